From an optimization exercise on the open Yosys and OpenROAD flow, aimed at small area, a short achievable clock period and few clock cycles per item; shortcuts taken in it are not production practice. Only simulation tests tie the RTL to the original design; equivalence was not proved. Runs are listed by start time; runs that overlapped did not see each other's results, and the first one shown may already differ from the original design. Some runs may be left out. An edit can pass the tests and still lose a function that they never use.

==> flow/design.v <==
`default_nettype none
package ray_pkg;
    localparam int FRAC_BITS = 8;
    localparam int COORD_W = 10;
    typedef logic [15:0] fix_t;
    typedef logic [COORD_W-1:0] coord_t;
    typedef struct packed {
        logic [2:0] red;
        logic [3:0] green;
        logic [2:0] blue;
    } color_t;
    typedef struct packed {
        logic   valid;
        coord_t pixel_x;
        coord_t pixel_y;
        fix_t   height;
        fix_t   descent;
        fix_t   depth;
        logic   hit;
        logic   max_depth;
    } ray_t;
    typedef struct packed {
        logic [3:0] red_shift;
        logic [3:0] green_shift;
        logic [3:0] blue_shift;
        logic [3:0] fog_shift;
        logic       red_enable;
        logic       green_enable;
        logic       blue_enable;
        logic       fog_enable;
    } shade_cfg_t;
endpackage
`default_nettype wire
`default_nettype none
module pixel_scan #(
    parameter int LANES = 5
) (
    input  wire                     clk,
    input  wire                     reset,
    input  wire  [LANES-1:0]        i_req,
    input  wire  [LANES-1:0][15:0]  i_depth,
    input  wire  [LANES-1:0][3:0]   i_row,
    input  wire                     i_load,      
    input  wire  [15:0]             i_load_depth,
    output logic [LANES-1:0]        o_grant,
    output logic [LANES-1:0]        o_sel,       
    output logic [15:0]             o_depth,
    output logic [3:0]              o_row
);
    logic [15:0] depth_g;
    logic [3:0]  row_g;
    always_comb begin
        o_grant = '0;
        depth_g = '0;
        row_g = '0;
        for (int i = LANES - 1; i >= 0; i--) begin
            if (i_req[i]) begin
                o_grant = '0;
                o_grant[i] = 1'b1;
                depth_g = i_depth[i];
                row_g = i_row[i];
            end
        end
    end
    always_ff @(posedge clk) begin
        if (reset) begin
            o_sel <= '0;
        end else begin
            o_sel <= o_grant;
        end
        if (i_load) begin
            o_depth <= i_load_depth;
        end else if (i_req != '0) begin
            o_depth <= depth_g;
            o_row <= row_g;
        end
    end
endmodule
`default_nettype wire
`default_nettype none
module ray_stage #(
    parameter logic [7:0] SCALE = 8'd255
) (
    input  wire         clk,
    input  wire         reset,
    input  wire         i_start,       
    input  wire  [7:0]  i_tilt,        
    input  wire  [7:0]  i_tilt_q,      
    input  wire  [15:0] i_eye,         
    input  wire         i_eye_bad,     
    input  wire         i_grant,       
    input  wire         i_wr_block,    
    input  wire         i_ctriv_ok,    
    output logic        o_req,         
    output logic [15:0] o_depth,
    output logic [3:0]  o_row,
    output logic        o_black_we,    
    output logic        o_triv_we,     
    output logic [3:0]  o_triv_row,
    output logic        o_idle_next
);
    localparam logic [1:0] S_DONE = 2'd0;
    localparam logic [1:0] S_LOAD = 2'd1;
    localparam logic [1:0] S_RUN  = 2'd2;
    localparam logic [1:0] S_TRIV = 2'd3;
    localparam logic [8:0] TSCALE = 9'd256 - 9'(SCALE);
    logic [1:0]  st;
    logic [1:0]  st_n;
    logic [3:0]  row;
    logic [11:0] acc;       
    logic [15:0] h;
    logic [15:0] depth;
    logic [7:0]  e;         
    logic [3:0]  b_one;     
    logic [3:0]  b_two;     
    logic [3:0]  b_neg;     
    logic [7:0]  e_ld;
    logic [3:0]  one_ld;
    logic [3:0]  two_ld;
    logic [8:0]  e_ext;
    assign e_ext = {e_ld, 1'b0};
    for (genvar i = 0; i < 4; i++) begin : g_benc
        assign one_ld[i] = e_ext[2*i+1] ^ e_ext[2*i];
        assign two_ld[i] = (e_ext[2*i+2] && !e_ext[2*i+1] && !e_ext[2*i]) ||
                           (!e_ext[2*i+2] && e_ext[2*i+1] && e_ext[2*i]);
    end
    function automatic logic [8:0] freeze_thr(input logic [7:0] e_in);
        case (e_in)
            8'd255:  freeze_thr = 9'd256;
            8'd254:  freeze_thr = 9'd128;
            8'd253:  freeze_thr = 9'd86;
            8'd252:  freeze_thr = 9'd64;
            8'd251:  freeze_thr = 9'd52;
            8'd250:  freeze_thr = 9'd43;
            8'd249:  freeze_thr = 9'd37;
            8'd248:  freeze_thr = 9'd32;
            8'd247:  freeze_thr = 9'd29;
            8'd246:  freeze_thr = 9'd26;
            8'd245:  freeze_thr = 9'd24;
            8'd244:  freeze_thr = 9'd22;
            8'd243:  freeze_thr = 9'd20;
            8'd242:  freeze_thr = 9'd19;
            8'd241:  freeze_thr = 9'd18;
            default: freeze_thr = 9'd0;
        endcase
    endfunction
    logic [19:0] dprod;
    logic [7:0]  dnext;
    logic        triv_next;
    assign dprod = {acc, 8'd0} - 20'(acc) * 20'(TSCALE);
    assign dnext = dprod[15:8];
    assign triv_next = (dprod[19:16] != 4'd0);
    assign e_ld = 8'd0 - dnext;
    logic triv_q;
    logic nxv;
    logic        hit;
    logic [17:0] mxs;
    logic        mx;
    logic        frz;
    logic        fin;
    logic        show;
    logic [23:0] prod;
    logic [15:0] hn;
    assign hit  = (h[15:4] == 12'd0);
    assign mxs  = 18'(depth) + 18'(h) + 18'h3CE00;
    assign mx   = !mxs[17];
    assign frz  = (e == 8'd0) || ((h[15:9] == 7'd0) && (h[8:0] < freeze_thr(e)));
    assign fin  = hit || mx || frz;
    assign show = hit && !mx;
    logic [3:0][23:0] brow;
    logic [23:0]      brow4;
    for (genvar i = 0; i < 4; i++) begin : g_brow
        logic [16:0] mag;
        logic [16:0] x;
        assign mag = ({17{b_one[i]}} & {1'b0, h}) | ({17{b_two[i]}} & {h, 1'b0});
        assign x   = mag ^ {17{b_neg[i]}};
        if (i == 0) begin : g_first
            assign brow[i] = 24'({!b_neg[i], x});
        end else begin : g_next
            assign brow[i] = 24'({!b_neg[i], x, 1'b0, b_neg[i-1]}) << (2 * i - 2);
        end
    end
    assign brow4 = {e[7] ? h : 16'd0, 1'b0, b_neg[3], 6'd0};
    logic [23:0] s1, c1, s2, c2, s3, c3, s4, c4;
    assign s1 = brow[0] ^ brow[1] ^ brow[2];
    assign c1 = ((brow[0] & brow[1]) | (brow[0] & brow[2]) | (brow[1] & brow[2])) << 1;
    assign s2 = brow[3] ^ brow4 ^ 24'h5600FF;
    assign c2 = ((brow[3] & brow4) | (brow[3] & 24'h5600FF) | (brow4 & 24'h5600FF)) << 1;
    assign s3 = s1 ^ c1 ^ s2;
    assign c3 = ((s1 & c1) | (s1 & s2) | (c1 & s2)) << 1;
    assign s4 = s3 ^ c3 ^ c2;
    assign c4 = ((s3 & c3) | (s3 & c2) | (c3 & c2)) << 1;
    assign prod = s4 + c4;
    assign hn   = prod[23:8];
    logic leave;
    logic last;
    logic load;
    logic triv_now;
    logic triv_wait;
    assign o_req      = (st == S_RUN) && fin && show;
    assign o_black_we = (st == S_RUN) && fin && !show && !i_wr_block;
    assign leave      = o_black_we || (o_req && i_grant);
    assign last       = (row == 4'd10);
    assign load       = (st == S_LOAD) || (leave && !last && nxv);
    assign triv_now   = leave && !last && nxv && triv_q && i_ctriv_ok &&
                        !o_black_we && !i_wr_block;
    assign triv_wait  = (st == S_TRIV) && i_ctriv_ok && !i_wr_block;
    assign o_triv_we  = triv_now || triv_wait;
    assign o_triv_row = (st == S_TRIV) ? row : row + 4'd1;
    assign o_depth    = depth;
    assign o_row      = row;
    always_comb begin
        st_n = st;
        if (i_start) begin
            st_n = S_LOAD;
        end else if (st == S_LOAD) begin
            st_n = (triv_next || i_eye_bad) ? S_TRIV : S_RUN;
        end else if (triv_now || triv_wait || (leave && last)) begin
            st_n = S_DONE;
        end else if (leave) begin
            st_n = !nxv ? S_LOAD : (triv_q || i_eye_bad) ? S_TRIV : S_RUN;
        end
    end
    assign o_idle_next = !i_start && ((st == S_DONE) || triv_now || triv_wait ||
                                      (leave && last));
    always_ff @(posedge clk) begin
        if (reset) begin
            st <= S_DONE;
        end else begin
            st <= st_n;
        end
        triv_q <= triv_next;
        nxv <= !(i_start || load);
        if (i_start) begin
            row <= 4'd0;
        end else if (leave && !last) begin
            row <= row + 4'd1;
        end
        if (i_start) begin
            acc <= 12'(i_tilt);
        end else if (load) begin
            acc   <= acc + 12'(i_tilt_q);
            h     <= i_eye;
            depth <= 16'd0;
            e     <= e_ld;
            b_one <= one_ld;
            b_two <= two_ld;
            b_neg <= {e_ld[7], e_ld[5], e_ld[3], e_ld[1]};
        end else if (st == S_RUN && !fin) begin
            h     <= hn;
            depth <= depth + h;
        end
    end
endmodule
`default_nettype wire
`default_nettype none
module ray_shader (
    input  wire  [15:0]              i_depth,
    input  var ray_pkg::shade_cfg_t i_shade,
    output ray_pkg::color_t          o_color
);
    logic [7:0] fog;
    logic [7:0] red;
    logic [7:0] green;
    logic [7:0] blue;
    function automatic logic [7:0] scaled_depth(input logic [15:0] depth,
                                                input logic [3:0] shift);
        logic [31:0] scaled;
        scaled = {16'b0, depth} << shift;
        scaled_depth = scaled[15:8];
    endfunction
    function automatic logic [7:0] shade_channel(input logic [7:0] raw,
                                                 input logic enable,
                                                 input logic fog_enable,
                                                 input logic [7:0] fog_value);
        logic [7:0] value;
        value = enable ? raw : 8'd0;
        if (fog_enable) begin
            value = (fog_value < value) ? value - fog_value : 8'd0;
        end
        shade_channel = value;
    endfunction
    assign fog = scaled_depth(i_depth, i_shade.fog_shift);
    assign red = shade_channel(scaled_depth(i_depth, i_shade.red_shift),
                               i_shade.red_enable, i_shade.fog_enable, fog);
    assign green = shade_channel(scaled_depth(i_depth, i_shade.green_shift),
                                 i_shade.green_enable, i_shade.fog_enable, fog);
    assign blue = shade_channel(scaled_depth(i_depth, i_shade.blue_shift),
                                i_shade.blue_enable, i_shade.fog_enable, fog);
    assign o_color.red = red[7:5];
    assign o_color.green = green[7:4];
    assign o_color.blue = blue[7:5];
endmodule
`default_nettype wire
`default_nettype none
module frame_buffer (
    input  wire                   clk,
    input  wire  [14:0][10:0]     i_we,       
    input  wire  [14:0][9:0]      i_wdata,    
    input  var ray_pkg::coord_t  i_read_x,
    input  var ray_pkg::coord_t  i_read_y,
    output ray_pkg::color_t       o_color
);
    logic [14:0][10:0][9:0] mem;
    for (genvar c = 0; c < 15; c++) begin : g_col
        for (genvar r = 0; r < 11; r++) begin : g_row
            always_ff @(posedge clk) begin
                if (i_we[c][r]) begin
                    mem[c][r] <= i_wdata[c];
                end
            end
        end
    end
    logic [3:0]  xf;
    logic [4:0]  yr;
    logic [14:0] col_sel;
    logic [10:0] row_sel;
    assign xf = i_read_x[4] ? ~i_read_x[3:0] : i_read_x[3:0];
    assign yr = i_read_y[4:0];
    for (genvar c = 0; c < 15; c++) begin : g_csel
        if (c == 14) begin : g_last
            assign col_sel[c] = (xf[3:1] == 3'd7);
        end else begin : g_one
            assign col_sel[c] = (xf == 4'(c));
        end
    end
    for (genvar r = 0; r < 11; r++) begin : g_rsel
        assign row_sel[r] = (yr == 5'(r + 13));
    end
    logic [14:0][9:0] col_val;
    logic [9:0]       rd;
    always_comb begin
        for (int c = 0; c < 15; c++) begin
            col_val[c] = '0;
            for (int r = 0; r < 11; r++) begin
                col_val[c] = col_val[c] | (mem[c][r] & {10{row_sel[r]}});
            end
        end
        rd = '0;
        for (int c = 0; c < 15; c++) begin
            rd = rd | (col_val[c] & {10{col_sel[c]}});
        end
    end
    always_ff @(posedge clk) begin
        o_color <= rd;
    end
endmodule
`default_nettype wire
`default_nettype none
module ray_march_top #(
    parameter int            SCREEN_WIDTH  = 32,
    parameter int            SCREEN_HEIGHT = 24,
    parameter int            RAY_STAGES    = 3,
    parameter ray_pkg::fix_t EPSILON       = 16'h0010,
    parameter ray_pkg::fix_t MAX_DIST      = 16'h3200
) (
    input  wire                      clk,
    input  wire                      reset,
    input  wire                      i_start,
    input  var ray_pkg::fix_t       i_eye_height,
    input  wire [7:0]                i_tilt_step,
    input  var ray_pkg::shade_cfg_t i_shade,
    input  var ray_pkg::coord_t     i_read_x,
    input  var ray_pkg::coord_t     i_read_y,
    output ray_pkg::color_t          o_color,
    output logic                     o_done
);
    localparam int LANES = 15;
    localparam int GROUPS = 3;
    localparam int PER_GROUP = LANES / GROUPS;
    localparam logic [119:0] SCALES = {
        8'd255, 8'd253, 8'd250, 8'd246, 8'd242, 8'd237, 8'd232, 8'd226,
        8'd220, 8'd214, 8'd208, 8'd202, 8'd196, 8'd190, 8'd184
    };
    logic busy;
    logic start;
    logic [7:0] tilt_q;
    ray_pkg::shade_cfg_t shade_q;
    logic eye_bad;
    logic eye_bad_in;
    logic ctriv_ok;
    logic ctriv_calc;
    ray_pkg::color_t ctriv;
    assign start = i_start && !busy;
    assign eye_bad_in = (i_eye_height < EPSILON) || (i_eye_height >= MAX_DIST);
    logic [LANES-1:0]       req;
    logic [LANES-1:0]       grant;
    logic [LANES-1:0]       sel;
    logic [LANES-1:0][15:0] depth;
    logic [LANES-1:0][3:0]  row;
    logic [LANES-1:0]       black_we;
    logic [LANES-1:0]       triv_we;
    logic [LANES-1:0][3:0]  triv_row;
    logic [LANES-1:0]       idle_next;
    logic [GROUPS-1:0][PER_GROUP-1:0]       g_req;
    logic [GROUPS-1:0][PER_GROUP-1:0]       g_grant;
    logic [GROUPS-1:0][PER_GROUP-1:0]       g_sel;
    logic [GROUPS-1:0][PER_GROUP-1:0][15:0] g_depth;
    logic [GROUPS-1:0][PER_GROUP-1:0][3:0]  g_row;
    logic [GROUPS-1:0][15:0]                sh_depth;
    logic [GROUPS-1:0][3:0]                 sh_row;
    logic [GROUPS-1:0][9:0]                 sh_color;
    for (genvar c = 0; c < LANES; c++) begin : g_lane
        ray_stage #(
            .SCALE (SCALES[8*c +: 8])
        ) u_lane (
            .clk         (clk),
            .reset       (reset),
            .i_start     (start),
            .i_tilt      (i_tilt_step),
            .i_tilt_q    (tilt_q),
            .i_eye       (i_eye_height),
            .i_eye_bad   (eye_bad),
            .i_grant     (grant[c]),
            .i_wr_block  (sel[c]),
            .i_ctriv_ok  (ctriv_ok),
            .o_req       (req[c]),
            .o_depth     (depth[c]),
            .o_row       (row[c]),
            .o_black_we  (black_we[c]),
            .o_triv_we   (triv_we[c]),
            .o_triv_row  (triv_row[c]),
            .o_idle_next (idle_next[c])
        );
        assign g_req[c % GROUPS][c / GROUPS] = req[c];
        assign g_depth[c % GROUPS][c / GROUPS] = depth[c];
        assign g_row[c % GROUPS][c / GROUPS] = row[c];
        assign grant[c] = g_grant[c % GROUPS][c / GROUPS];
        assign sel[c] = g_sel[c % GROUPS][c / GROUPS];
    end
    for (genvar g = 0; g < GROUPS; g++) begin : g_group
        pixel_scan #(
            .LANES (PER_GROUP)
        ) u_port (
            .clk          (clk),
            .reset        (reset),
            .i_req        (g_req[g]),
            .i_depth      (g_depth[g]),
            .i_row        (g_row[g]),
            .i_load       ((g == 0) && start),
            .i_load_depth (i_eye_height),
            .o_grant      (g_grant[g]),
            .o_sel        (g_sel[g]),
            .o_depth      (sh_depth[g]),
            .o_row        (sh_row[g])
        );
        ray_shader u_shader (
            .i_depth (sh_depth[g]),
            .i_shade (shade_q),
            .o_color (sh_color[g])
        );
    end
    logic [LANES-1:0][10:0] we;
    logic [LANES-1:0][9:0]  wdata;
    for (genvar c = 0; c < LANES; c++) begin : g_wport
        for (genvar r = 0; r < 11; r++) begin : g_wrow
            assign we[c][r] = (sel[c] && sh_row[c % GROUPS] == 4'(r)) ||
                              (black_we[c] && row[c] == 4'(r)) ||
                              (triv_we[c] && triv_row[c] <= 4'(r));
        end
        assign wdata[c] = sel[c] ? sh_color[c % GROUPS] :
                          triv_we[c] ? ctriv : 10'd0;
    end
    frame_buffer u_frame_buffer (
        .clk      (clk),
        .i_we     (we),
        .i_wdata  (wdata),
        .i_read_x (i_read_x),
        .i_read_y (i_read_y),
        .o_color  (o_color)
    );
    always_ff @(posedge clk) begin
        if (reset) begin
            busy <= 1'b0;
            o_done <= 1'b0;
            ctriv_ok <= 1'b0;
            ctriv_calc <= 1'b0;
        end else begin
            o_done <= busy && (&idle_next) && (req == '0);
            if (start) begin
                busy <= 1'b1;
            end else if (busy && (&idle_next) && (req == '0)) begin
                busy <= 1'b0;
            end
            ctriv_calc <= start;
            if (start) begin
                ctriv_ok <= 1'b0;
            end else if (ctriv_calc) begin
                ctriv_ok <= 1'b1;
            end
        end
        if (start) begin
            tilt_q <= i_tilt_step;
            shade_q <= i_shade;
            eye_bad <= eye_bad_in;
        end
        if (ctriv_calc) begin
            ctriv <= eye_bad ? 10'd0 : sh_color[0];
        end
    end
endmodule
`default_nettype wire
==> flow/run.sh <==
#!/bin/bash
# synth_recipe.tcl (not shown) runs the flow's synth.tcl, then flattens the netlist and writes it again
# the make line also repeats each setting of config.mk as NAME=value (left out here)
make -C /OpenROAD-flow-scripts/flow DESIGN_CONFIG=/design/flow/config.mk WORK_HOME=/design/flow/orfs CLKGATE_MAP_FILE= SYNTH_SCRIPT=/design/flow/synth_recipe.tcl finish
==> flow/config.mk <==
export PLATFORM = sky130hd
export DESIGN_NAME = ray_march_top
export DESIGN_NICKNAME = ray_march_top
export VERILOG_FILES = /design/flow/design.v
export SDC_FILE = /design/flow/constraint.sdc
export NUM_CORES = 4
export LEC_CHECK = 0
export CAP_MARGIN = 20
export CORE_MARGIN = 2
export CORE_UTILIZATION = 50
export SETUP_SLACK_MARGIN = 5
export SLEW_MARGIN = 20
export SYNTH_MEMORY_MAX_BITS = 8192
export TNS_END_PERCENT = 0
==> flow/constraint.sdc <==
create_clock -name core_clock -period 10.0 [get_ports {clk}]
set_input_delay 2.0000 -clock core_clock [delete_from_list [all_inputs] [get_ports {clk}]]
set_output_delay 2.0000 -clock core_clock [all_outputs]
set_load 0.01 [all_outputs]
==> results of run 1 <==
cells by family (layout without fill, tap and decap cells):
logic type,Yosys count,after routing,synth area share [%]
AOI/OAI and AO/OA,5464,5465,17.5
and+or+nand+nor,4587,4593,10.4
buffers and inverters,3502,3820,6.13
DFF,2783,2783,37.9
adders and majority gates,2638,2638,18.3
xor gates and xnor gates,1967,1967,8.01
muxes,322,322,1.82
other,0,35,0
synthesized netlist by cell type, types with 209 or more instances:
| cell type | n |
|---|---|
| nand3_1 | 263 |
| a22oi_1 | 1493 |
| o21ai_0 | 988 |
| dfxtp_1 | 209 |
| mux2i_1 | 222 |
| xor2_1 | 404 |
| nor2b_1 | 213 |
| nor2_1 | 1045 |
| ha_1 | 1800 |
| a21o_1 | 270 |
| fa_1 | 837 |
| xnor2_1 | 1563 |
| and2_1 | 299 |
| nor3_1 | 323 |
| edfxtp_1 | 2574 |
| nand2_1 | 1436 |
| clkbuf_1 | 1137 |
| a21oi_1 | 920 |
| inv_1 | 2121 |
| a22o_1 | 263 |
placed cells by master (no fill, tap or decap), types with 122 or more instances in the layout:
cell type / count
clkbuf_16: 329
a31oi_1: 146
edfxtp_1: 2574
buf_4: 874
or3_1: 123
a21oi_1: 866
nand2_1: 1412
o21a_1: 122
xor2_1: 402
a22oi_1: 1483
ha_1: 1785
dfxtp_1: 209
xnor2_1: 1552
a22o_1: 263
nor2b_1: 209
a222oi_1: 158
o21ai_0: 883
mux2i_1: 221
a21o_1: 268
o21bai_1: 130
nand2b_1: 189
fa_1: 835
nor2_1: 1015
and2_1: 294
nor3_1: 307
inv_1: 2109
nand3_1: 262
metal layers:
metal | GRT usage, % | share of wire (%) | up-vias
met1 | 42.9 | 42 | 82800
met2 | 48.9 | 45 | 7184
met5 | 0 | 0.013 | -
met4 | 13.5 | 4.7 | 14
met3 | 5.53 | 9.0 | 1160
li1 | - | - | 77000
stage by stage:
stage / utilization [%] / worst slack, ps / hold slack (ps) / instance area [um^2] / cells
3_3_place_gp: 51.8 / 2810 / 501 / 221000 / 26100
5_1_grt: 56.0 / 4200 / 564 / 240000 / 27300
3_5_place_dp: 51.8 / 2730 / 512 / 222000 / 26100
6_report: 56.0 / 4370 / 534 / 240000 / 27300
2_1_floorplan: - / 4220 / 467 / 215000 / 21300
4_1_cts: 55.9 / 4600 / 530 / 239000 / 27300
worst min-delay path by stage:
| stage | start | to | slack [ps] | cells past startpoint |
|---|---|---|---|---|
| global placement | g_lane[14].u_lane.acc[10] | g_lane[14].u_lane.acc[10] | 500 | 2 |
| CTS | g_lane[14].u_lane.acc[10] | g_lane[14].u_lane.acc[10] | 530 | 2 |
| finish | g_lane[14].u_lane.acc[10] | g_lane[14].u_lane.acc[10] | 530 | 2 |
| floorplan | g_lane[14].u_lane.nxv | g_lane[14].u_lane.st[1] | 470 | 2 |
| detailed placement | g_lane[14].u_lane.acc[10] | g_lane[14].u_lane.acc[10] | 510 | 2 |
| global route | g_lane[14].u_lane.acc[10] | g_lane[14].u_lane.acc[10] | 560 | 2 |
state kept, by name, indices dropped and copies added, names as in the netlist, 8 cells and up:
| name | count |
|---|---|
| u_frame_buffer.mem | 1650 |
| g_lane.u_lane.depth | 240 |
| g_lane.u_lane.h | 240 |
| g_lane.u_lane.acc | 180 |
| g_lane.u_lane.b_two | 60 |
| g_lane.u_lane.row | 60 |
| g_lane.u_lane.b_one | 59 |
| g_lane.u_lane.b_neg | 56 |
| g_lane.u_lane.e | 50 |
| g_group.u_port.o_depth | 48 |
| g_lane.u_lane.st | 30 |
| shade_q | 20 |
| g_group.u_port.o_sel | 15 |
| g_lane.u_lane.nxv | 15 |
| g_lane.u_lane.triv_q | 15 |
| g_group.u_port.o_row | 12 |
| ctriv | 10 |
| u_frame_buffer.o_color | 10 |
| tilt_q | 8 |
layout make-up:
cell class / instances / area share, %
multi-input cells: 15000 / 51.3
diodes: 35 / 0.0365
inverters: 2186 / 3.48
repair buffers: 1045 / 3.78
repair inverters: 1 / 0.00209
well taps: 5687 / 2.97
clock inverters: 188 / 0.871
flip-flops and latches: 2783 / 34.0
clock buffers: 400 / 3.59
worst max-delay path: cells and delay by family, from the launching register on:
| kind | cells | cell delay [ps] |
|---|---|---|
| AND/OR/NAND/NOR | 5 | 1950 |
| AO/OA/AOI/OAI | 6 | 1940 |
| adder cells (fa/ha/maj) | 2 | 640 |
| flip-flops | 1 | 450 |
| buffers and inverters | 2 | 300 |
repair_timing:
action | in CTS | in global routing
setup buffers | 600 | 21
endpoints found under the setup margin | 4791 | 4694
hold buffers | 0 | 0
pin swaps | 112 | 21
resized for setup | 462 | 24
gates cloned | 10 | 0
==> metrics.csv, run 1 <==
stage;metric;value;unit
synth;synthesized area per cell;10.1;um^2
cells_and_area;Post-layout nets;24000;
floorplan;die area;436000;um^2
cells_and_area;Storage cell area;81500;um^2
floorplan;std cell rows;240;
cells_and_area;fraction of final layout cells sized beyond drive strength 1;9.96;%
sta;Layout Skew;84.2;ps
setup_path;slowest CP cell;nand2_1;
setup_path;worst-path fanout max;17;
sta;minimum clock period;5630;ps
detailed_routing;vias per cell;6.16;
sta;setup TNS;0;ps
setup_path;CP Capture Point;u_frame_buffer.mem[836];
global_route;pin count of the biggest net entering global routing;102;
detailed_routing;Post-DRT Antenna Nets;0;
cells_and_area;Layout area overhead;11.4;%
synth;Post-synth EDFFs;2574;
setup_path;r2r worst-path depth;15;
sta;Final Setup Violations;0;
floorplan;Chip Height;660;um
cts;Clock Tree Root;clkbuf_16;
synth;synth top area cells;edfxtp_1, ha_1, fa_1, xnor2_1, a22oi_1;
detailed_routing;DR vias;168000;
cts;H-tree levels;5;
job;# Max-Cap Violations;0;
synth;main flop type after synthesis;edfxtp_1;
global_route;gr usage total;31.4;%
sta;Final Hold Viols;0;
setup_path;path type of the worst setup path;reg -> reg;
setup_path;Setup crit start kind;flop;
sta;Slew Limit Headroom;15.2;%
synth;sequential share of the synthesized area;37.9;%
hold_path;worst hold path class;reg -> reg;
global_route;grt ovf;0;
synth;synthesized area;215000;um^2
synth;post-synth top area share;35.9;%
placed_design;IO Port Bufs;67;
detailed_routing;initial detailed-routing violation count;18700;
setup_path;Worst R2R Setup Slack;4370;ps
placed_design;Post-DP HPWL;478;mm
detailed_routing;drt pass-1 iters;9;
synth;YS warnings;19;
cts;number of CTS-inserted buffers;321;
setup_path;crit end category;flop;
setup_path;critical-path cell list;ha_1 > inv_1 > fa_1 > nand2b_1 > a21o_1 > a21oi_2 > a211oi_1 > or4b_1 > a221oi_4 > nor4b_4 > buf_6 > nand4_1 > a211oi_2 > o21ai_0 > nand2_1;
cts;TritonCTS clock tree;built;
placed_design;Placer Congestion;0.936;
cts;CTS clk-pin slew, worst paths;60;ps
setup_path;Worst R2R End;u_frame_buffer.mem[836];
global_route;first-pass GRT wire length;1040;mm
global_route;vias in the first global route;160000;
detailed_routing;drc violations;0;
cts;deepest clock path buffer count;4;
setup_path;worst r2r src;g_lane[7].u_lane.h[0];
sta;unrepaired setup endpoints after global routing;true;
setup_path;CP arrival;6220;ps
synth;distinct cell type count after synthesis;109;
synth;Async S/R FF share, synth;0;%
sta;Slew Limit Fails;0;
floorplan;I/O pins;78;
synth;number of cells produced by synthesis;21300;
synth;#FFs+latches synth;2783;
detailed_routing;drt wl/cell;25.6;um
setup_path;Worst path max stage delay;640;ps
setup_path;crit path from;g_lane[7].u_lane.h[0];
sta;Worst-Margin Slew;1270;ps
floorplan;Die Width;660;um
floorplan;Core Box Area;428000;um^2
sta;Tcrit/Tclk final;56.3;%
floorplan;Starting Density;50.3;%
cts;worst-skew pair later-pin latency;980;ps
detailed_routing;Post-Route WL;700;mm
global_route;initial antenna violation count;33;
cells_and_area;multi-input logic area;123000;um^2
setup_path;Required @ worst endpoint;10590;ps
sta;fmax;178;MHz
cts;clock sinks;2783;
cells_and_area;Fill cells;37200;
synth;syn nets;24000;
outcome;status;complete, no violations;
synth;post-synth top area cell;edfxtp_1;
Testbench counts, summed over its fixed seeds: cycles 2,189, frames 48.
Power of run 1 is left out: the tool's default activity adds up to more than one toggle a clock period on the data nets, which glitch-free logic cannot reach.
==> run 2, diff against run 1 <==
--- a/flow/design.v
+++ b/flow/design.v
@@ -110,5 +110,5 @@
     logic [11:0] acc;       
     logic [15:0] h;
-    logic [15:0] depth;
+    logic [13:0] depth;     
     logic [7:0]  e;         
     logic [3:0]  b_one;     
@@ -154,4 +154,12 @@
     logic triv_q;
     logic nxv;
+    assign e[1] = b_neg[0];
+    assign e[3] = b_neg[1];
+    assign e[5] = b_neg[2];
+    assign e[7] = b_neg[3];
+    assign e[0] = b_one[0];
+    assign e[2] = b_one[1] ^ e[1];
+    assign e[4] = b_one[2] ^ e[3];
+    assign e[6] = b_one[3] ^ e[5];
     logic        hit;
     logic [17:0] mxs;
@@ -202,5 +210,6 @@
     assign leave      = o_black_we || (o_req && i_grant);
     assign last       = (row == 4'd10);
-    assign load       = (st == S_LOAD) || (leave && !last && nxv);
+    assign load       = ((st == S_LOAD) && ((row == 4'd0) || nxv)) ||
+                        (leave && !last && nxv);
     assign triv_now   = leave && !last && nxv && triv_q && i_ctriv_ok &&
                         !o_black_we && !i_wr_block;
@@ -208,5 +217,5 @@
     assign o_triv_we  = triv_now || triv_wait;
     assign o_triv_row = (st == S_TRIV) ? row : row + 4'd1;
-    assign o_depth    = depth;
+    assign o_depth    = 16'(depth);
     assign o_row      = row;
     always_comb begin
@@ -215,5 +224,9 @@
             st_n = S_LOAD;
         end else if (st == S_LOAD) begin
-            st_n = (triv_next || i_eye_bad) ? S_TRIV : S_RUN;
+            if (row == 4'd0) begin
+                st_n = i_eye_bad ? S_TRIV : S_RUN;
+            end else if (nxv) begin
+                st_n = (triv_q || i_eye_bad) ? S_TRIV : S_RUN;
+            end
         end else if (triv_now || triv_wait || (leave && last)) begin
             st_n = S_DONE;
@@ -242,6 +255,5 @@
             acc   <= acc + 12'(i_tilt_q);
             h     <= i_eye;
-            depth <= 16'd0;
-            e     <= e_ld;
+            depth <= 14'd0;
             b_one <= one_ld;
             b_two <= two_ld;
@@ -249,5 +261,5 @@
         end else if (st == S_RUN && !fin) begin
             h     <= hn;
-            depth <= depth + h;
+            depth <= depth + h[13:0];
         end
     end
@@ -298,4 +310,5 @@
     input  wire  [14:0][10:0]     i_we,       
     input  wire  [14:0][9:0]      i_wdata,    
+    input  wire  [14:0][10:0]     i_fwd,      
     input  var ray_pkg::coord_t  i_read_x,
     input  var ray_pkg::coord_t  i_read_y,
@@ -342,6 +355,18 @@
         end
     end
+    logic [14:0] col_fwd;
+    logic        fwd_hit;
+    logic [9:0]  fwd_data;
+    always_comb begin
+        fwd_hit = 1'b0;
+        fwd_data = '0;
+        for (int c = 0; c < 15; c++) begin
+            col_fwd[c] = |(i_fwd[c] & row_sel);
+            fwd_hit = fwd_hit | (col_sel[c] & col_fwd[c]);
+            fwd_data = fwd_data | (i_wdata[c] & {10{col_sel[c]}});
+        end
+    end
     always_ff @(posedge clk) begin
-        o_color <= rd;
+        o_color <= fwd_hit ? fwd_data : rd;
     end
 endmodule
@@ -453,7 +478,9 @@
     logic [LANES-1:0][10:0] we;
     logic [LANES-1:0][9:0]  wdata;
+    logic [LANES-1:0][10:0] sh_we;
     for (genvar c = 0; c < LANES; c++) begin : g_wport
         for (genvar r = 0; r < 11; r++) begin : g_wrow
-            assign we[c][r] = (sel[c] && sh_row[c % GROUPS] == 4'(r)) ||
+            assign sh_we[c][r] = sel[c] && sh_row[c % GROUPS] == 4'(r);
+            assign we[c][r] = sh_we[c][r] ||
                               (black_we[c] && row[c] == 4'(r)) ||
                               (triv_we[c] && triv_row[c] <= 4'(r));
@@ -466,4 +493,5 @@
         .i_we     (we),
         .i_wdata  (wdata),
+        .i_fwd    (sh_we),
         .i_read_x (i_read_x),
         .i_read_y (i_read_y),
@@ -477,8 +505,8 @@
             ctriv_calc <= 1'b0;
         end else begin
-            o_done <= busy && (&idle_next) && (req == '0);
+            o_done <= busy && (&idle_next);
             if (start) begin
                 busy <= 1'b1;
-            end else if (busy && (&idle_next) && (req == '0)) begin
+            end else if (busy && (&idle_next)) begin
                 busy <= 1'b0;
             end
==> metrics.csv, run 2 <==
stage;metric;value;unit;change
placed_design;IO Port Bufs;67;;unchanged
detailed_routing;vias per cell;6.16;;about the same
cells_and_area;fraction of final layout cells sized beyond drive strength 1;10.8;%;was 9.96%
synth;post-synth top area cell;edfxtp_1;;unchanged
hold_path;worst hold path class;reg -> reg;;unchanged
synth;main flop type after synthesis;edfxtp_1;;unchanged
sta;minimum clock period;5670;ps;was 5630 ps
synth;YS warnings;19;;unchanged
sta;setup TNS;0;ps;unchanged
global_route;pin count of the biggest net entering global routing;105;;was 102
synth;number of cells produced by synthesis;21100;;was 21300
synth;post-synth top area share;35.2;%;was 35.9%
detailed_routing;DR vias;168000;;about the same
outcome;status;complete, no violations;;unchanged
sta;Layout Skew;75.0;ps;was 84.2 ps
sta;Final WS setup;4330;ps;was 4370 ps
cells_and_area;Most flops, register;u_frame_buffer.mem;;unchanged
sta;unrepaired setup endpoints after global routing;true;;unchanged
placed_design;Post-DP HPWL;466;mm;was 478 mm
sta;Final Hold Viols;0;;unchanged
setup_path;Setup crit start kind;flop;;unchanged
global_route;vias in the first global route;159000;;was 160000
cells_and_area;Post-layout nets;24000;;about the same
cts;deepest clock path buffer count;4;;unchanged
cells_and_area;Layout area overhead;11.4;%;about the same
cells_and_area;Fill cells;36800;;was 37200
synth;synthesized area;213000;um^2;was 215000 um^2
setup_path;crit end category;flop;;unchanged
floorplan;std cell rows;239;;was 240
cts;hold-fix buffer count after cts;0;;unchanged
synth;Post-synth EDFFs;2495;;was 2574
detailed_routing;Post-Route WL;691;mm;was 700 mm
setup_path;Required @ worst endpoint;10810;ps;was 10590 ps
global_route;first-pass GRT wire length;1020;mm;was 1040 mm
synth;synth top area cells;edfxtp_1, ha_1, fa_1, xnor2_1, a22oi_1;;unchanged
floorplan;Starting Density;50.2;%;was 50.3%
sta;Final Setup Violations;0;;unchanged
cells_and_area;Regs by FF count;u_frame_buffer.mem (1650), g_lane.u_lane.h (240), g_lane.u_lane.depth (210);;was u_frame_buffer.mem (1650), g_lane.u_lane.depth (240), g_lane.u_lane.h (240)
synth;syn nets;23800;;was 24000
sta;Worst-Margin Slew;1180;ps;was 1270 ps
placed_design;Placer Congestion;0.938;;was 0.936
detailed_routing;drc violations;0;;unchanged
sta;Slew Limit Headroom;20.7;%;was 15.2%
cells_and_area;Largest register FFs;1650;;unchanged
floorplan;Core Box Area;424000;um^2;was 428000 um^2
floorplan;I/O pins;78;;unchanged
placed_design;Place WS;3080;ps;was 2730 ps
sta;fmax;176;MHz;was 178 MHz
synth;Async S/R FF share, synth;0;%;unchanged
detailed_routing;drt pass-1 iters;10;;was 9
global_route;gr usage total;31.1;%;was 31.4%
sta;Tcrit/Tclk final;56.7;%;was 56.3%
cts;clock sinks;2704;;was 2783
synth;Synth top cells by count;edfxtp_1, inv_1, ha_1;;unchanged
synth;sequential share of the synthesized area;37.2;%;was 37.9%
cts;CTS clk-pin slew, worst paths;60;ps;about the same
cells_and_area;commonest non-fill, non-tap cell in the layout;edfxtp_1;;unchanged
cts;number of CTS-inserted buffers;311;;was 321
setup_path;path type of the worst setup path;reg -> reg;;unchanged
floorplan;Chip Height;656;um;was 660 um
sta;Slew Limit Fails;0;;unchanged
detailed_routing;initial detailed-routing violation count;19400;;was 18700
synth;distinct cell type count after synthesis;115;;was 109
floorplan;die area;431000;um^2;was 436000 um^2
global_route;initial antenna violation count;38;;was 33
cts;worst-skew pair later-pin latency;960;ps;was 980 ps
detailed_routing;drt wl/cell;25.3;um;was 25.6 um
cts;Clock Tree Root;clkbuf_16;;unchanged
setup_path;CP arrival;6490;ps;was 6220 ps
cts;H-tree levels;5;;unchanged
cells_and_area;most frequent cells in the layout;edfxtp_1, inv_1, ha_1, xnor2_1, nand2_1;;was edfxtp_1, inv_1, ha_1, xnor2_1, a22oi_1
detailed_routing;Post-DRT Antenna Nets;0;;unchanged
job;# Max-Cap Violations;0;;unchanged
synth;#FFs+latches synth;2704;;was 2783
cts;TritonCTS clock tree;built;;unchanged
setup_path;Worst R2R Setup Slack;4330;ps;was 4370 ps
global_route;grt ovf;0;;unchanged
setup_path;worst-path fanout max;13;;was 17
synth;synthesized area per cell;10.1;um^2;about the same
synth;count leader, synth;edfxtp_1;;unchanged
floorplan;Die Width;656;um;was 660 um
-- run 2: cell count changes in the layout (fill, tap and decap cells not counted), sizes merged, moves of 80 or more --
cell,delta
a22oi,-177
buf,+161
a21oi,-137
o21ai,-111
a221oi,+99
mux2,+80
-- run 2: kinds of logic after synthesis --
logic type / after synthesis / share of synthesized area [%]
compound gates: 5312 / 17.6
xor+xnor: 1936 / 7.97
fa+ha+maj: 2607 / 18.3
buf+inv: 3519 / 6.25
flops: 2704 / 37.2
mux: 386 / 2.07
simple gates: 4640 / 10.7
-- run 2: layout make-up --
cell class | instances | area, um^2 | area share (%)
multi-input combinational | 14900 | 122000 | 51.6
antenna | 26 | 65.1 | 0.0274
clock buffer | 395 | 8360 | 3.52
sequential | 2704 | 79100 | 33.4
timing repair buffer | 1207 | 10200 | 4.29
timing repair inverter | 1 | 5.00 | 0.00211
inverter | 2199 | 8380 | 3.53
tap | 5663 | 7090 | 2.99
clock inverter | 177 | 1510 | 0.636
-- run 2: per-layer routing --
metal | share of wire, % | vias to the layer above | GRT usage, %
met5 | 0.0068 | - | 0.0997
met4 | 4.5 | 6 | 12.8
met3 | 8.9 | 1255 | 4.21
met2 | 45 | 7488 | 49.0
met1 | 42 | 82600 | 43.1
li1 | - | 76700 | -
-- run 2: timing repair --
item	4_1_cts	5_1_grt
gates cloned	8	2
setup buffers	531	197
pin swaps	62	98
resized for setup	274	215
setup endpoints to repair	4770	4791
-- run 2: path summary, 6_finish.rpt --
| check | start | to | cells past startpoint |
|---|---|---|---|
| max reg2reg | g_lane[14].u_lane.h[0] | g_lane[14].u_lane.nxv | 15 |
| min | g_lane[8].u_lane.st[1] | g_lane[8].u_lane.st[1] | 2 |
| max | g_lane[14].u_lane.h[0] | g_lane[14].u_lane.nxv | 15 |
| min reg2reg | g_lane[8].u_lane.st[1] | g_lane[8].u_lane.st[1] | 2 |
-- run 2: through the flow --
step                cell area (um^2)  std cells  hold WS, ps  utilization, %
floorplan                     213000      21100          430               -
global placement              219000      25900          528            51.7
detailed placement            219000      25900          538            51.7
CTS                           234000      27000          547            55.3
global route                  237000      27200          588            55.9
finish                        237000      27300          549            56.0
-- run 2: critical path: stages, from the launching register on --
cell and delay (ps):
edfxtp_1 650, ha_1 290, inv_1 70, fa_1 400
nor2b_1 270, o31ai_1 160, a211oi_1 330, o21ai_0 280
nor3_1 250, o21ai_0 270, a211oi_4 720, nor3_2 240
a221oi_2 320, buf_4 390, nand2_1 400, inv_1 480
Testbench counts for the RTL of run 2, summed over its fixed seeds: cycles 2,141, frames 48.
Power of run 2 is left out for the same reason.
==> run 3, diff against run 2 <==
--- a/flow/design.v
+++ b/flow/design.v
@@ -96,4 +96,5 @@
     output logic [3:0]  o_row,
     output logic        o_black_we,    
+    output logic [3:0]  o_black_row,
     output logic        o_triv_we,     
     output logic [3:0]  o_triv_row,
@@ -206,13 +207,18 @@
     logic triv_now;
     logic triv_wait;
+    logic black_fin;
+    logic blk_pend;
+    logic [3:0] blk_row;
     assign o_req      = (st == S_RUN) && fin && show;
-    assign o_black_we = (st == S_RUN) && fin && !show && !i_wr_block;
-    assign leave      = o_black_we || (o_req && i_grant);
+    assign black_fin  = (st == S_RUN) && fin && !show;
+    assign o_black_we = blk_pend;
+    assign o_black_row = blk_row;
+    assign leave      = black_fin || (o_req && i_grant);
     assign last       = (row == 4'd10);
     assign load       = ((st == S_LOAD) && ((row == 4'd0) || nxv)) ||
                         (leave && !last && nxv);
     assign triv_now   = leave && !last && nxv && triv_q && i_ctriv_ok &&
-                        !o_black_we && !i_wr_block;
-    assign triv_wait  = (st == S_TRIV) && i_ctriv_ok && !i_wr_block;
+                        !black_fin && !i_wr_block && !blk_pend;
+    assign triv_wait  = (st == S_TRIV) && i_ctriv_ok && !i_wr_block && !blk_pend;
     assign o_triv_we  = triv_now || triv_wait;
     assign o_triv_row = (st == S_TRIV) ? row : row + 4'd1;
@@ -244,4 +250,10 @@
         end
         triv_q <= triv_next;
+        blk_row <= row;
+        if (reset) begin
+            blk_pend <= 1'b0;
+        end else begin
+            blk_pend <= black_fin;
+        end
         nxv <= !(i_start || load);
         if (i_start) begin
@@ -415,4 +427,5 @@
     logic [LANES-1:0][3:0]  row;
     logic [LANES-1:0]       black_we;
+    logic [LANES-1:0][3:0]  black_row;
     logic [LANES-1:0]       triv_we;
     logic [LANES-1:0][3:0]  triv_row;
@@ -444,4 +457,5 @@
             .o_row       (row[c]),
             .o_black_we  (black_we[c]),
+            .o_black_row (black_row[c]),
             .o_triv_we   (triv_we[c]),
             .o_triv_row  (triv_row[c]),
@@ -481,7 +495,8 @@
     for (genvar c = 0; c < LANES; c++) begin : g_wport
         for (genvar r = 0; r < 11; r++) begin : g_wrow
-            assign sh_we[c][r] = sel[c] && sh_row[c % GROUPS] == 4'(r);
+            assign sh_we[c][r] = (sel[c] && sh_row[c % GROUPS] == 4'(r)) ||
+                                 (black_we[c] && black_row[c] == 4'(r));
             assign we[c][r] = sh_we[c][r] ||
-                              (black_we[c] && row[c] == 4'(r)) ||
+                              (black_we[c] && black_row[c] == 4'(r)) ||
                               (triv_we[c] && triv_row[c] <= 4'(r));
         end
==> metrics.csv, run 3 <==
stage;metric;value;unit;change
outcome;status;complete, no violations;;unchanged
cts;deepest clock path buffer count;4;;unchanged
sta;fmax;173;MHz;was 176 MHz
sta;minimum clock period;5790;ps;was 5670 ps
detailed_routing;drc violations;0;;unchanged
global_route;first-pass GRT wire length;1050;mm;was 1020 mm
hold_path;Worst Hold End;g_lane[11].u_lane.blk_row[3];;was g_lane[8].u_lane.st[1]
synth;post-synth top area cell;edfxtp_1;;unchanged
detailed_routing;drt wl/cell;25.9;um;was 25.3 um
setup_path;Required @ worst endpoint;10830;ps;was 10810 ps
cells_and_area;commonest non-fill, non-tap cell in the layout;edfxtp_1;;unchanged
cts;clock sinks;2779;;was 2704
synth;synthesized area;215000;um^2;was 213000 um^2
floorplan;std cell rows;240;;was 239
cells_and_area;most frequent cells in the layout;edfxtp_1, inv_1, ha_1, xnor2_1, nand2_1;;unchanged
global_route;pin count of the biggest net entering global routing;89;;was 105
detailed_routing;vias per cell;6.17;;was 6.16
global_route;vias in the first global route;161000;;was 159000
global_route;initial antenna violation count;42;;was 38
job;# Max-Cap Violations;0;;unchanged
synth;synthesized area per cell;9.99;um^2;was 10.1 um^2
synth;YS warnings;19;;unchanged
cells_and_area;Regs by FF count;u_frame_buffer.mem (1650), g_lane.u_lane.h (240), g_lane.u_lane.depth (210);;unchanged
placed_design;Post-DP HPWL;492;mm;was 466 mm
sta;Final Setup Violations;0;;unchanged
detailed_routing;met3 WL post-DR;61.7;mm;about the same
cts;H-tree levels;5;;unchanged
cells_and_area;Final Core Density;55.6;%;was 56.0%
cts;CTS clk-pin slew, worst paths;60;ps;about the same
sta;Slew Limit Headroom;11.0;%;was 20.7%
setup_path;Setup crit start kind;input pin;;was flop
setup_path;critical-path cell list;clkdlybuf4s50_1 > nand2_1 > or2_2 > nor2_4 > buf_12 > a221oi_1 > a31oi_1 > nor4_1 > and4_1 > a221o_1 > a21oi_1 > o221ai_1 > o21a_1;;was ha_1 > inv_1 > fa_1 > nor2b_1 > o31ai_1 > a211oi_1 > o21ai_0 > nor3_1 > o21ai_0 > a211oi_4 > nor3_2 > a221oi_2 > buf_4 > nand2_1 > inv_1
detailed_routing;Post-Route WL;712;mm;was 691 mm
cells_and_area;Largest register FFs;1650;;unchanged
global_route;grt ovf;0;;unchanged
detailed_routing;Top Metal Used;met5;;unchanged
cts;hold-fix buffer count after cts;0;;unchanged
hold_path;worst hold path class;reg -> reg;;unchanged
placed_design;Placer Congestion;0.950;;was 0.938
synth;distinct cell type count after synthesis;113;;was 115
synth;synth top area cells;edfxtp_1, ha_1, fa_1, xnor2_1, a22oi_1;;unchanged
global_route;gr usage total;32.0;%;was 31.1%
detailed_routing;Post-DRT Antenna Nets;0;;unchanged
setup_path;Crit path max-delay family;simple AND/OR/NAND/NOR gates;;was compound AO/OA/AOI/OAI gates
hold_path;Hold Crit Start;g_lane[11].u_lane.row[3];;was g_lane[8].u_lane.st[1]
cts;TritonCTS clock tree;built;;unchanged
detailed_routing;DR WL met2;315;mm;was 310 mm
cells_and_area;fraction of final layout cells sized beyond drive strength 1;9.02;%;was 10.8%
floorplan;I/O pins;78;;unchanged
cells_and_area;Post-Layout Cell Count;27500;;was 27300
synth;syn nets;24200;;was 23800
synth;post-synth top area share;34.9;%;was 35.2%
setup_path;Worst R2R End;g_lane[3].u_lane.triv_q;;was g_lane[14].u_lane.nxv
synth;Async S/R FF share, synth;0;%;unchanged
cts;worst-skew pair later-pin latency;970;ps;was 960 ps
sta;Layout Skew;91.9;ps;was 75.0 ps
cells_and_area;Most flops, register;u_frame_buffer.mem;;unchanged
detailed_routing;DR vias;170000;;was 168000
cells_and_area;multi-input logic area;123000;um^2;was 122000 um^2
cells_and_area;Layout area overhead;10.6;%;was 11.4%
setup_path;Buf+Inv Stages, Crit Path;2;;was 3
setup_path;crit end category;flop;;unchanged
setup_path;Worst path max stage delay;620;ps;was 720 ps
setup_path;slowest CP cell;clkdlybuf4s50_1;;was a211oi_4
synth;sequential share of the synthesized area;37.5;%;was 37.2%
floorplan;Starting Density;50.2;%;about the same
setup_path;worst r2r src;g_lane[3].u_lane.acc[1];;was g_lane[14].u_lane.h[0]
sta;Final Hold Viols;0;;unchanged
synth;Post-synth EDFFs;2495;;unchanged
setup_path;CP arrival;6630;ps;was 6490 ps
floorplan;Die Width;659;um;was 656 um
sta;Slew Limit Fails;0;;unchanged
floorplan;Chip Height;659;um;was 656 um
setup_path;r2r worst-path depth;23;;was 15
synth;Synth top cells by count;edfxtp_1, inv_1, ha_1;;unchanged
sta;setup TNS;0;ps;unchanged
sta;Tcrit/Tclk final;57.9;%;was 56.7%
floorplan;Core Box Area;428000;um^2;was 424000 um^2
placed_design;IO Port Bufs;67;;unchanged
cells_and_area;Fill cells;37400;;was 36800
floorplan;die area;435000;um^2;was 431000 um^2
synth;count leader, synth;edfxtp_1;;unchanged
sta;unrepaired setup endpoints after global routing;true;;unchanged
sta;Worst-Margin Slew;1320;ps;was 1180 ps
detailed_routing;DRT met1 WL;296;mm;was 288 mm
synth;main flop type after synthesis;edfxtp_1;;unchanged
cells_and_area;Post-layout nets;24100;;was 24000
synth;number of cells produced by synthesis;21500;;was 21100
setup_path;path type of the worst setup path;in -> reg;;was reg -> reg
cells_and_area;Storage cell area;80600;um^2;was 79100 um^2
cts;number of CTS-inserted buffers;314;;was 311
detailed_routing;drt pass-1 iters;8;;was 10
detailed_routing;initial detailed-routing violation count;19500;;was 19400
placed_design;Cells after DPL;26400;;was 25900
cts;Clock Tree Root;clkbuf_16;;unchanged
setup_path;worst-path fanout max;73;;was 13
hold_path;hold-critical path depth;0;;was 2
synth;#FFs+latches synth;2779;;was 2704
setup_path;Worst R2R Setup Slack;4240;ps;was 4330 ps
run 3: changes by cell type in the layout (fill, tap and decap cells not counted), moves of 75 or more:
| cell | previous run | this run |
|---|---|---|
| a21oi_1 | 757 | 903 |
| a221oi_1 | 208 | 130 |
| a22o_1 | 334 | 192 |
| a22oi_1 | 1274 | 1379 |
| and3_1 | 115 | 190 |
| buf_4 | 1029 | 787 |
| dfxtp_1 | 209 | 284 |
| nand2_1 | 1347 | 1481 |
| o21ai_0 | 795 | 878 |
run 3: cell type report:
| type | instances | share of cell area, % |
|---|---|---|
| clock buffer | 401 | 3.56 |
| antenna | 32 | 0.0337 |
| sequential | 2779 | 33.9 |
| tap | 5687 | 2.99 |
| clock inverter | 172 | 0.765 |
| multi-input combinational | 15200 | 51.7 |
| inverter | 2221 | 3.56 |
| timing repair buffer | 963 | 3.50 |
run 3: layer usage:
metal  global-route usage [%]  up-vias
met3                     5.02     1315
li1                         -    77400
met5                        0        -
met2                     50.0     7415
met4                     15.1       24
met1                     43.7    83400
run 3: through the flow:
| stage | setup slack [ps] | hold slack (ps) | instance area [um^2] |
|---|---|---|---|
| 6_report | 4210 | 410 | 238000 |
| 5_1_grt | 4030 | 424 | 238000 |
| 4_1_cts | 4390 | 407 | 237000 |
| 3_5_place_dp | 3190 | 399 | 222000 |
| 3_3_place_gp | 3230 | 384 | 222000 |
| 2_1_floorplan | 4450 | 329 | 215000 |
run 3: cells by family (layout without fill, tap and decap cells):
logic type	after synthesis	in the layout	synth area share, %
compound gates	5470	5475	17.4
xor+xnor	1945	1945	7.93
fa+ha+maj	2592	2592	18.0
buf+inv	3515	3757	6.18
flops	2779	2779	37.5
mux	347	347	1.83
other cells	0	32	0
simple gates	4844	4846	11.1
run 3: how the worst max path moves through the flow:
stage,cells past startpoint,slack [ps],startpoint,to
after detailed placement,17,3190,g_lane[14].u_lane.h[0],u_frame_buffer.mem[1598]
after global placement,14,3230,g_lane[3].u_lane.h[0],u_frame_buffer.mem[332]
after global routing,19,4030,g_lane[0].u_lane.h[4],g_lane[0].u_lane.h[15]
final,13,4210,i_read_y[2],u_frame_buffer.o_color[2]
after floorplan,21,4450,g_lane[8].u_lane.b_one[1],g_lane[8].u_lane.h[14]
after CTS,19,4390,g_lane[9].u_lane.b_one[1],g_lane[9].u_lane.h[15]
run 3: timing repair:
item | 4_1_cts | 5_1_grt
setup buffers | 437 | 35
cloned | 9 | 0
resized for setup | 358 | 13
endpoints found under the setup margin | 4623 | 4671
pin swaps | 82 | 4
Testbench counts for the RTL of run 3, summed over its fixed seeds: cycles 2,141, frames 48.
Power of run 3 is left out for the same reason.
==> run 4, diff against run 3 <==
--- a/flow/config.mk
+++ b/flow/config.mk
@@ -6,4 +6,5 @@
 export NUM_CORES = 4
 export LEC_CHECK = 0
+export ABC_AREA = 1
 export CAP_MARGIN = 20
 export CORE_MARGIN = 2
==> metrics.csv, run 4 <==
stage;metric;value;unit;change
outcome;status;failed layout checks;;was complete, no violations
outcome;Failed Checks;capacitance limit, slew limit;;
setup_path;path type of the worst setup path;in -> reg;;unchanged
detailed_routing;vias per cell;5.83;;was 6.17
floorplan;Starting Density;50.2;%;about the same
cells_and_area;fraction of final layout cells sized beyond drive strength 1;10.8;%;was 9.02%
synth;YS warnings;19;;unchanged
cells_and_area;Post-layout nets;28700;;was 24100
setup_path;worst-path fanout max;13;;was 73
cts;hold-fix buffer count after cts;0;;unchanged
floorplan;die area;445000;um^2;was 435000 um^2
detailed_routing;drt wl/cell;23.9;um;was 25.9 um
synth;count leader, synth;nand2_1;;was edfxtp_1
cts;clock sinks;2779;;unchanged
cells_and_area;most frequent cells in the layout;nand2_1, inv_1, edfxtp_1, ha_1, xor2_1;;was edfxtp_1, inv_1, ha_1, xnor2_1, nand2_1
detailed_routing;drc violations;0;;unchanged
setup_path;Worst R2R End;u_frame_buffer.o_color[8];;was g_lane[3].u_lane.triv_q
global_route;grt ovf;0;;unchanged
setup_path;Worst R2R Setup Slack;4780;ps;was 4240 ps
setup_path;worst r2r src;shade_q[5];;was g_lane[3].u_lane.acc[1]
sta;minimum clock period;5300;ps;was 5790 ps
detailed_routing;DR vias;188000;;was 170000
job;# Max-Cap Violations;1;;was 0
synth;post-synth top area cell;edfxtp_1;;unchanged
sta;Final Hold Viols;0;;unchanged
sta;unrepaired setup endpoints after global routing;true;;unchanged
setup_path;Required @ worst endpoint;10920;ps;was 10830 ps
hold_path;worst hold path class;reg -> reg;;unchanged
synth;main flop type after synthesis;edfxtp_1;;unchanged
synth;Synth top cells by count;nand2_1, inv_1, edfxtp_1;;was edfxtp_1, inv_1, ha_1
floorplan;Die Width;667;um;was 659 um
hold_path;hold-critical path depth;0;;unchanged
cts;deepest clock path buffer count;4;;unchanged
cts;number of CTS-inserted buffers;320;;was 314
cells_and_area;Regs by FF count;u_frame_buffer.mem (1650), g_lane.u_lane.h (240), g_lane.u_lane.depth (210);;unchanged
detailed_routing;drt pass-1 iters;7;;was 8
floorplan;std cell rows;243;;was 240
sta;Final Setup Violations;0;;unchanged
setup_path;crit end category;flop;;unchanged
synth;synthesized area per cell;8.67;um^2;was 9.99 um^2
setup_path;r2r worst-path depth;20;;was 23
global_route;gr usage total;33.3;%;was 32.0%
sta;setup TNS;0;ps;unchanged
setup_path;CP arrival;6220;ps;was 6630 ps
cts;CTS clk-pin slew, worst paths;70;ps;was 60 ps
setup_path;crit path from;i_read_x[4];;was i_read_y[2]
global_route;pin count of the biggest net entering global routing;88;;was 89
synth;number of cells produced by synthesis;25400;;was 21500
global_route;vias in the first global route;173000;;was 161000
hold_path;Hold Crit Start;g_lane[13].u_lane.row[2];;was g_lane[11].u_lane.row[3]
detailed_routing;Post-Route WL;771;mm;was 712 mm
synth;synth top area cells;edfxtp_1, ha_1, nand2_1, fa_1, inv_1;;was edfxtp_1, ha_1, fa_1, xnor2_1, a22oi_1
sta;Worst-Margin Slew;2940;ps;was 1320 ps
cells_and_area;Fill cells;39700;;was 37400
synth;sequential share of the synthesized area;36.6;%;was 37.5%
synth;Async S/R FF share, synth;0;%;unchanged
placed_design;Post-DP HPWL;553;mm;was 492 mm
placed_design;Placer Congestion;1.00;;was 0.950
setup_path;Setup crit start kind;input pin;;unchanged
detailed_routing;initial detailed-routing violation count;20400;;was 19500
setup_path;critical-path cell list;clkdlybuf4s50_1 > xnor2_1 > nor2_1 > inv_1 > nor2_1 > buf_4 > inv_1 > a31oi_1 > nor4_2 > nand3_1 > a21oi_1 > nand4_1 > nand2_1 > nand2_1;;was clkdlybuf4s50_1 > nand2_1 > or2_2 > nor2_4 > buf_12 > a221oi_1 > a31oi_1 > nor4_1 > and4_1 > a221o_1 > a21oi_1 > o221ai_1 > o21a_1
global_route;first-pass GRT wire length;1110;mm;was 1050 mm
sta;Slew Limit Fails;5;;was 0
sta;Layout Skew;104;ps;was 91.9 ps
global_route;initial antenna violation count;53;;was 42
sta;Slew Limit Headroom;-98.2;%;was 11.0%
floorplan;Chip Height;667;um;was 659 um
floorplan;I/O pins;78;;unchanged
synth;synthesized area;220000;um^2;was 215000 um^2
sta;fmax;189;MHz;was 173 MHz
synth;distinct cell type count after synthesis;90;;was 113
setup_path;slowest CP cell;xnor2_1;;was clkdlybuf4s50_1
placed_design;IO Port Bufs;67;;unchanged
cts;Clock Tree Root;clkbuf_16;;unchanged
hold_path;Worst Hold End;g_lane[13].u_lane.blk_row[2];;was g_lane[11].u_lane.blk_row[3]
cells_and_area;Most flops, register;u_frame_buffer.mem;;unchanged
cells_and_area;Largest register FFs;1650;;unchanged
cts;TritonCTS clock tree;built;;unchanged
cts;H-tree levels;5;;unchanged
synth;syn nets;28000;;was 24200
synth;post-synth top area share;34.1;%;was 34.9%
synth;#FFs+latches synth;2779;;unchanged
synth;Post-synth EDFFs;2495;;unchanged
floorplan;Core Box Area;438000;um^2;was 428000 um^2
cells_and_area;Layout area overhead;13.2;%;was 10.6%
cells_and_area;commonest non-fill, non-tap cell in the layout;nand2_1;;was edfxtp_1
cts;worst-skew pair later-pin latency;1030;ps;was 970 ps
setup_path;Worst path max stage delay;760;ps;was 620 ps
sta;Tcrit/Tclk final;53.0;%;was 57.9%
detailed_routing;Post-DRT Antenna Nets;0;;unchanged
## run 4: cell types whose count changed after synthesis, moves of 711 or more
cell | previous run | this run
a22oi_1 | 1391 | 110
inv_1 | 2157 | 3967
nand2_1 | 1495 | 4582
nand3_1 | 276 | 987
xnor2_1 | 1546 | 279
o22ai_1 | 140 | 1109
xor2_1 | 399 | 1495
## run 4: how the worst max path moves through the flow
stage	cells after the start	to
global route	26	g_lane[11].u_lane.h[11]
CTS	27	u_frame_buffer.mem[1014]
global placement	27	g_lane[6].u_lane.h[2]
finish	14	u_frame_buffer.o_color[3]
detailed placement	27	g_lane[6].u_lane.b_neg[3]
floorplan	25	g_lane[5].u_lane.depth[0]
## run 4: layout make-up
cell class,count,area [um^2],area share [%]
well taps,5880,7360,2.96
clock inverters,188,2190,0.880
multi-input cells,17600,123000,49.4
clock buffers,401,8460,3.40
diodes,48,120,0.0483
repair buffers,1192,10400,4.18
flip-flops and latches,2779,80600,32.4
inverters,4225,16700,6.71
repair inverters,20,119,0.0478
## run 4: repair_timing
item | CTS | global route
endpoints found under the setup margin | 3838 | 4215
cloned | 7 | 24
pin swaps | 16 | 139
endpoints found under the hold margin | 0 | 0
setup buffers | 119 | 658
gates resized for setup | 200 | 816
## run 4: stage by stage
step	worst slack, ps	cell area, um^2	hold slack (ps)	utilization [%]	cells
after global placement	3190	227000	389	51.9	30800
after global routing	4670	249000	387	56.8	32200
final	4700	249000	363	56.8	32300
after CTS	4530	240000	377	54.8	31600
after floorplan	5020	220000	371	-	25400
after detailed placement	3320	228000	393	51.9	30800
## run 4: critical path, delay by kind of cell
family                    cells  cell delay (ps)
buffers and inverters         4             1400
AOI/OAI and AO/OA             2              850
xor gates and xnor gates      1              760
and+or+nand+nor               7             1180
## run 4: cell families after synthesis
group                      Yosys count  synth area share, %
and+or+nand+nor                   8053                 15.6
AOI/OAI and AO/OA                 5097                 14.1
buffers and inverters             5042                 8.81
DFF                               2779                 36.6
adders and majority gates         2591                 17.6
xor gates and xnor gates          1775                 7.07
muxes                               28                0.127
## run 4: per-layer routing
layer	global-route usage, %	up-vias	share of wire (%)
met2	51.1	8633	43
met1	45.7	90500	41
met5	0	-	0.013
met4	14.6	14	5.2
met3	6.41	1568	10
li1	-	87600	-
Power of run 4 is left out for the same reason.
==> run 5, diff against run 4 <==
--- a/flow/config.mk
+++ b/flow/config.mk
@@ -7,9 +7,9 @@
 export LEC_CHECK = 0
 export ABC_AREA = 1
-export CAP_MARGIN = 20
+export CAP_MARGIN = 35
 export CORE_MARGIN = 2
 export CORE_UTILIZATION = 50
 export SETUP_SLACK_MARGIN = 5
-export SLEW_MARGIN = 20
+export SLEW_MARGIN = 35
 export SYNTH_MEMORY_MAX_BITS = 8192
 export TNS_END_PERCENT = 0
==> metrics.csv, run 5 <==
stage;metric;value;unit;change
outcome;status;failed layout checks;;unchanged
outcome;Failed Checks;capacitance limit, slew limit;;unchanged
floorplan;Core Box Area;438000;um^2;unchanged
floorplan;std cell rows;243;;unchanged
floorplan;die area;445000;um^2;unchanged
placed_design;Placer Congestion;1.00;;unchanged
cells_and_area;Largest register FFs;1650;;unchanged
global_route;initial antenna violation count;57;;was 53
setup_path;Buf+Inv Stages, Crit Path;6;;was 4
cts;Clock Tree Root;clkbuf_16;;unchanged
placed_design;placed instance area;228000;um^2;about the same
synth;main flop type after synthesis;edfxtp_1;;unchanged
cts;clock sinks;2779;;unchanged
detailed_routing;initial detailed-routing violation count;20500;;was 20400
sta;Tcrit/Tclk final;52.5;%;was 53.0%
placed_design;IO Port Bufs;67;;unchanged
synth;syn nets;28000;;unchanged
sta;Worst-Margin Slew;2820;ps;was 2940 ps
cells_and_area;Layout area overhead;12.7;%;was 13.2%
detailed_routing;DR vias;188000;;about the same
cts;deepest clock path buffer count;4;;unchanged
detailed_routing;Post-Route WL;767;mm;was 771 mm
detailed_routing;Post-DRT Antenna Nets;0;;unchanged
global_route;gr usage total;33.1;%;was 33.3%
sta;minimum clock period;5250;ps;was 5300 ps
global_route;pin count of the biggest net entering global routing;88;;unchanged
synth;sequential share of the synthesized area;36.6;%;unchanged
global_route;grt ovf;0;;unchanged
synth;synthesized area per cell;8.67;um^2;unchanged
cts;worst-skew pair later-pin latency;1040;ps;was 1030 ps
floorplan;Starting Density;50.2;%;unchanged
setup_path;Setup crit start kind;input pin;;unchanged
setup_path;Required @ worst endpoint;10880;ps;was 10920 ps
synth;#FFs+latches synth;2779;;unchanged
setup_path;crit end category;flop;;unchanged
sta;Slew Limit Headroom;-90.0;%;was -98.2%
detailed_routing;drc violations;0;;unchanged
detailed_routing;drt wl/cell;23.8;um;was 23.9 um
detailed_routing;vias per cell;5.83;;about the same
sta;Layout Skew;124;ps;was 104 ps
detailed_routing;drt pass-1 iters;7;;unchanged
placed_design;Post-DP HPWL;554;mm;was 553 mm
synth;post-synth top area cell;edfxtp_1;;unchanged
setup_path;critical-path cell list;clkdlybuf4s50_1 > inv_1 > nand2_1 > inv_1 > nand3_2 > buf_12 > inv_8 > buf_6 > a22o_1 > a21oi_1 > a31oi_2 > nor4_1 > nand4_1 > nor2_1 > nand4_1 > nor3_1 > nor2_1;;was clkdlybuf4s50_1 > xnor2_1 > nor2_1 > inv_1 > nor2_1 > buf_4 > inv_1 > a31oi_1 > nor4_2 > nand3_1 > a21oi_1 > nand4_1 > nand2_1 > nand2_1
sta;setup TNS;0;ps;unchanged
cells_and_area;Post-layout nets;28700;;about the same
sta;Final Setup Violations;0;;unchanged
setup_path;CP arrival;6130;ps;was 6220 ps
setup_path;worst-path fanout max;43;;was 13
global_route;vias in the first global route;173000;;about the same
cts;TritonCTS clock tree;built;;unchanged
synth;post-synth top area share;34.1;%;unchanged
cts;hold-fix buffer count after cts;0;;unchanged
synth;synth top area cells;edfxtp_1, ha_1, nand2_1, fa_1, inv_1;;unchanged
cells_and_area;fraction of final layout cells sized beyond drive strength 1;10.3;%;was 10.8%
cells_and_area;Final Cell Area;248000;um^2;was 249000 um^2
setup_path;Crit path max-delay family;simple AND/OR/NAND/NOR gates;;was buffers and inverters
cts;CTS clk-pin slew, worst paths;70;ps;about the same
synth;count leader, synth;nand2_1;;unchanged
cts;number of CTS-inserted buffers;320;;unchanged
floorplan;I/O pins;78;;unchanged
synth;Async S/R FF share, synth;0;%;unchanged
cells_and_area;Most flops, register;u_frame_buffer.mem;;unchanged
synth;distinct cell type count after synthesis;90;;unchanged
setup_path;slowest CP cell;clkdlybuf4s50_1;;was xnor2_1
cells_and_area;commonest non-fill, non-tap cell in the layout;nand2_1;;unchanged
cells_and_area;most frequent cells in the layout;nand2_1, inv_1, edfxtp_1, ha_1, xor2_1;;unchanged
job;# Max-Cap Violations;1;;unchanged
sta;Final Hold Viols;0;;unchanged
sta;fmax;190;MHz;was 189 MHz
setup_path;path type of the worst setup path;in -> reg;;unchanged
hold_path;worst hold path class;reg -> reg;;unchanged
cells_and_area;Regs by FF count;u_frame_buffer.mem (1650), g_lane.u_lane.h (240), g_lane.u_lane.depth (210);;unchanged
synth;number of cells produced by synthesis;25400;;unchanged
sta;unrepaired setup endpoints after global routing;true;;unchanged
sta;Slew Limit Fails;5;;unchanged
synth;Synth top cells by count;nand2_1, inv_1, edfxtp_1;;unchanged
synth;synthesized area;220000;um^2;unchanged
cts;H-tree levels;5;;unchanged
synth;Post-synth EDFFs;2495;;unchanged
floorplan;Chip Height;667;um;unchanged
synth;YS warnings;19;;unchanged
setup_path;Worst R2R Setup Slack;4770;ps;was 4780 ps
setup_path;Worst path max stage delay;600;ps;was 760 ps
global_route;first-pass GRT wire length;1110;mm;about the same
floorplan;Die Width;667;um;unchanged
run 5: cell counts after synthesis:
Identical to the previous run, type by type.
run 5: worst paths after layout:
path | startpoint | cells after the start | to
max | i_read_y[1] | 17 | u_frame_buffer.o_color[4]
max reg2reg | g_lane[3].u_lane.b_one[2] | 24 | g_lane[3].u_lane.h[15]
min | g_lane[5].u_lane.row[2] | 0 | g_lane[5].u_lane.blk_row[2]
min reg2reg | g_lane[5].u_lane.row[2] | 0 | g_lane[5].u_lane.blk_row[2]
run 5: repair_timing:
action	in CTS	in global routing
setup buffers	107	567
cloned	2	27
setup endpoints to repair	3736	4168
gates resized for setup	162	745
pin swaps	10	125
run 5: area by class of cell:
class                   count  area (um^2)
flip-flops and latches   2779        80600
repair buffers           1111         9700
repair inverters           22          115
inverters                4225        16700
multi-input cells       17500       123000
diodes                     68          170
well taps                5880         7360
fillers                 39700       190000
clock inverters           193         2190
clock buffers             394         8420
run 5: through the flow:
step / util [%] / instances / worst slack, ps / hold WS, ps
floorplan: - / 25400 / 5020 / 371
global placement: 51.9 / 30800 / 3190 / 389
detailed placement: 52.0 / 30900 / 3380 / 393
CTS: 54.8 / 31500 / 4510 / 377
global route: 56.6 / 32200 / 4610 / 398
finish: 56.6 / 32200 / 4750 / 368
run 5: logic make-up after synthesis:
kind of cell,after synthesis,synth area share [%]
compound gates,5097,14.1
xor+xnor,1775,7.07
flops,2779,36.6
fa+ha+maj,2591,17.6
mux,28,0.127
simple gates,8053,15.6
buf+inv,5042,8.81
run 5: metal layers:
metal / track usage (%) / vias up / share of wire (%)
li1: - / 87500 / -
met1: 45.7 / 90500 / 42
met2: 51.3 / 8456 / 44
met3: 6.21 / 1376 / 9.8
met4: 13.5 / 8 / 4.7
met5: 0 / - / 0.0080
Power of run 5 is left out for the same reason.
==> run 6, diff against run 5 <==
--- a/flow/config.mk
+++ b/flow/config.mk
@@ -7,9 +7,9 @@
 export LEC_CHECK = 0
 export ABC_AREA = 1
-export CAP_MARGIN = 35
+export CAP_MARGIN = 60
 export CORE_MARGIN = 2
 export CORE_UTILIZATION = 50
 export SETUP_SLACK_MARGIN = 5
-export SLEW_MARGIN = 35
+export SLEW_MARGIN = 60
 export SYNTH_MEMORY_MAX_BITS = 8192
 export TNS_END_PERCENT = 0
==> metrics.csv, run 6 <==
stage;metric;value;unit;change
detailed_routing;drc violations;0;;unchanged
setup_path;crit end category;flop;;unchanged
floorplan;die area;445000;um^2;unchanged
detailed_routing;vias per cell;5.82;;was 5.83
setup_path;Setup crit start kind;input pin;;unchanged
synth;Synth top cells by count;nand2_1, inv_1, edfxtp_1;;unchanged
detailed_routing;DR vias;188000;;about the same
cells_and_area;Post-layout nets;28700;;about the same
cells_and_area;Layout area overhead;13.7;%;was 12.7%
cts;Clock Tree Root;clkbuf_16;;unchanged
synth;main flop type after synthesis;edfxtp_1;;unchanged
global_route;vias in the first global route;174000;;was 173000
sta;minimum clock period;5090;ps;was 5250 ps
synth;sequential share of the synthesized area;36.6;%;unchanged
global_route;pin count of the biggest net entering global routing;88;;unchanged
sta;Final Setup Violations;0;;unchanged
hold_path;worst hold path class;reg -> reg;;unchanged
cells_and_area;multi-input logic area;124000;um^2;was 123000 um^2
setup_path;most common cell type on the critical path;nor2_1;;
cells_and_area;commonest non-fill, non-tap cell in the layout;nand2_1;;unchanged
floorplan;I/O pins;78;;unchanged
synth;synthesized area;220000;um^2;unchanged
floorplan;std cell rows;243;;unchanged
placed_design;Place WS;3500;ps;was 3380 ps
sta;Final WS setup;4910;ps;was 4750 ps
synth;Post-synth EDFFs;2495;;unchanged
setup_path;Worst path max stage delay;600;ps;about the same
sta;Slew Limit Fails;0;;was 5
job;# Max-Cap Violations;0;;was 1
cts;deepest clock path buffer count;4;;unchanged
floorplan;Chip Height;667;um;unchanged
sta;Final Hold Viols;0;;unchanged
global_route;gr usage total;33.4;%;was 33.1%
cells_and_area;Regs by FF count;u_frame_buffer.mem (1650), g_lane.u_lane.h (240), g_lane.u_lane.depth (210);;unchanged
setup_path;path type of the worst setup path;in -> reg;;unchanged
synth;count leader, synth;nand2_1;;unchanged
cells_and_area;Most flops, register;u_frame_buffer.mem;;unchanged
floorplan;Die Width;667;um;unchanged
setup_path;CP arrival;5960;ps;was 6130 ps
setup_path;worst-path fanout max;61;;was 43
detailed_routing;drt wl/cell;23.9;um;was 23.8 um
synth;Async S/R FF share, synth;0;%;unchanged
setup_path;Required @ worst endpoint;10860;ps;was 10880 ps
setup_path;slowest CP cell;clkdlybuf4s50_1;;unchanged
detailed_routing;drt pass-1 iters;8;;was 7
synth;synthesized area per cell;8.67;um^2;unchanged
synth;number of cells produced by synthesis;25400;;unchanged
sta;setup TNS;0;ps;unchanged
cells_and_area;most frequent cells in the layout;nand2_1, inv_1, edfxtp_1, ha_1, xor2_1;;unchanged
synth;YS warnings;19;;unchanged
global_route;grt ovf;0;;unchanged
detailed_routing;Post-DRT Antenna Nets;0;;unchanged
synth;post-synth top area cell;edfxtp_1;;unchanged
sta;unrepaired setup endpoints after global routing;true;;unchanged
cells_and_area;fraction of final layout cells sized beyond drive strength 1;11.7;%;was 10.3%
synth;post-synth top area share;34.1;%;unchanged
placed_design;IO Port Bufs;67;;unchanged
sta;Layout Skew;125;ps;was 124 ps
cells_and_area;Fill cells;39400;;was 39700
synth;syn nets;28000;;unchanged
detailed_routing;initial detailed-routing violation count;20000;;was 20500
floorplan;Core Box Area;438000;um^2;unchanged
detailed_routing;Post-Route WL;771;mm;was 767 mm
cells_and_area;Storage cell area;80600;um^2;about the same
synth;distinct cell type count after synthesis;90;;unchanged
sta;Tcrit/Tclk final;50.9;%;was 52.5%
sta;fmax;196;MHz;was 190 MHz
synth;synth top area cells;edfxtp_1, ha_1, nand2_1, fa_1, inv_1;;unchanged
setup_path;critical-path cell list;clkdlybuf4s50_1 > inv_1 > nor2_2 > nand2_1 > buf_12 > inv_12 > buf_12 > buf_4 > a22oi_1 > nand4_1 > nand2_1 > o2111ai_1 > nor2_1 > nand4_1 > nor2_1 > nor2_1;;was clkdlybuf4s50_1 > inv_1 > nand2_1 > inv_1 > nand3_2 > buf_12 > inv_8 > buf_6 > a22o_1 > a21oi_1 > a31oi_2 > nor4_1 > nand4_1 > nor2_1 > nand4_1 > nor3_1 > nor2_1
cts;worst-skew pair later-pin latency;1020;ps;was 1040 ps
global_route;first-pass GRT wire length;1120;mm;was 1110 mm
placed_design;Placer Congestion;1.00;;unchanged
synth;#FFs+latches synth;2779;;unchanged
setup_path;Buf+Inv Stages, Crit Path;6;;unchanged
cells_and_area;Post-Layout Cell Count;32300;;was 32200
setup_path;Crit path max-delay family;buffers and inverters;;was simple AND/OR/NAND/NOR gates
global_route;initial antenna violation count;46;;was 57
placed_design;Cells after DPL;30900;;about the same
placed_design;Post-DP HPWL;558;mm;was 554 mm
cells_and_area;Largest register FFs;1650;;unchanged
cts;CTS clk-pin slew, worst paths;60;ps;was 70 ps
floorplan;Starting Density;50.2;%;unchanged
cts;hold-fix buffer count after cts;0;;unchanged
outcome;status;complete, no violations;;was failed layout checks
cts;H-tree levels;5;;unchanged
sta;Slew Limit Headroom;54.5;%;was -90.0%
cts;TritonCTS clock tree;built;;unchanged
cts;number of CTS-inserted buffers;321;;was 320
sta;Worst-Margin Slew;680;ps;was 2820 ps
cts;clock sinks;2779;;unchanged
## run 6: cell types whose count changed in the layout (fill, tap and decap cells not counted), moves of 32 or more
cell / before / now
o22ai_1: 1067 / 1034
nand2_1: 4497 / 4450
o21ai_0: 1266 / 1226
buf_6: 52 / 119
clkinv_2: 60 / 95
nand2_2: 135 / 178
inv_1: 3818 / 3780
diode_2: 68 / 36
## run 6: area by class of cell
class	count	area share (%)
Antenna cell	36	0.0360
Clock buffer	418	3.41
Tap cell	5880	2.94
Inverter	4225	6.69
Timing Repair inverter	9	0.0220
Clock inverter	171	0.771
Timing Repair Buffer	1193	4.17
Multi-Input combinational cell	17600	49.7
Sequential cell	2779	32.2
## run 6: cell families after synthesis
family,count (synthesis),synth area share (%)
simple gates,8053,15.6
compound gates,5097,14.1
buf+inv,5042,8.81
mux,28,0.127
flops,2779,36.6
fa+ha+maj,2591,17.6
xor+xnor,1775,7.07
## run 6: what timing repair did
action                     4_1_cts  5_1_grt
hold endpoints to repair         0        0
setup endpoints to repair     2294     2624
gates resized for setup        306      670
gates cloned                     5       15
pin swaps                       24      210
setup buffers                  232      416
## run 6: metrics by stage
step	util [%]	cell area (um^2)	hold slack, ps
floorplan	-	220000	371
finish	57.1	250000	385
global placement	51.9	227000	389
detailed placement	52.5	230000	393
CTS	55.5	243000	373
global route	57.1	250000	399
## run 6: worst paths after layout
| kind | from | endpoint | slack (ps) | depth (start not counted) |
|---|---|---|---|---|
| worst max-delay path | i_read_y[2] | u_frame_buffer.o_color[5] | 4910 | 16 |
| worst max register to register | shade_q[5] | u_frame_buffer.o_color[8] | 4950 | 22 |
| worst min-delay path | g_lane[1].u_lane.row[3] | g_lane[1].u_lane.blk_row[3] | 380 | 0 |
| worst min register to register | g_lane[1].u_lane.row[3] | g_lane[1].u_lane.blk_row[3] | 380 | 0 |
## run 6: layer usage
layer  track usage, %  vias up  wire length, um
met1             45.8    90300           320000
li1                 -    87600                -
met2             51.5     8441           337000
met4             14.7        4            39000
met3             6.25     1495            74900
met5                0        -               31
Power of run 6 is left out for the same reason.

[what the ideal ports hide]
The flow's constraints put no driver on any port. The routed layouts listed below were extracted and timed again, unchanged, in two steps.
Step 1 (the two cells are an assumption about what drives the block):
set clk [get_ports {clk}]
set_driving_cell -lib_cell sky130_fd_sc_hd__clkbuf_16 $clk
set_driving_cell -lib_cell sky130_fd_sc_hd__buf_2 [delete_from_list [all_inputs] $clk]
Step 2 moves the port delays by t, midway between the first and last clock arrival at a register: inputs arrive t later, outputs are due t later. That takes back most of the time a late clock gives input paths.
Three values: ideal ports, drivers, drivers and shift; two values: the first two.
| run | t (ns) | setup WS [ns] | worst hold slack (ns) | worst setup path after step 2 |
|---|---|---|---|---|
| run 1 | 1.040 | 4.374 / 4.374 / 3.660 | 0.534 / 0.534 / 0.534 | input to register |
| run 2 | 1.023 | 4.326 / 4.326 / 3.619 | 0.549 / 0.549 / 0.549 | input to register |
| run 3 | 1.048 | 4.206 / 4.085 / 3.037 | 0.410 / 0.410 / 0.410 | input to register |
| run 4 | 1.105 | 4.702 / 4.782 / 3.703 | 0.363 / 0.363 / 0.363 | input to register |
| run 5 | 1.111 | 4.749 / 4.774 / 3.749 | 0.368 / 0.368 / 0.368 | input to register |
| run 6 | 1.087 | 4.906 / 4.946 / 3.915 | 0.385 / 0.385 / 0.385 | input to register |
For run 3, which loses most, drivers alone change the setup slack by -0.121 ns; drivers and shift together by -1.169 ns.
